This is an optimization exercise on Yosys and OpenROAD, whose aim is a short achievable clock period and few clock cycles, not a production implementation.
Function was checked by simulation only, so behaviour that the tests miss may differ from the original.
Runs are listed by start time; runs that overlapped did not see each other's results, and the first one shown may already differ from the original design.
Not every run is shown, and edits may drop behaviour that the tests do not exercise.
Power figures rest on the tool's default switching activity, not on a simulated workload.

--- flow/config.mk ---
export PLATFORM = sky130hd
export DESIGN_NAME = tenyrCore
export DESIGN_NICKNAME = tenyrCore
export VERILOG_FILES = /design/flow/design.v
export SDC_FILE = /design/flow/constraint.sdc
export NUM_CORES = 4
export LEC_CHECK = 0
export CAP_MARGIN = 20
export CORE_MARGIN = 2
export CORE_UTILIZATION = 40
export SLEW_MARGIN = 20
--- flow/constraint.sdc ---
create_clock -name core_clock -period 12.5 [get_ports {clk}]
set_input_delay 2.5000 -clock core_clock [delete_from_list [all_inputs] [get_ports {clk}]]
set_output_delay 2.5000 -clock core_clock [all_outputs]
set_load 0.01 [all_outputs]
--- flow/design.v ---
`default_nettype none
`timescale 1ns/1ps
package tenyrPkg;
    localparam int wordWidth = 32;
    localparam int immWidth  = 12;
    typedef logic [wordWidth-1:0] wordT;
    typedef logic [3:0]           regIndexT;
    typedef logic [3:0]           opcodeT;
    typedef logic [3:0]           phaseT;
    localparam int typeBit   = 30;
    localparam int storeBit  = 29;
    localparam int derefBit  = 28;
    localparam int zLsb      = 24;
    localparam int xLsb      = 20;
    localparam int yLsb      = 16;
    localparam int opcodeLsb = 12;
    localparam opcodeT opOr     = 4'h0;
    localparam opcodeT opAnd    = 4'h1;
    localparam opcodeT opAdd    = 4'h2;
    localparam opcodeT opMul    = 4'h3;
    localparam opcodeT opShl    = 4'h5;
    localparam opcodeT opLt     = 4'h6;
    localparam opcodeT opEq     = 4'h7;
    localparam opcodeT opGt     = 4'h8;
    localparam opcodeT opAndNot = 4'h9;
    localparam opcodeT opXor    = 4'ha;
    localparam opcodeT opSub    = 4'hb;
    localparam opcodeT opXnor   = 4'hc;
    localparam opcodeT opShr    = 4'hd;
    localparam opcodeT opNe     = 4'he;
    localparam regIndexT zeroIndex = 4'h0;  
    localparam regIndexT pcIndex   = 4'hf;  
    localparam phaseT phaseFetch     = 4'b0001;
    localparam phaseT phaseExecute   = 4'b0010;
    localparam phaseT phaseCommit    = 4'b0100;
    localparam phaseT phaseWriteback = 4'b1000;
    localparam wordT defaultResetVector = 32'h0000_1000;
endpackage
`default_nettype wire
`default_nettype none
`timescale 1ns/1ps
module instrDecoder (
    input  tenyrPkg::wordT     instr,
    output tenyrPkg::regIndexT indexZ,
    output tenyrPkg::regIndexT indexX,
    output tenyrPkg::regIndexT indexY,
    output tenyrPkg::opcodeT   opcode,
    output tenyrPkg::wordT     immediate,
    output logic               operandSwap,
    output logic               storing,
    output logic               derefRhs,
    output logic               branch,
    output logic               illegal
);
    logic [tenyrPkg::immWidth-1:0] rawImm;
    assign operandSwap = instr[tenyrPkg::typeBit];   
    assign storing     = instr[tenyrPkg::storeBit];
    assign derefRhs    = instr[tenyrPkg::derefBit];
    assign indexZ = instr[tenyrPkg::zLsb +: 4];
    assign indexX = instr[tenyrPkg::xLsb +: 4];
    assign indexY = instr[tenyrPkg::yLsb +: 4];
    assign opcode = instr[tenyrPkg::opcodeLsb +: 4];
    assign rawImm    = instr[tenyrPkg::immWidth-1:0];
    assign immediate = {{(tenyrPkg::wordWidth - tenyrPkg::immWidth){rawImm[tenyrPkg::immWidth-1]}}, rawImm};  
    assign branch  = (indexZ == tenyrPkg::pcIndex) && !storing;
    assign illegal = &instr;   
endmodule
`default_nettype wire
`default_nettype none
`timescale 1ns/1ps
module regFile (
    input  logic               clk,
    input  logic               reset_n,
    input  logic               writeEn,
    input  tenyrPkg::regIndexT indexZ,
    input  tenyrPkg::regIndexT indexX,
    input  tenyrPkg::regIndexT indexY,
    input  tenyrPkg::wordT     writeData,
    input  tenyrPkg::wordT     nextPc,
    output tenyrPkg::wordT     valueZ,
    output tenyrPkg::wordT     valueX,
    output tenyrPkg::wordT     valueY
);
    tenyrPkg::wordT regs [1:14];   
    logic zIsZero;
    logic zIsPc;
    logic commitWrite;
    function automatic tenyrPkg::wordT readPort(input tenyrPkg::regIndexT index, input tenyrPkg::wordT pcValue);
        tenyrPkg::wordT value;
        if (index == tenyrPkg::zeroIndex) begin
            value = '0;
        end else if (index == tenyrPkg::pcIndex) begin
            value = pcValue;
        end else begin
            value = regs[index];
        end
        readPort = value;
    endfunction
    assign valueZ = readPort(indexZ, nextPc);
    assign valueX = readPort(indexX, nextPc);
    assign valueY = readPort(indexY, nextPc);
    assign zIsZero     = (indexZ == tenyrPkg::zeroIndex);
    assign zIsPc       = (indexZ == tenyrPkg::pcIndex);
    assign commitWrite = reset_n && writeEn && !zIsZero && !zIsPc;
    always_ff @(posedge clk) begin
        if (commitWrite) begin
            regs[indexZ] <= writeData;
        end
    end
endmodule
`default_nettype wire
`default_nettype none
`timescale 1ns/1ps
module execUnit (
    input  logic             clk,
    input  logic             executeEn,
    input  tenyrPkg::opcodeT opcode,
    input  tenyrPkg::wordT   left,
    input  tenyrPkg::wordT   right,
    input  tenyrPkg::wordT   addend,
    output tenyrPkg::wordT   rhs
);
    tenyrPkg::wordT opResult;
    logic signedLt;
    logic signedGt;
    logic isEqual;
    assign signedLt = $signed(left) < $signed(right);
    assign signedGt = $signed(left) > $signed(right);
    assign isEqual  = (left == right);
    always_comb begin
        case (opcode)
            tenyrPkg::opOr: begin
                opResult = left | right;
            end
            tenyrPkg::opAnd: begin
                opResult = left & right;
            end
            tenyrPkg::opAdd: begin
                opResult = left + right;
            end
            tenyrPkg::opMul: begin
                opResult = left * right;   
            end
            tenyrPkg::opShl: begin
                opResult = left << right;   
            end
            tenyrPkg::opLt: begin
                opResult = {tenyrPkg::wordWidth{signedLt}};
            end
            tenyrPkg::opEq: begin
                opResult = {tenyrPkg::wordWidth{isEqual}};
            end
            tenyrPkg::opGt: begin
                opResult = {tenyrPkg::wordWidth{signedGt}};
            end
            tenyrPkg::opAndNot: begin
                opResult = left & ~right;
            end
            tenyrPkg::opXor: begin
                opResult = left ^ right;
            end
            tenyrPkg::opSub: begin
                opResult = left - right;
            end
            tenyrPkg::opXnor: begin
                opResult = left ^ ~right;
            end
            tenyrPkg::opShr: begin
                opResult = left >> right;   
            end
            tenyrPkg::opNe: begin
                opResult = {tenyrPkg::wordWidth{!isEqual}};
            end
            default: begin
                opResult = '0;   
            end
        endcase
    end
    always_ff @(posedge clk) begin
        if (executeEn) begin
            rhs <= opResult + addend;
        end
    end
endmodule
`default_nettype wire
`default_nettype none
`timescale 1ns/1ps
module phaseSequencer (
    input  logic            clk,
    input  logic            reset_n,
    input  logic            enable,
    input  logic            haltReq,
    input  logic            illegal,
    output tenyrPkg::phaseT phase,
    output logic            executeEn,
    output logic            commitEn,
    output logic            writeEn,
    output logic            halted
);
    tenyrPkg::phaseT mask;     
    tenyrPkg::phaseT active;
    logic  running;
    logic  atBoundary;
    assign running    = enable && !halted;
    assign active     = phase & mask;
    assign atBoundary = (phase == tenyrPkg::phaseWriteback);
    assign executeEn = running && (active == tenyrPkg::phaseExecute);
    assign commitEn  = running && (active == tenyrPkg::phaseCommit);
    assign writeEn   = running && (active == tenyrPkg::phaseWriteback);
    always_ff @(posedge clk) begin
        if (!reset_n) begin
            phase  <= tenyrPkg::phaseFetch;
            mask   <= '0;
            halted <= 1'b0;
        end else if (running) begin
            phase <= {phase[2:0], phase[3]};
            mask  <= {mask[2:0], atBoundary && !haltReq};
            if ((executeEn && illegal) || (atBoundary && haltReq)) begin
                halted <= 1'b1;   
            end
        end
    end
endmodule
`default_nettype wire
`default_nettype none
`timescale 1ns/1ps
module programCounter #(
    parameter tenyrPkg::wordT resetVector = tenyrPkg::defaultResetVector
) (
    input  logic           clk,
    input  logic           reset_n,
    input  logic           commitEn,
    input  logic           branch,
    input  tenyrPkg::wordT target,
    output tenyrPkg::wordT instrAddr,
    output tenyrPkg::wordT nextPc
);
    tenyrPkg::wordT loadAddr;
    assign loadAddr = branch ? target : nextPc;   
    always_ff @(posedge clk) begin
        if (!reset_n) begin
            instrAddr <= resetVector;
            nextPc    <= resetVector + 1'b1;
        end else if (commitEn) begin
            instrAddr <= loadAddr;
            nextPc    <= loadAddr + 1'b1;
        end
    end
endmodule
`default_nettype wire
`default_nettype none
`timescale 1ns/1ps
module tenyrCore #(
    parameter tenyrPkg::wordT resetVector = tenyrPkg::defaultResetVector
) (
    input  logic           clk,
    input  logic           reset_n,
    input  logic           enable,
    output tenyrPkg::wordT instrAddr,
    input  tenyrPkg::wordT instrData,
    output tenyrPkg::wordT dataAddr,
    output logic           dataWe,
    output tenyrPkg::wordT dataOut,
    input  tenyrPkg::wordT dataIn,
    input  logic           haltReq,
    output logic           halted
);
    tenyrPkg::phaseT    phase;
    logic     executeEn;
    logic     commitEn;
    logic     writeEn;
    tenyrPkg::wordT     instr;
    tenyrPkg::regIndexT indexZ;
    tenyrPkg::regIndexT indexX;
    tenyrPkg::regIndexT indexY;
    tenyrPkg::opcodeT   opcode;
    tenyrPkg::wordT     immediate;
    logic     operandSwap;
    logic     storing;
    logic     derefRhs;
    logic     branch;
    logic     illegal;
    tenyrPkg::wordT     valueZ;
    tenyrPkg::wordT     valueX;
    tenyrPkg::wordT     valueY;
    tenyrPkg::wordT     right;
    tenyrPkg::wordT     addend;
    tenyrPkg::wordT     rhs;
    tenyrPkg::wordT     rhsValue;
    tenyrPkg::wordT     nextPc;
    phaseSequencer u_phaseSequencer (
        .clk       (clk),
        .reset_n   (reset_n),
        .enable    (enable),
        .haltReq   (haltReq),
        .illegal   (illegal),
        .phase     (phase),
        .executeEn (executeEn),
        .commitEn  (commitEn),
        .writeEn   (writeEn),
        .halted    (halted)
    );
    programCounter #(
        .resetVector (resetVector)
    ) u_programCounter (
        .clk       (clk),
        .reset_n   (reset_n),
        .commitEn  (commitEn),
        .branch    (branch),
        .target    (rhsValue),
        .instrAddr (instrAddr),
        .nextPc    (nextPc)
    );
    always_ff @(posedge clk) begin
        if (enable && phase == tenyrPkg::phaseFetch) begin
            instr <= instrData;
        end
    end
    instrDecoder u_instrDecoder (
        .instr       (instr),
        .indexZ      (indexZ),
        .indexX      (indexX),
        .indexY      (indexY),
        .opcode      (opcode),
        .immediate   (immediate),
        .operandSwap (operandSwap),
        .storing     (storing),
        .derefRhs    (derefRhs),
        .branch      (branch),
        .illegal     (illegal)
    );
    regFile u_regFile (
        .clk       (clk),
        .reset_n   (reset_n),
        .writeEn   (writeEn && !storing),   
        .indexZ    (indexZ),
        .indexX    (indexX),
        .indexY    (indexY),
        .writeData (rhsValue),
        .nextPc    (nextPc),
        .valueZ    (valueZ),
        .valueX    (valueX),
        .valueY    (valueY)
    );
    assign right  = operandSwap ? immediate : valueY;   
    assign addend = operandSwap ? valueY : immediate;
    execUnit u_execUnit (
        .clk       (clk),
        .executeEn (executeEn),
        .opcode    (opcode),
        .left      (valueX),
        .right     (right),
        .addend    (addend),
        .rhs       (rhs)
    );
    assign rhsValue = derefRhs ? dataIn : rhs;
    assign dataAddr = derefRhs ? rhs : valueZ;
    assign dataOut  = derefRhs ? valueZ : rhs;
    assign dataWe   = storing && commitEn;
endmodule
`default_nettype wire
--- flow/run.sh ---
#!/bin/bash
# synth_recipe.tcl (not shown) runs the flow's synth.tcl, then flattens the netlist and writes it again
# the make line also repeats each setting of config.mk as NAME=value (left out here)
make -C /OpenROAD-flow-scripts/flow DESIGN_CONFIG=/design/flow/config.mk WORK_HOME=/design/flow/orfs CLKGATE_MAP_FILE= SYNTH_SCRIPT=/design/flow/synth_recipe.tcl finish
==> results.txt, run 1 <==
The run finished with no timing, DRC or antenna violations. For met2 alone, demand over resource in global routing was 0.479. The worst setup path is launched from a flip-flop. Among all stages on the critical path, the largest delay is contributed by sky130_fd_sc_hd__dfxtp_4.

TritonCTS created between 50 and 60 clock buffers. The type of the setup path with the least slack is flip-flop to flip-flop. After synthesis, the mean cell area works out to a little under 10 µm². The count of mapped cells out of synthesis came out at ~6200. The worst-case clock skew came out at between 30 and 40 ps. The cell area after layout is between 60000 and 70000 µm². After detailed routing, the total wire length is ~260000 µm.

Once detail routing completed, the nets flagged for antenna violations numbered 0. The wire length of the first global-routing pass is 370000 µm. The pin count of the biggest net entering global routing came out at between 150 and 200.

The HPWL after detailed placement is ~190000 µm. For this configuration, the core starts out at a cell density of 0.403. The endpoint arrival time on the critical path came out at around 12000 ps. The placed cell area is between 60000 and 70000 µm². The peak fanout along the critical path is 51. For this design, the sink count on the clock tree is slightly below 600. The layout overhead on the synthesized area came out at 10.5%.

The final setup violation count is 0. The top cell types in the final layout, fill and taps aside, are 698 x sky130_fd_sc_hd__nor2_1, 643 x sky130_fd_sc_hd__nand2_1, 599 x sky130_fd_sc_hd__inv_1. The first detailed-routing pass took 9 iterations. The maximum clock path buffer count came out at 3. The clock slew seen by the registers of the worst setup and hold paths is ~70 ps. In the synthesized netlist the async set-or-reset flop fraction comes to 0. The flip-flop and latch count after synthesis came out at slightly below 600. The most used flip-flop cell after synthesis is sky130_fd_sc_hd__edfxtp_1. The core occupancy in the finished layout came out at 0.445. The category of cells accounting for the largest share of critical-path delay is adder cells. The total negative slack came out at 0 ps. The count of final max-slew check failures was 0. The via total after detailed routing came out at 52300. STA puts the critical path data required time at roughly 13000 ps. The core region is about 150000 µm². The initial antenna violation count is 11. The average wire length per cell after detail routing came out at around 32 µm.

The most numerous cell type found on the critical path is sky130_fd_sc_hd__fa_1. The standard-cell row count is about 140. The period utilization came out at 0.959. The floorplan step set the die height to between 300 and 400 µm. The post-synthesis net count is 6924. Setup repair after global routing left no endpoint under its margin. The cell area after synthesis is 59500 µm².

For the pin with the worst max-slew slack, the measured transition is roughly 1300 ps. The count of different cell masters after synthesis came out at about 100. The aggregate global-route resource usage came out at 0.337. The tool flagged a number of max-cap violations equal to 0. The via count of the first global-routing pass came out at ~50000. The count of boundary I/O pins came out at 166.

The headroom to the max-slew limit came out at 0.151. The global route total overflow came out at 0. STA classifies the critical path endpoint as a flip-flop. The area enclosed by the die boundary came out at 152000 µm². The die width came out at 390 µm. For the worst-skew pair, the clock arrives at the later sink with an insertion delay of between 600 and 700 ps.

For this block, the initial DRC count from the detailed router was about 8000. The highest-utilization routing layer at the global route stage is met2. The routed via count divided by cell count came out at 6.36.

The number of flops mapped to enable cells by yosys came out at 512. The final critical-path required period came out at approximately 12000 ps. The path type of the worst min-delay path is flip-flop to flip-flop. The congestion estimate from routability-driven global placement came to just over 1. The count of input and output buffers came out at around 170.

The met1 track utilization from global routing is 0.473. The critical path contains buffers and inverters numbering 6 combined. The number of levels in the clock H-tree is 2.

The commonest non-fill, non-tap cell in the layout is sky130_fd_sc_hd__nor2_1. On the worst path, the slowest cell contributes a delay of ~840 ps. The number of nets in the finished design is 6963.

TritonCTS built the clock tree. The fraction of final layout cells with drive strength greater than 1 came out at 0.116. The Yosys step of the flow raised 5 warnings. The final hold violation count came out at 0. The post-route DRC violation count came out at 0. The sequential cell area fraction in the yosys report is 0.287. The met3 track utilization from global routing came out at 0.0853. The maximum clock frequency came out at 83.4 MHz. The cell sitting at the root of the clock tree is a sky130_fd_sc_hd__clkbuf_16.
==> flip-flops by register name, summed over array words and instances (netlist names), named ones only <==
name and flops:
u_regFile.regs 448, instr 32, u_execUnit.rhs 32, u_programCounter.instrAddr 32, u_programCounter.nextPc 32, u_phaseSequencer.mask 4, u_phaseSequencer.phase 4, u_phaseSequencer.halted 1
==> per-stage QoR <==
stage          instances  worst slack [ps]  hold WS (ps)
2_1_floorplan       6195               966           436
3_3_place_gp        8100               199           442
3_5_place_dp        8101               434           449
4_1_cts             8209               335           458
5_1_grt             8211              4.60           478
6_report            8218               517           458
==> what timing repair did <==
action,CTS,global route
setup buffers,0,2
setup endpoints to repair,0,6
gates resized for setup,0,3
hold buffers,0,0
==> routing by layer <==
layer / vias to the layer above / wire length (µm)
met5: - / 217
met2: 3607 / 107000
met1: 26000 / 105000
met3: 733 / 31900
met4: 14 / 16600
li1: 21900 / -
==> tightest hold or removal path, cell delays in order, from the launching register on <==
cell and delay [ps]:
sky130_fd_sc_hd__dfxtp_1 310, sky130_fd_sc_hd__nand2_1 50, sky130_fd_sc_hd__a21oi_1 50
==> synthesized netlist by cell type (61+ instances only) <==
master / n / area (µm²)
sky130_fd_sc_hd__mux2i_1: 239 / 2390
sky130_fd_sc_hd__dfxtp_1: 85 / 1700
sky130_fd_sc_hd__a21o_1: 103 / 773
sky130_fd_sc_hd__o21ai_0: 271 / 1360
sky130_fd_sc_hd__fa_1: 411 / 8230
sky130_fd_sc_hd__edfxtp_1: 512 / 15400
sky130_fd_sc_hd__nand2_1: 643 / 2410
sky130_fd_sc_hd__o211ai_1: 79 / 593
sky130_fd_sc_hd__a211oi_1: 184 / 1380
sky130_fd_sc_hd__nor2_1: 713 / 2680
sky130_fd_sc_hd__ha_1: 250 / 3130
sky130_fd_sc_hd__clkbuf_1: 290 / 1090
sky130_fd_sc_hd__a21oi_1: 388 / 1940
sky130_fd_sc_hd__nor3_1: 69 / 345
sky130_fd_sc_hd__mux4_2: 217 / 4890
sky130_fd_sc_hd__xnor2_1: 146 / 1280
sky130_fd_sc_hd__buf_1: 61 / 229
sky130_fd_sc_hd__inv_1: 600 / 2250
==> logic make-up after synthesis <==
| kind of cell | synth area share |
|---|---|
| AO/OA/AOI/OAI | 0.157 |
| XOR/XNOR | 0.0304 |
| adder cells (fa/ha/maj) | 0.191 |
| buffers and inverters | 0.0752 |
| flip-flops | 0.287 |
| multiplexers | 0.138 |
| AND/OR/NAND/NOR | 0.121 |
==> area by class of cell <==
type,instances,area [µm²]
Sequential cell,597,17100
Fill cell,14100,82000
Tap cell,1930,2410
Antenna cell,7,17.5
Clock inverter,28,289
Multi-Input combinational cell,4520,38300
Timing Repair Buffer,431,3750
Clock buffer,80,1600
Inverter,625,2350
==> final timing paths <==
kind | start | to | slack, ps | cells past startpoint
worst max-delay path | flip-flop | u_execUnit.rhs[31]$_DFFE_PP_ | 520 | 36
worst min-delay path | u_programCounter.instrAddr[3]$_SDFFE_PN0P_ | u_programCounter.instrAddr[3]$_SDFFE_PN0P_ | 460 | 2
worst max register to register | flip-flop | u_execUnit.rhs[31]$_DFFE_PP_ | 520 | 36
worst min register to register | u_programCounter.instrAddr[3]$_SDFFE_PN0P_ | u_programCounter.instrAddr[3]$_SDFFE_PN0P_ | 460 | 2
Testbench counts, summed over its fixed seeds: cycles 166,396.
Power of run 1 is left out: the tool's default activity adds up to more than one toggle a clock period on the data nets, which glitch-free logic cannot reach.
==> run 2: too many edits to list; what changed since run 1 <==
flow/design.v: 361 -> 3822 lines; modules unchanged: 1
  regRead: new, 23 lines
  execUnit: edited, 71 -> 82 lines
  mulStage1: new, 2767 lines, shown in part
  mulStage2: new, 580 lines, not shown
  tenyrCore: edited, 108 -> 293 lines
  removed: regFile, phaseSequencer, programCounter
  code outside the modules changed too, not shown
==> module regRead as of run 2 <==
module regRead (
    input  wire [14*32-1:0]     regsFlat,
    input  tenyrPkg::regIndexT  index,
    input  tenyrPkg::wordT      pcValue,
    input  logic                fwdMem,
    input  tenyrPkg::wordT      memValue,
    output tenyrPkg::wordT      value
);
    always_comb begin
        value = '0;
        if (index == tenyrPkg::pcIndex) begin
            value = pcValue;
        end else if (fwdMem) begin
            value = memValue;
        end else begin
            for (int i = 1; i <= 14; i++) begin
                if (index == 4'(i)) begin
                    value = regsFlat[(i-1)*32 +: 32];
                end
            end
        end
    end
endmodule
==> module execUnit as of run 2 <==
module execUnit (
    input  logic             clk,
    input  tenyrPkg::opcodeT opcode,
    input  logic             mulBusy,
    input  logic [6*32-1:0]  mulRows,
    input  tenyrPkg::wordT   left,
    input  tenyrPkg::wordT   right,
    input  tenyrPkg::wordT   addend,
    input  tenyrPkg::wordT   predNext,
    output tenyrPkg::wordT   rhs,
    output logic             rhsIsPred,   
    output logic             cmpBit       
);
    tenyrPkg::wordT opResult;
    tenyrPkg::wordT mulSum;
    logic signedLt;
    logic signedGt;
    logic isEqual;
    logic bigShift;
    logic addSub;
    logic isSub;
    logic flagOp;      
    logic flagSet;     
    assign signedLt = $signed(left) < $signed(right);
    assign signedGt = $signed(left) > $signed(right);
    assign isEqual  = (left == right);
    assign bigShift = |right[31:5];
    assign cmpBit   = (opcode == tenyrPkg::opLt) ? signedLt :
                      (opcode == tenyrPkg::opGt) ? signedGt :
                      (opcode == tenyrPkg::opEq) ? isEqual : !isEqual;
    always_comb begin
        case (opcode)
            tenyrPkg::opLt, tenyrPkg::opEq, tenyrPkg::opGt, tenyrPkg::opNe,
            4'h4, 4'hf: flagOp = 1'b1;
            default:    flagOp = 1'b0;
        endcase
    end
    assign flagSet = cmpBit && ((opcode == tenyrPkg::opLt) || (opcode == tenyrPkg::opGt) ||
                                (opcode == tenyrPkg::opEq) || (opcode == tenyrPkg::opNe));
    always_comb begin
        case (opcode)
            tenyrPkg::opOr:     opResult = left | right;
            tenyrPkg::opAnd:    opResult = left & right;
            tenyrPkg::opShl:    opResult = bigShift ? '0 : (left << right[4:0]);
            tenyrPkg::opAndNot: opResult = left & ~right;
            tenyrPkg::opXor:    opResult = left ^ right;
            tenyrPkg::opXnor:   opResult = left ^ ~right;
            tenyrPkg::opShr:    opResult = bigShift ? '0 : (left >> right[4:0]);
            default:            opResult = '0;   
        endcase
    end
    tenyrPkg::wordT rightX;
    tenyrPkg::wordT csaSum;
    tenyrPkg::wordT csaCarry;
    tenyrPkg::wordT sumA;
    tenyrPkg::wordT sumB;
    logic           sumCin;
    assign isSub    = (opcode == tenyrPkg::opSub);
    assign addSub   = (opcode == tenyrPkg::opAdd) || isSub;
    assign rightX   = isSub ? ~right : right;
    assign csaSum   = left ^ rightX ^ addend;
    assign csaCarry = (left & rightX) | (left & addend) | (rightX & addend);
    assign sumA     = addSub ? csaSum : opResult;
    assign sumB     = addSub ? {csaCarry[30:0], 1'b0} : addend;
    assign sumCin   = isSub;
    tenyrPkg::wordT needCarry;
    tenyrPkg::wordT makeCarry;
    logic           sumIsPred;
    assign needCarry = sumA ^ sumB ^ predNext;
    assign makeCarry = (sumA & sumB) | ((sumA ^ sumB) & ~predNext);
    assign sumIsPred = (needCarry == {makeCarry[30:0], sumCin});
    tenyrPkg::wordT addendDec;
    tenyrPkg::wordT predInc;
    assign addendDec = addend - 32'd1;
    assign predInc   = predNext + 32'd1;
    assign rhsIsPred = !flagOp ? sumIsPred :
                       flagSet ? (addend == predInc) : (addend == predNext);
    mulStage2 u_mul2 (.rows(mulRows), .sum(mulSum));
    assign rhs = mulBusy ? mulSum :
                 !flagOp ? (sumA + sumB + {31'd0, sumCin}) :
                 flagSet ? addendDec : addend;
endmodule
==> module mulStage1 as of run 2, first 75 of 2767 lines <==
module mulStage1 (
    input  wire [31:0] a,
    input  wire [31:0] b,
    input  wire [31:0] c,
    output wire [191:0] rows
);
    wire s1_1;
    assign s1_1 = a[0] & b[0];
    wire s1_2;
    assign s1_2 = a[1] & b[0];
    wire s1_3;
    assign s1_3 = a[2] & b[0];
    wire s1_4;
    assign s1_4 = a[3] & b[0];
    wire s1_5;
    assign s1_5 = a[4] & b[0];
    wire s1_6;
    assign s1_6 = a[5] & b[0];
    wire s1_7;
    assign s1_7 = a[6] & b[0];
    wire s1_8;
    assign s1_8 = a[7] & b[0];
    wire s1_9;
    assign s1_9 = a[8] & b[0];
    wire s1_10;
    assign s1_10 = a[9] & b[0];
    wire s1_11;
    assign s1_11 = a[10] & b[0];
    wire s1_12;
    assign s1_12 = a[11] & b[0];
    wire s1_13;
    assign s1_13 = a[12] & b[0];
    wire s1_14;
    assign s1_14 = a[13] & b[0];
    wire s1_15;
    assign s1_15 = a[14] & b[0];
    wire s1_16;
    assign s1_16 = a[15] & b[0];
    wire s1_17;
    assign s1_17 = a[16] & b[0];
    wire s1_18;
    assign s1_18 = a[17] & b[0];
    wire s1_19;
    assign s1_19 = a[18] & b[0];
    wire s1_20;
    assign s1_20 = a[19] & b[0];
    wire s1_21;
    assign s1_21 = a[20] & b[0];
    wire s1_22;
    assign s1_22 = a[21] & b[0];
    wire s1_23;
    assign s1_23 = a[22] & b[0];
    wire s1_24;
    assign s1_24 = a[23] & b[0];
    wire s1_25;
    assign s1_25 = a[24] & b[0];
    wire s1_26;
    assign s1_26 = a[25] & b[0];
    wire s1_27;
    assign s1_27 = a[26] & b[0];
    wire s1_28;
    assign s1_28 = a[27] & b[0];
    wire s1_29;
    assign s1_29 = a[28] & b[0];
    wire s1_30;
    assign s1_30 = a[29] & b[0];
    wire s1_31;
    assign s1_31 = a[30] & b[0];
    wire s1_32;
    assign s1_32 = a[31] & b[0];
    wire s1_33;
    assign s1_33 = a[0] & b[1];
    wire s1_34;
    assign s1_34 = a[1] & b[1];
    wire s1_35;
==> module tenyrCore as of run 2 <==
module tenyrCore #(
    parameter tenyrPkg::wordT resetVector = tenyrPkg::defaultResetVector
) (
    input  logic           clk,
    input  logic           reset_n,
    input  logic           enable,
    output tenyrPkg::wordT instrAddr,
    input  tenyrPkg::wordT instrData,
    output tenyrPkg::wordT dataAddr,
    output logic           dataWe,
    output tenyrPkg::wordT dataOut,
    input  tenyrPkg::wordT dataIn,
    input  logic           haltReq,
    output logic           halted
);
    tenyrPkg::wordT fetchPc;       
    tenyrPkg::wordT fetchPcInc;    
    tenyrPkg::wordT fetchTarget;   
    tenyrPkg::wordT fetchNext;     
    logic           fetchCond;     
    logic           fetchTaken;    
    logic [1:0]     predCtr [0:63];
    tenyrPkg::wordT exInstr;       
    tenyrPkg::wordT exPcInc;       
    tenyrPkg::wordT exPc;          
    tenyrPkg::wordT exPredNext;    
    logic           exCond;
    logic           exPredTaken;
    logic           exValid;
    logic [15:0]    selZ;          
    tenyrPkg::wordT opLeft;        
    tenyrPkg::wordT opRight;
    tenyrPkg::wordT opAddend;
    tenyrPkg::wordT opZ;
    logic           mulBusy;       
    logic [6*32-1:0] mulRows;
    logic [6*32-1:0] mulRowsNext;
    logic           memLoad;       
    logic           memMul;        
    logic           memStore;      
    tenyrPkg::regIndexT memDest;   
    logic [6*32-1:0] memMulRows;
    tenyrPkg::wordT memMulSum;
    tenyrPkg::wordT memResult;     
    tenyrPkg::wordT regs [1:14];
    assign instrAddr = fetchPc;
    assign dataWe    = memStore && enable;
    tenyrPkg::regIndexT idxZ, idxX, idxY;
    tenyrPkg::opcodeT   opcode;
    tenyrPkg::wordT     imm;
    logic opSwap, isStore, isDeref, isIllegal;
    instrDecoder u_dec (
        .instr       (exInstr),
        .indexZ      (idxZ),
        .indexX      (idxX),
        .indexY      (idxY),
        .opcode      (opcode),
        .immediate   (imm),
        .operandSwap (opSwap),
        .storing     (isStore),
        .derefRhs    (isDeref),
        .branch      (),
        .illegal     (isIllegal)
    );
    tenyrPkg::wordT rhs;
    logic rhsIsPred;
    logic cmpBit;
    logic exCmpExact;    
    execUnit u_exec (
        .clk      (clk),
        .opcode   (opcode),
        .mulBusy  (mulBusy),
        .mulRows  (mulRows),
        .left     (opLeft),
        .right    (opRight),
        .addend   (opAddend),
        .predNext (exPredNext),
        .rhs      (rhs),
        .rhsIsPred(rhsIsPred),
        .cmpBit   (cmpBit)
    );
    mulStage1 u_mul1 (.a(opLeft), .b(opRight), .c(opAddend), .rows(mulRowsNext));
    logic running;
    logic loadHazard;
    logic haltNow;
    logic isMul;
    logic mulPlain;     
    logic mulStart;
    logic exGo;         
    logic exJump;       
    logic memJump;      
    logic stall;
    logic exWrite;      
    logic memWrite;     
    assign running = enable && !halted;
    assign loadHazard = (memLoad || memMul) && (memDest != 4'd0) && (memDest != 4'd15) &&
                        ((memDest == idxX) || (memDest == idxY) ||
                         (isStore && (memDest == idxZ)));
    assign haltNow  = exValid && (isIllegal || haltReq);
    assign isMul    = (opcode == tenyrPkg::opMul);
    assign mulPlain = isMul && !isStore && !isDeref;
    assign mulStart = exValid && !loadHazard && !mulBusy &&
                      isMul && (isStore || isDeref);
    assign exGo     = exValid && !haltNow && !loadHazard && !mulStart;
    assign exJump   = exGo && !isStore && !isDeref && !isMul && (idxZ == 4'd15) && !rhsIsPred;
    assign memJump  = (memLoad || memMul) && (memDest == 4'd15);
    assign stall    = exValid && (loadHazard || mulStart);
    assign exCmpExact = exGo && !isStore && !isDeref && !opSwap && (imm == '0) &&
                        ((opcode == tenyrPkg::opLt) || (opcode == tenyrPkg::opEq) ||
                         (opcode == tenyrPkg::opGt) || (opcode == tenyrPkg::opNe));
    assign exWrite  = exGo && !isStore && !isDeref && !isMul && !selZ[0] && !selZ[15];
    logic exWriteFwd;
    assign exWriteFwd = exValid && !loadHazard && !mulStart &&
                        !isStore && !isDeref && !isMul && !selZ[0] && !selZ[15];
    assign memWrite = (memLoad || memMul) && (memDest != 4'd0) && (memDest != 4'd15);
    logic fJump;
    logic fUncond;
    logic fFollowCmp;
    assign fetchPcInc  = fetchPc + 32'd1;
    logic [12:0] tgtLow;
    logic [19:0] incHigh, incHighUp, incHighDown;
    assign tgtLow      = {1'b0, fetchPcInc[11:0]} + {1'b0, instrData[11:0]};
    assign incHigh     = fetchPcInc[31:12];
    assign incHighUp   = incHigh + 20'd1;
    assign incHighDown = incHigh - 20'd1;
    assign fetchTarget[11:0]  = tgtLow[11:0];
    assign fetchTarget[31:12] = (tgtLow[12] == instrData[11]) ? incHigh :
                                tgtLow[12] ? incHighUp : incHighDown;
    assign fJump     = !instrData[tenyrPkg::storeBit] && !instrData[tenyrPkg::derefBit] &&
                       (instrData[tenyrPkg::zLsb +: 4] == 4'd15);
    assign fetchCond = fJump && instrData[tenyrPkg::typeBit] &&
                       (instrData[tenyrPkg::yLsb +: 4] == 4'd15);
    assign fUncond   = fJump && !instrData[tenyrPkg::typeBit] &&
                       (((instrData[tenyrPkg::xLsb +: 4] == 4'd15) && (instrData[tenyrPkg::yLsb +: 4] == 4'd0)) ||
                        ((instrData[tenyrPkg::xLsb +: 4] == 4'd0) && (instrData[tenyrPkg::yLsb +: 4] == 4'd15))) &&
                       ((instrData[tenyrPkg::opcodeLsb +: 4] == tenyrPkg::opOr) ||
                        (instrData[tenyrPkg::opcodeLsb +: 4] == tenyrPkg::opAdd) ||
                        (instrData[tenyrPkg::opcodeLsb +: 4] == tenyrPkg::opXor));
    assign fFollowCmp = exCmpExact && (instrData[tenyrPkg::xLsb +: 4] == idxZ);
    assign fetchTaken = fUncond ||
                        (fetchCond && (fFollowCmp ? cmpBit : predCtr[fetchPc[5:0]][1]));
    assign fetchNext  = fetchTaken ? fetchTarget : fetchPcInc;
    tenyrPkg::wordT srcInstr;
    tenyrPkg::wordT srcPcInc;
    assign srcInstr = instrData;
    assign srcPcInc = fetchPcInc;
    logic [14*32-1:0] regsFlat;
    always_comb begin
        for (int i = 1; i <= 14; i++) begin
            regsFlat[(i-1)*32 +: 32] = regs[i];
        end
    end
    tenyrPkg::regIndexT srcX, srcY, srcZ;
    assign srcX = srcInstr[tenyrPkg::xLsb +: 4];
    assign srcY = srcInstr[tenyrPkg::yLsb +: 4];
    assign srcZ = srcInstr[tenyrPkg::zLsb +: 4];
    tenyrPkg::wordT baseX, baseY, baseZ;
    regRead u_rdX (.regsFlat(regsFlat), .index(srcX), .pcValue(srcPcInc),
                   .fwdMem(memWrite && memDest == srcX), .memValue(memResult), .value(baseX));
    regRead u_rdY (.regsFlat(regsFlat), .index(srcY), .pcValue(srcPcInc),
                   .fwdMem(memWrite && memDest == srcY), .memValue(memResult), .value(baseY));
    regRead u_rdZ (.regsFlat(regsFlat), .index(srcZ), .pcValue(srcPcInc),
                   .fwdMem(memWrite && memDest == srcZ), .memValue(memResult), .value(baseZ));
    logic fwdX, fwdY, fwdZ;    
    assign fwdX = exWriteFwd && (idxZ == srcX);
    assign fwdY = exWriteFwd && (idxZ == srcY);
    assign fwdZ = exWriteFwd && (idxZ == srcZ);
    tenyrPkg::wordT srcImm;
    logic           srcSwap;
    assign srcImm  = {{20{srcInstr[11]}}, srcInstr[11:0]};
    assign srcSwap = srcInstr[tenyrPkg::typeBit];
    logic refX, refY, refZ;
    assign refX = memWrite && (memDest == idxX);
    assign refY = memWrite && (memDest == idxY);
    assign refZ = memWrite && (memDest == idxZ);
    always_ff @(posedge clk) begin
        if (running) begin
            if (!stall) begin
                opLeft   <= fwdX ? rhs : baseX;
                opRight  <= srcSwap ? srcImm : (fwdY ? rhs : baseY);
                opAddend <= srcSwap ? (fwdY ? rhs : baseY) : srcImm;
                opZ      <= fwdZ ? rhs : baseZ;
            end else begin
                if (refX) opLeft <= memResult;
                if (refY && !opSwap) opRight <= memResult;
                if (refY && opSwap) opAddend <= memResult;
                if (refZ) opZ <= memResult;
            end
        end
    end
    always_ff @(posedge clk) begin
        if (!reset_n) begin
            fetchPc    <= resetVector;
            exValid    <= 1'b0;
            mulBusy    <= 1'b0;
            memLoad    <= 1'b0;
            memMul     <= 1'b0;
            memStore   <= 1'b0;
            halted     <= 1'b0;
        end else if (running) begin
            memLoad  <= exGo && !isStore && isDeref;
            memMul   <= exGo && mulPlain;
            memStore <= exGo && isStore;
            mulBusy  <= mulStart;
            if (memJump) begin
                fetchPc    <= memResult;
                exValid    <= 1'b0;
            end else if (haltNow) begin
                fetchPc  <= exPc;
                halted   <= 1'b1;
                memLoad  <= 1'b0;
                memMul   <= 1'b0;
                memStore <= 1'b0;
            end else if (exJump) begin
                fetchPc    <= rhs;
                exValid    <= 1'b0;
            end else if (exGo && (isDeref || mulPlain) && !isStore && idxZ == 4'd15) begin
                exValid    <= 1'b0;
            end else if (!stall) begin
                fetchPc    <= fetchNext;
                exValid    <= 1'b1;
            end
        end
    end
    always_ff @(posedge clk) begin
        if (running && !stall) begin
            exInstr     <= instrData;
            exPc        <= fetchPc;
            exPcInc     <= fetchPcInc;
            exPredNext  <= fetchNext;
            exCond      <= fetchCond;
            exPredTaken <= fetchTaken;
            for (int i = 0; i < 16; i++) begin
                selZ[i] <= (instrData[tenyrPkg::zLsb +: 4] == 4'(i));
            end
        end
    end
    always_ff @(posedge clk) begin
        if (running && mulStart) begin
            mulRows <= mulRowsNext;
        end
    end
    always_ff @(posedge clk) begin
        if (running && exGo && mulPlain) begin
            memMulRows <= mulRowsNext;
        end
    end
    mulStage2 u_memMul (.rows(memMulRows), .sum(memMulSum));
    assign memResult = memMul ? memMulSum : dataIn;
    always_ff @(posedge clk) begin
        if (running && exGo) begin
            memDest  <= idxZ;
            dataAddr <= isDeref ? rhs : opZ;
            dataOut  <= isDeref ? opZ : rhs;
        end
    end
    logic       condDone;
    logic       condTaken;
    logic [5:0] condIndex;
    always_ff @(posedge clk) begin
        if (!reset_n) begin
            condDone <= 1'b0;
        end else if (running) begin
            condDone  <= exGo && exCond;
            condTaken <= exPredTaken ^ exJump;   
            condIndex <= exPc[5:0];
        end
    end
    always_ff @(posedge clk) begin
        for (int i = 0; i < 64; i++) begin
            if (!reset_n) begin
                predCtr[i] <= 2'b10;
            end else if (running && condDone && condIndex == 6'(i)) begin
                if (condTaken && predCtr[i] != 2'b11) begin
                    predCtr[i] <= predCtr[i] + 2'b01;
                end else if (!condTaken && predCtr[i] != 2'b00) begin
                    predCtr[i] <= predCtr[i] - 2'b01;
                end
            end
        end
    end
    always_ff @(posedge clk) begin
        for (int i = 1; i <= 14; i++) begin
            if (running) begin
                if (exWrite && selZ[i]) begin
                    regs[i] <= rhs;
                end else if (memWrite && memDest == 4'(i)) begin
                    regs[i] <= memResult;
                end
            end
        end
    end
endmodule
removed: flow/run.sh
==> flow/flow/run.sh (new file) <==
#!/bin/bash
cp standard.sh standard.sh.txt
cp config.mk config.mk.orig.txt
echo "export SETUP_SLACK_MARGIN = 7" >> config.mk
bash standard.sh > standard.log 2>&1
==> flow/standard.sh (new file) <==
#!/bin/bash
# synth_recipe.tcl (not shown) runs the flow's synth.tcl, then flattens the netlist and writes it again
# the make line also repeats each setting of config.mk as NAME=value (left out here)
make -C /OpenROAD-flow-scripts/flow DESIGN_CONFIG=/design/flow/config.mk WORK_HOME=/design/flow/orfs CLKGATE_MAP_FILE= SYNTH_SCRIPT=/design/flow/synth_recipe.tcl "${@:-finish}"
--- a/flow/config.mk
+++ b/flow/config.mk
@@ -6,6 +6,8 @@
 export NUM_CORES = 4
 export LEC_CHECK = 0
+export ABC_CLOCK_PERIOD_IN_PS = 5000
 export CAP_MARGIN = 20
 export CORE_MARGIN = 2
 export CORE_UTILIZATION = 40
 export SLEW_MARGIN = 20
+export SETUP_SLACK_MARGIN = 7
==> run 2 against run 1 <==
  * Global-route usage up 7.1 points
  * Still clean
  * Via count up 84%
  * Fmax up 90%
  * Clock skew up 60 ps
  * Register-to-register slack better by 5700 ps
  * Non-clock buffer count up 614
  * Largest cell class unchanged
  * Highest routed layer unchanged
  * Critical path depth down 8
  * Count of clock-buffer cells in the layout up 109
==> results.txt, run 2 <==
The pin count of the biggest net entering global routing came out at about 130. STA classifies the critical path startpoint as a flip-flop. Data on the critical path is required at its endpoint by 13160 ps.

The peak fanout along the critical path came out at 18. The run finished with no timing, DRC or antenna violations. The die boundary height came out at 499 µm. The area enclosed by the die boundary came out at approximately 250000 µm². The via count of the first global-routing pass came to around 90000.

The initial cell density of the core came out at 0.403. The sum of routed wire length over all layers is roughly 530000 µm. The total negative slack came out at 0 ps.

At the pin with the least slew margin, the transition time is between 1000 and 1500 ps. The clock insertion delay at the later pin of the skew report came out at 900 ps. The reg-to-reg critical path endpoint is opZ[30]$_DFFE_PP_. The last weighted congestion value of the routability-driven placer came out at about 1.0. The number of cells in the design after placement is 13500.

The worst path in the final design needs a cycle of between 6000 and 7000 ps, including I/O delays and setup. regs holds more flip-flops than any other register. The count of final max-slew check failures was 0. The HPWL after detailed placement came out at roughly 350000 µm.

The share of total power consumed by net switching is 0.386. The number of levels in the clock H-tree came out at 4. The post-route DRC violation count is 0.

The count of different cell masters after synthesis came out at between 100 and 150. The headroom to the max-slew limit came out at 0.144. The via total after detailed routing came out at between 90000 and 100k. The length of the first detailed-routing pass in iterations came out at 13. The initial antenna violation count came out at 54.

The cell sitting at the root of the clock tree is a sky130_fd_sc_hd__clkbuf_16. The flip-flop and latch count after synthesis is ~1300. The number of warning messages in the yosys log is 5. The cell area after layout is between 100000 and 150000 µm². In this run the mean area of a mapped cell was around 9.3 µm². The share of total power dissipated in sequential elements is 0.321. The final hold violation count is 0. The maximum clock path buffer count is 3. Across the routed clock network, the largest skew measured is around 95 ps.

The largest registers in the layout are regs x448, memMulRows x182, mulRows x182. The count of input and output buffers came out at approximately 170. In the post-synthesis netlist, the cell with the most instances is sky130_fd_sc_hd__nor2_1. The depth of the worst register-to-register path came out at 28. Counting instances, the worst hold path has a depth of 0. The total internal power is 0.0101 W. The power density over the cells is around 140 nW/µm². The maximum clock frequency came out at roughly 160 MHz. The setup check on the worst reg-to-reg path leaves a slack of slightly above 6000 ps. The area of the core is roughly 240000 µm². The launching point of the worst reg2reg path is opLeft[15]$_DFFE_PP_.

The layout overhead on the synthesized area is 23.9%. By area the synthesized netlist is led by sky130_fd_sc_hd__edfxtp_1 35%, sky130_fd_sc_hd__fa_1 13%, sky130_fd_sc_hd__nor2_1 5.1%, sky130_fd_sc_hd__a21oi_1 5.1%, sky130_fd_sc_hd__inv_1 3.8%. The synthesized design spends more area on one cell type than any other, namely sky130_fd_sc_hd__edfxtp_1. The max capacitance violation total is 0.

The global route total overflow came out at 0. The sequential cell area fraction in the yosys report is 0.380. The path class of the tightest hold or removal check is flip-flop to flip-flop.

STA classifies the critical path endpoint as a flip-flop. Leaving out fill and tap cells, the most frequent cell in the layout is sky130_fd_sc_hd__nor2_1. Data arrives at the worst endpoint at 6950 ps. The number of flops mapped to enable cells by yosys came out at 1129. The routed via count divided by cell count came out at around 6.7. For this design, the slowest cell found on the critical path is sky130_fd_sc_hd__a221oi_4. The fraction of post-synthesis cell area in the top cell type by area is 0.346. Setup repair after global routing could not meet its margin everywhere. The standard-cell row count is about 180. The number of nets in the synthesized netlist is 11500. The number of nets in the finished design is 11900. The number of hold-repair buffers added at the cts stage came out at 0.

The core occupancy in the finished layout is 0.499. Power comes to between 0.015 and 0.02 W. The number of cells in the finished layout apart from fillers came out at about 14000.

In this run the static leakage power is ~46 nW. The worst hold path terminates at condIndex[4]$_DFFE_PP_. The share of total power dissipated in the clock network is 0.278.

The remaining number of nets flagged by the antenna check after routing came out at 0. Setup violations remaining at the end of the flow were counted as 0. The stage delay of the slowest cell on the critical path is roughly 450 ps.

Ranked by instance count, the synthesized netlist is headed by 1337 x sky130_fd_sc_hd__nor2_1, 1129 x sky130_fd_sc_hd__edfxtp_1, 1000 x sky130_fd_sc_hd__a21oi_1. The worst setup path is of the flip-flop to flip-flop kind. The wire length of the first global-routing pass came out at between 700000 and 800000 µm. The fraction of synthesis flops using an asynchronous set or reset pin came out at 0. The combinational share of power is 0.401. The placed cell area came out at about 100000 µm². The most used flip-flop cell after synthesis is sky130_fd_sc_hd__edfxtp_1. The count of mapped cells out of synthesis came out at 10600. The number of flip-flops in the largest register is between 400 and 500. The average wire length per cell after detail routing is 37.2 µm. The cell area after synthesis is 98000 µm². The peak ir drop on the vdd network came out at approximately 0.00013 V. The period utilization came out at 0.504.

The library cells used most frequently in the layout, excluding fill and tap cells, are 1192 x sky130_fd_sc_hd__nor2_1, 1129 x sky130_fd_sc_hd__edfxtp_1, 965 x sky130_fd_sc_hd__inv_1. The die width came out at between 400 and 500 µm. The count of boundary I/O pins is roughly 170.

The TritonCTS clock tree is done. The aggregate global-route resource usage is 0.408. The startpoint identified for the worst hold timing path is exPc[4]$_DFFE_PP_.

The clock slew seen by the registers of the worst setup and hold paths came out at 70 ps. Of the cells placed in the final design, the portion with a size suffix greater than 1 is 0.190. The clock net in this run drives a total of between 1000 and 1500 sinks. The CTS buffer count came out at between 150 and 200. The violation count after the first detailed-route iteration came out at 16800. The analysis attributes to net switching a power of around 0.0064 W.
run 2: cell count changes after synthesis, moves of 183 or more:
cell,before,now
sky130_fd_sc_hd__nor2_1,713,1337
sky130_fd_sc_hd__edfxtp_1,512,1129
sky130_fd_sc_hd__a21oi_1,388,1000
sky130_fd_sc_hd__clkbuf_1,290,676
sky130_fd_sc_hd__inv_1,600,985
sky130_fd_sc_hd__o21ai_0,271,608
sky130_fd_sc_hd__a22oi_1,11,226
sky130_fd_sc_hd__fa_1,411,618
sky130_fd_sc_hd__mux4_2,217,34
run 2: kinds of logic (layout without fill, tap and decap cells):
family	Yosys count	after routing	synth area share
other	0	41	0
AO/OA/AOI/OAI	2978	2981	0.193
multiplexers	242	243	0.0297
XOR/XNOR	411	411	0.0367
flip-flops	1296	1296	0.380
adder cells (fa/ha/maj)	854	854	0.156
buffers and inverters	1839	2340	0.0715
AND/OR/NAND/NOR	2950	2953	0.133
run 2: metal layers:
metal / up-vias / track usage / wire [µm]
met5: - / 0 / 371
met4: 35 / 0.325 / 54600
met3: 2569 / 0.151 / 74100
met2: 8033 / 0.596 / 221000
met1: 47100 / 0.482 / 182000
li1: 38300 / - / -
run 2: area by class of cell:
| type | instances | area, µm² |
|---|---|---|
| Inverter | 1016 | 3960 |
| Sequential cell | 1296 | 37300 |
| Timing Repair inverter | 1 | 8.76 |
| Tap cell | 3202 | 4010 |
| Fill cell | 22100 | 122000 |
| Multi-Input combinational cell | 7442 | 59500 |
| Clock buffer | 189 | 4040 |
| Timing Repair Buffer | 1045 | 11700 |
| Clock inverter | 89 | 920 |
| Antenna cell | 41 | 103 |
run 2: what timing repair did:
action | in CTS | in global routing
resized for setup | 1066 | 495
pin swaps | 220 | 178
endpoints found under the setup margin | 796 | 561
gates cloned | 54 | 25
setup buffers | 243 | 152
run 2: critical path, delay by kind of cell (launching register included):
family	cells	cell delay, ps
DFF	1	400
muxes	1	250
xor gates and xnor gates	1	310
AOI/OAI and AO/OA	13	2590
buffers and inverters	4	790
adders and majority gates	2	820
and+or+nand+nor	7	810
run 2: metrics by stage:
stage / setup slack, ps / hold WS, ps
after floorplan: 3040 / 424
after global placement: 3980 / 439
after detailed placement: 4070 / 438
after CTS: 6550 / 457
after global routing: 6120 / 467
final: 6210 / 459
run 2: power groups by stage:
stage	combinational, W	sequential, W	clock (W)
after global placement	0.00480	0.00538	0
final	0.00661	0.00530	0.00459
after CTS	0.00584	0.00529	0.00460
after global routing	0.00683	0.00530	0.00475
after detailed placement	0.00486	0.00539	0
after floorplan	0.00276	0.00531	0
run 2: how the worst max path moves through the flow:
stage / start / end / slack [ps] / cells past startpoint
floorplan: haltReq / memMulRows[0]$_DFFE_PP_ / 3040 / 4
global placement: instrData[7] / fetchPc[31]$_SDFFE_PN0P_ / 3980 / 20
detailed placement: instrData[7] / fetchPc[31]$_SDFFE_PN0P_ / 4070 / 20
CTS: opRight[0]$_DFFE_PP_ / opLeft[28]$_DFFE_PP_ / 6550 / 31
global route: opRight[1]$_DFFE_PP_ / opAddend[30]$_DFFE_PP_ / 6120 / 30
finish: opLeft[15]$_DFFE_PP_ / opZ[30]$_DFFE_PP_ / 6210 / 28
Testbench counts for the RTL of run 2, summed over its fixed seeds: cycles 43,278.
==> run 3, diff against run 2 <==
--- a/flow/design.v
+++ b/flow/design.v
@@ -102,4 +102,5 @@
     input  tenyrPkg::wordT   left,
     input  tenyrPkg::wordT   right,
+    input  logic [4:0]       shamtN,      
     input  tenyrPkg::wordT   addend,
     input  tenyrPkg::wordT   predNext,
@@ -138,9 +139,9 @@
             tenyrPkg::opOr:     opResult = left | right;
             tenyrPkg::opAnd:    opResult = left & right;
-            tenyrPkg::opShl:    opResult = bigShift ? '0 : (left << right[4:0]);
+            tenyrPkg::opShl:    opResult = bigShift ? '0 : (left << ~shamtN);
             tenyrPkg::opAndNot: opResult = left & ~right;
             tenyrPkg::opXor:    opResult = left ^ right;
             tenyrPkg::opXnor:   opResult = left ^ ~right;
-            tenyrPkg::opShr:    opResult = bigShift ? '0 : (left >> right[4:0]);
+            tenyrPkg::opShr:    opResult = bigShift ? '0 : (left >> ~shamtN);
             default:            opResult = '0;   
         endcase
@@ -151,5 +152,4 @@
     tenyrPkg::wordT sumA;
     tenyrPkg::wordT sumB;
-    logic           sumCin;
     assign isSub    = (opcode == tenyrPkg::opSub);
     assign addSub   = (opcode == tenyrPkg::opAdd) || isSub;
@@ -158,6 +158,5 @@
     assign csaCarry = (left & rightX) | (left & addend) | (rightX & addend);
     assign sumA     = addSub ? csaSum : opResult;
-    assign sumB     = addSub ? {csaCarry[30:0], 1'b0} : addend;
-    assign sumCin   = isSub;
+    assign sumB     = addSub ? {csaCarry[30:0], isSub} : addend;
     tenyrPkg::wordT needCarry;
     tenyrPkg::wordT makeCarry;
@@ -165,5 +164,5 @@
     assign needCarry = sumA ^ sumB ^ predNext;
     assign makeCarry = (sumA & sumB) | ((sumA ^ sumB) & ~predNext);
-    assign sumIsPred = (needCarry == {makeCarry[30:0], sumCin});
+    assign sumIsPred = (needCarry == {makeCarry[30:0], 1'b0});
     tenyrPkg::wordT addendDec;
     tenyrPkg::wordT predInc;
@@ -173,7 +172,11 @@
                        flagSet ? (addend == predInc) : (addend == predNext);
     mulStage2 u_mul2 (.rows(mulRows), .sum(mulSum));
-    assign rhs = mulBusy ? mulSum :
-                 !flagOp ? (sumA + sumB + {31'd0, sumCin}) :
-                 flagSet ? addendDec : addend;
+    tenyrPkg::wordT sum;
+    tenyrPkg::wordT other;
+    logic           useSum;
+    assign sum    = sumA + sumB;
+    assign useSum = !mulBusy && !flagOp;
+    assign other  = mulBusy ? mulSum : flagSet ? addendDec : addend;
+    assign rhs    = useSum ? sum : other;
 endmodule
 `default_nettype wire
@@ -3561,4 +3564,20 @@
     tenyrPkg::wordT opAddend;
     tenyrPkg::wordT opZ;
+    logic [4:0]     opShamtN;      
+    logic           fwdLeft;       
+    logic           fwdRight;
+    logic           fwdAddend;
+    logic           fwdOpZ;
+    tenyrPkg::wordT exLeft;        
+    tenyrPkg::wordT exRight;
+    tenyrPkg::wordT exAddend;
+    tenyrPkg::wordT exZ;
+    logic [4:0]     exShamtN;
+    tenyrPkg::wordT mulLeftN;
+    tenyrPkg::wordT mulRightN;
+    tenyrPkg::wordT mulAddendN;
+    tenyrPkg::wordT mulLeft;
+    tenyrPkg::wordT mulRight;
+    tenyrPkg::wordT mulAddend;
     logic           mulBusy;       
     logic [6*32-1:0] mulRows;
@@ -3566,4 +3585,6 @@
     logic           memLoad;       
     logic           memMul;        
+    logic           memAlu;        
+    tenyrPkg::wordT memWb;         
     logic           memStore;      
     tenyrPkg::regIndexT memDest;   
@@ -3600,7 +3621,8 @@
         .mulBusy  (mulBusy),
         .mulRows  (mulRows),
-        .left     (opLeft),
-        .right    (opRight),
-        .addend   (opAddend),
+        .left     (exLeft),
+        .right    (exRight),
+        .shamtN   (exShamtN),
+        .addend   (exAddend),
         .predNext (exPredNext),
         .rhs      (rhs),
@@ -3608,5 +3630,13 @@
         .cmpBit   (cmpBit)
     );
-    mulStage1 u_mul1 (.a(opLeft), .b(opRight), .c(opAddend), .rows(mulRowsNext));
+    assign exLeft   = fwdLeft   ? dataAddr : opLeft;
+    assign exRight  = fwdRight  ? dataAddr : opRight;
+    assign exShamtN = fwdRight  ? ~dataAddr[4:0] : opShamtN;
+    assign exAddend = fwdAddend ? dataAddr : opAddend;
+    assign exZ      = fwdOpZ    ? dataAddr : opZ;
+    assign mulLeft   = fwdLeft   ? dataAddr : ~mulLeftN;
+    assign mulRight  = fwdRight  ? dataAddr : ~mulRightN;
+    assign mulAddend = fwdAddend ? dataAddr : ~mulAddendN;
+    mulStage1 u_mul1 (.a(mulLeft), .b(mulRight), .c(mulAddend), .rows(mulRowsNext));
     logic running;
     logic loadHazard;
@@ -3641,18 +3671,10 @@
     assign exWriteFwd = exValid && !loadHazard && !mulStart &&
                         !isStore && !isDeref && !isMul && !selZ[0] && !selZ[15];
-    assign memWrite = (memLoad || memMul) && (memDest != 4'd0) && (memDest != 4'd15);
+    assign memWrite = (memLoad || memMul || memAlu) && (memDest != 4'd0) && (memDest != 4'd15);
     logic fJump;
     logic fUncond;
     logic fFollowCmp;
     assign fetchPcInc  = fetchPc + 32'd1;
-    logic [12:0] tgtLow;
-    logic [19:0] incHigh, incHighUp, incHighDown;
-    assign tgtLow      = {1'b0, fetchPcInc[11:0]} + {1'b0, instrData[11:0]};
-    assign incHigh     = fetchPcInc[31:12];
-    assign incHighUp   = incHigh + 20'd1;
-    assign incHighDown = incHigh - 20'd1;
-    assign fetchTarget[11:0]  = tgtLow[11:0];
-    assign fetchTarget[31:12] = (tgtLow[12] == instrData[11]) ? incHigh :
-                                tgtLow[12] ? incHighUp : incHighDown;
+    assign fetchTarget = {fetchPcInc[31:12], fetchPcInc[11:0] + instrData[11:0]};
     assign fJump     = !instrData[tenyrPkg::storeBit] && !instrData[tenyrPkg::derefBit] &&
                        (instrData[tenyrPkg::zLsb +: 4] == 4'd15);
@@ -3685,9 +3707,9 @@
     tenyrPkg::wordT baseX, baseY, baseZ;
     regRead u_rdX (.regsFlat(regsFlat), .index(srcX), .pcValue(srcPcInc),
-                   .fwdMem(memWrite && memDest == srcX), .memValue(memResult), .value(baseX));
+                   .fwdMem(memWrite && memDest == srcX), .memValue(memWb), .value(baseX));
     regRead u_rdY (.regsFlat(regsFlat), .index(srcY), .pcValue(srcPcInc),
-                   .fwdMem(memWrite && memDest == srcY), .memValue(memResult), .value(baseY));
+                   .fwdMem(memWrite && memDest == srcY), .memValue(memWb), .value(baseY));
     regRead u_rdZ (.regsFlat(regsFlat), .index(srcZ), .pcValue(srcPcInc),
-                   .fwdMem(memWrite && memDest == srcZ), .memValue(memResult), .value(baseZ));
+                   .fwdMem(memWrite && memDest == srcZ), .memValue(memWb), .value(baseZ));
     logic fwdX, fwdY, fwdZ;    
     assign fwdX = exWriteFwd && (idxZ == srcX);
@@ -3705,13 +3727,29 @@
         if (running) begin
             if (!stall) begin
-                opLeft   <= fwdX ? rhs : baseX;
-                opRight  <= srcSwap ? srcImm : (fwdY ? rhs : baseY);
-                opAddend <= srcSwap ? (fwdY ? rhs : baseY) : srcImm;
-                opZ      <= fwdZ ? rhs : baseZ;
+                opLeft    <= baseX;
+                opRight   <= srcSwap ? srcImm : baseY;
+                opShamtN  <= ~(srcSwap ? srcImm[4:0] : baseY[4:0]);
+                opAddend  <= srcSwap ? baseY : srcImm;
+                opZ       <= baseZ;
+                mulLeftN   <= ~baseX;
+                mulRightN  <= ~(srcSwap ? srcImm : baseY);
+                mulAddendN <= ~(srcSwap ? baseY : srcImm);
+                fwdLeft   <= fwdX;
+                fwdRight  <= fwdY && !srcSwap;
+                fwdAddend <= fwdY && srcSwap;
+                fwdOpZ    <= fwdZ;
             end else begin
-                if (refX) opLeft <= memResult;
-                if (refY && !opSwap) opRight <= memResult;
-                if (refY && opSwap) opAddend <= memResult;
-                if (refZ) opZ <= memResult;
+                opLeft    <= refX ? memWb : exLeft;
+                opRight   <= (refY && !opSwap) ? memWb : exRight;
+                opShamtN  <= (refY && !opSwap) ? ~memWb[4:0] : exShamtN;
+                opAddend  <= (refY && opSwap) ? memWb : exAddend;
+                opZ       <= refZ ? memWb : exZ;
+                mulLeftN   <= ~(refX ? memWb : mulLeft);
+                mulRightN  <= ~((refY && !opSwap) ? memWb : mulRight);
+                mulAddendN <= ~((refY && opSwap) ? memWb : mulAddend);
+                fwdLeft   <= 1'b0;
+                fwdRight  <= 1'b0;
+                fwdAddend <= 1'b0;
+                fwdOpZ    <= 1'b0;
             end
         end
@@ -3724,4 +3762,5 @@
             memLoad    <= 1'b0;
             memMul     <= 1'b0;
+            memAlu     <= 1'b0;
             memStore   <= 1'b0;
             halted     <= 1'b0;
@@ -3729,7 +3768,11 @@
             memLoad  <= exGo && !isStore && isDeref;
             memMul   <= exGo && mulPlain;
+            memAlu   <= exWrite;
             memStore <= exGo && isStore;
             mulBusy  <= mulStart;
-            if (memJump) begin
+            if (exJump) begin
+                fetchPc    <= rhs;
+                exValid    <= 1'b0;
+            end else if (memJump) begin
                 fetchPc    <= memResult;
                 exValid    <= 1'b0;
@@ -3739,8 +3782,6 @@
                 memLoad  <= 1'b0;
                 memMul   <= 1'b0;
+                memAlu   <= 1'b0;
                 memStore <= 1'b0;
-            end else if (exJump) begin
-                fetchPc    <= rhs;
-                exValid    <= 1'b0;
             end else if (exGo && (isDeref || mulPlain) && !isStore && idxZ == 4'd15) begin
                 exValid    <= 1'b0;
@@ -3776,9 +3817,10 @@
     mulStage2 u_memMul (.rows(memMulRows), .sum(memMulSum));
     assign memResult = memMul ? memMulSum : dataIn;
+    assign memWb     = memAlu ? dataAddr : memResult;
     always_ff @(posedge clk) begin
         if (running && exGo) begin
             memDest  <= idxZ;
-            dataAddr <= isDeref ? rhs : opZ;
-            dataOut  <= isDeref ? opZ : rhs;
+            dataAddr <= (isDeref || !isStore) ? rhs : exZ;
+            dataOut  <= isDeref ? exZ : rhs;
         end
     end
@@ -3810,10 +3852,6 @@
     always_ff @(posedge clk) begin
         for (int i = 1; i <= 14; i++) begin
-            if (running) begin
-                if (exWrite && selZ[i]) begin
-                    regs[i] <= rhs;
-                end else if (memWrite && memDest == 4'(i)) begin
-                    regs[i] <= memResult;
-                end
+            if (running && memWrite && memDest == 4'(i)) begin
+                regs[i] <= memWb;
             end
         end
==> run 3 against run 2 <==
  * The layout now fails its checks (capacitance limit, slew limit)
  * Core utilization hardly changed
  * Register-to-register slack lost 150 ps
  * Die area grew 1.6%
  * Critical path type unchanged
  * Largest cell class unchanged
==> results.txt, run 3 <==
The core region is approximately 250000 µm². The initial antenna violation count is 35. Counting cells, the worst reg-to-reg path comes to 25. The layout overhead on the synthesized area is 24.2%. The area enclosed by the die boundary came out at about 250000 µm². The kind of cell with the highest combined delay along the critical path is compound AO/OA/AOI/OAI gates. The post-route DRC violation count is 0. After synthesis the netlist holds a flip-flop and latch count of 1388. The first global-routing pass estimated 710000 µm of wire.

The number of nets in the finished design is 11800. The number of fillers in the final layout is between 20000 and 25000. Max-cap violations in this run came to 1. From left edge to right edge, the die measures 503 µm. The clock share of power is 0.299. Row generation in the floorplan step produced around 180 rows. The count of different cell masters after synthesis came out at around 90.

In the synthesized netlist, the cells that appear most often are 1220 x sky130_fd_sc_hd__edfxtp_1, 1189 x sky130_fd_sc_hd__nor2_1, 1067 x sky130_fd_sc_hd__inv_1. The worst setup path is captured at a flip-flop. The fraction of synthesis flops using an asynchronous set or reset pin came out at 0. The Yosys step of the flow raised 5 warnings. The clock slew seen by the registers of the worst setup and hold paths is ~60 ps.

Among all flip-flop cells after synthesis, the most frequent one is sky130_fd_sc_hd__edfxtp_1. Leaving out fill and tap cells, the most frequent cell in the layout is sky130_fd_sc_hd__edfxtp_1. TritonCTS built the clock tree. Counting every net in the synthesized netlist gives between 10000 and 15000. STA classifies the critical path startpoint as a flip-flop.

For this design the static power due to leakage is 47.5 nW. For this run, the register share of the synthesized area comes to 0.402. The cell type contributing the most total cell area after synthesis is sky130_fd_sc_hd__edfxtp_1. The fraction of post-synthesis cell area in the top cell type by area is 0.368. The power density over the cells came out at ~140 nW/µm². The core occupancy in the finished layout came out at 0.499. The peak ir drop on the vdd network is about 0.00013 V. The count of mapped cells out of synthesis came out at about 10000. Clock tree synthesis selected as its root buffer the cell sky130_fd_sc_hd__clkbuf_16. The average wire length per cell after detail routing came out at between 30 and 40 µm. The largest single stage delay on the critical path is 580 ps. The fraction of final layout cells with drive strength greater than 1 came out at 0.201. The checks that failed were capacitance limit, slew limit. Setup repair after global routing could not meet its margin everywhere. The number of logic stages on the critical path including buffering is 25. The final setup violation count is 0. The share of total power dissipated in sequential elements is 0.335. The number of flops mapped to enable cells by yosys is 1220. The analysis attributes to net switching a power of between 0.006 and 0.007 W.

Leaving out fill and tap cells, the most frequent cells in the layout are 1220 x sky130_fd_sc_hd__edfxtp_1, 1100 x sky130_fd_sc_hd__nor2_1, 1031 x sky130_fd_sc_hd__inv_1. In the final layout, the registers with the most flip-flops are regs x448, memMulRows x182, mulRows x182. The pin count of the biggest net entering global routing came out at 134. The most frequently used cell type in the post-synthesis netlist is sky130_fd_sc_hd__edfxtp_1. The initial cell density of the core is 0.401. The maximum clock frequency came out at around 160 MHz. The peak fanout along the critical path came out at 8. The die boundary height is ~500 µm. Once detailed placement completed, the half-perimeter wirelength came to 378000 µm. The measured slew at the worst slew-check pin came out at 1530 ps. The count of boundary I/O pins is between 150 and 200. The combinational share of power is 0.366. The global route total overflow is 0. Ranked by total cell area, the synthesized netlist is headed by sky130_fd_sc_hd__edfxtp_1 37%, sky130_fd_sc_hd__fa_1 12%, sky130_fd_sc_hd__nor2_1 4.5%, sky130_fd_sc_hd__inv_1 4.0%, sky130_fd_sc_hd__o21ai_0 3.5%.

The clock insertion delay at the later pin of the skew report came out at ~950 ps. Averaged over all synthesized cells, the footprint is about 9.7 µm². The clock passes through at most 3 buffers. The worst setup path is of the flip-flop to flip-flop kind. The register ranked first by flip-flop count is regs. The period utilization came out at 0.516.

The via total after detailed routing is 92800. After routing, the total negative slack on setup checks comes to 0 ps. The worst path required time is ~13000 ps. In this design, the critical path's most frequently occurring cell is sky130_fd_sc_hd__buf_12. The critical-path cell with the highest stage delay is sky130_fd_sc_hd__fa_2.

Of the total power, the share spent switching nets is 0.376. The first routing iteration left ~15000 violations. The CTS buffer count came out at around 170. For this run, the detailed router's first-pass iteration total came to 14. For the worst setup path, the data arrival time is roughly 7200 ps. The internal power of the cells totals 0.0106 W. Across all hold checks on the routed design, the worst slack comes to 447 ps.

Routability-driven placement finished with a final weighted congestion of roughly 1.1. The number of buffers and inverters on the critical path is 8. The final hold violation count came out at 0.

The final critical-path required period is around 6400 ps. The flow ran to the end, but the layout failed its checks. The number of flip-flops in the largest register came out at between 400 and 500. The remaining number of nets flagged by the antenna check after routing is 0. The count of final max-slew check failures is 13. The H-tree was split into 4 levels. The routed via count divided by cell count is around 6.4. The clock sink count is ~1400. The count of input and output buffers is about 170.

The via count of the first global-routing pass is 86500. The headroom to the max-slew limit is -0.0224. The aggregate global-route resource usage is 0.404. The sum of routed wire length over all layers came out at between 500000 and 600000 µm. The worst hold path passes through 0 cells. The cell area after synthesis is between 90000 and 100000 µm². The path type of the worst min-delay path is flip-flop to flip-flop. The worst-case clock skew is 97.5 ps.
## run 3: what timing repair did
item                       in CTS  in global routing
gates cloned                   25                 20
hold buffers                    0                  0
pin swaps                     210                248
setup buffers                 243                200
setup endpoints to repair     622                366
gates resized for setup       847                605
## run 3: final timing paths
check | startpoint | end | slack [ps]
max | fwdLeft$_SDFFCE_PP0P_ | fetchPc[28]$_SDFFE_PN0P_ | 6060
min | exPc[5]$_DFFE_PP_ | condIndex[5]$_DFFE_PP_ | 450
max reg2reg | fwdLeft$_SDFFCE_PP0P_ | fetchPc[28]$_SDFFE_PN0P_ | 6060
min reg2reg | exPc[5]$_DFFE_PP_ | condIndex[5]$_DFFE_PP_ | 450
## run 3: kinds of logic after synthesis
kind of cell | Yosys count | share of synthesized area
buffers and inverters | 1702 | 0.0644
muxes | 381 | 0.0401
xor gates and xnor gates | 415 | 0.0365
adders and majority gates | 821 | 0.150
and+or+nand+nor | 2804 | 0.126
AOI/OAI and AO/OA | 2775 | 0.182
DFF | 1388 | 0.402
## run 3: cell type report
class / instances / area (µm²) / share of cell area
flip-flops and latches: 1388 / 40000 / 0.323
diodes: 27 / 67.6 / 0.000546
multi-input cells: 7204 / 59200 / 0.478
repair buffers: 1059 / 10600 / 0.0859
clock inverters: 101 / 1130 / 0.00916
clock buffers: 206 / 4380 / 0.0354
inverters: 1075 / 4200 / 0.0339
well taps: 3330 / 4170 / 0.0337
## run 3: metrics by stage
step | total power (W) | cells | instance area [µm²] | setup slack (ps)
after floorplan | 0.00857 | 10300 | 99800 | 3060
after global placement | 0.0109 | 13600 | 107000 | 3090
after detailed placement | 0.0109 | 13600 | 107000 | 3380
after CTS | 0.0164 | 14100 | 119000 | 6270
after global routing | 0.0174 | 14400 | 124000 | 6070
final | 0.0169 | 14400 | 124000 | 6060
## run 3: routing by layer
| metal | track usage | up-vias | share of wire |
|---|---|---|---|
| met3 | 0.113 | 1577 | 0.12 |
| li1 | - | 37900 | - |
| met1 | 0.525 | 46200 | 0.38 |
| met4 | 0.277 | 22 | 0.089 |
| met2 | 0.582 | 7120 | 0.41 |
| met5 | 0.00247 | - | 0.00040 |
## run 3: power by group through the flow
stage,logic (W),clock network (W),registers [W]
floorplan,0.00287,0,0.00570
global placement,0.00513,0,0.00575
global route,0.00650,0.00524,0.00567
CTS,0.00569,0.00507,0.00565
finish,0.00619,0.00506,0.00566
detailed placement,0.00516,0,0.00575
Testbench counts for the RTL of run 3, summed over its fixed seeds: cycles 43,278.
==> run 4, diff against run 3 <==
--- a/flow/config.mk
+++ b/flow/config.mk
@@ -7,7 +7,7 @@
 export LEC_CHECK = 0
 export ABC_CLOCK_PERIOD_IN_PS = 5000
-export CAP_MARGIN = 20
+export CAP_MARGIN = 40
 export CORE_MARGIN = 2
-export CORE_UTILIZATION = 40
+export CORE_UTILIZATION = 60
 export SLEW_MARGIN = 20
 export SETUP_SLACK_MARGIN = 7
==> run 4 against run 3 <==
  * The run now fails in global routing
  * Synthesized area unchanged
  * Synthesized cell count unchanged
==> results.txt, run 4 <==
The flip-flop and latch count after synthesis is between 1000 and 1500. By area the synthesized netlist is led by sky130_fd_sc_hd__edfxtp_1 37%, sky130_fd_sc_hd__fa_1 12%, sky130_fd_sc_hd__nor2_1 4.5%, sky130_fd_sc_hd__inv_1 4.0%, sky130_fd_sc_hd__o21ai_0 3.5%. The stage where the flow stopped is global routing. The maximum clock path buffer count came out at 3. The clock sink count came out at about 1400. Clock tree synthesis selected as its root buffer the cell sky130_fd_sc_hd__clkbuf_16. The die width came out at around 410 µm.

sky130_fd_sc_hd__edfxtp_1 is the most common cell in the netlist. The count of different cell masters after synthesis came out at 88. Measured along the y axis, the die boundary spans 411 µm.

The count of boundary I/O pins came out at about 170. The number of flops mapped to enable cells by yosys is 1220. Input and output buffers added on the ports amount to 165. The fraction of synthesis flops using an asynchronous set or reset pin is 0. The cell area after synthesis came out at between 90000 and 100000 µm².

In the synthesized netlist, the cells that appear most often are 1220 x sky130_fd_sc_hd__edfxtp_1, 1189 x sky130_fd_sc_hd__nor2_1, 1067 x sky130_fd_sc_hd__inv_1. The count of mapped cells out of synthesis came out at between 10000 and 15000. The post-synthesis net count is ~11000. The sequential cell area fraction in the yosys report is 0.402. The number of levels in the clock H-tree is 4.

Summed over all instances, the cell type with the most area after synthesis is sky130_fd_sc_hd__edfxtp_1. The initial cell density of the core is 0.604. The CTS buffer count is 153. The fraction of post-synthesis cell area in the top cell type by area came out at 0.368.

Entering global routing, the biggest net connects ~160 pins. The number of hold buffers added after CTS was 0. The run stopped with a tool error. For this run, the leading register cell type out of synthesis is sky130_fd_sc_hd__edfxtp_1.

The congestion estimate from routability-driven global placement came to around 1.1. The number of warning messages in the yosys log came out at 5. The HPWL after detailed placement came out at 348000 µm. Dividing the synthesized area by the synthesized cell count gives just under 10 µm². The standard-cell row count is roughly 150. The first error in the log reads "[ERROR GRT-0232] Routing congestion too high. Check the congestion heatmap in the GUI".
-- run 4: cell counts after synthesis --
No cell type changed its count.
-- run 4: how the worst max path moves through the flow --
stage | to | slack (ps) | cells after the start
2_1_floorplan | mulRows[0]$_DFFE_PP_ | 3060 | 4
3_3_place_gp | fetchPc[31]$_SDFFE_PN0P_ | 3300 | 22
3_5_place_dp | fetchPc[31]$_SDFFE_PN0P_ | 3670 | 22
4_1_cts | fetchPc[31]$_SDFFE_PN0P_ | 6550 | 30
-- run 4: what timing repair did --
item | CTS
endpoints found under the setup margin | 568
hold endpoints to repair | 0
setup buffers | 270
gates cloned | 24
pin swaps | 199
resized for setup | 867
-- run 4: cells by family after synthesis --
family                   after synthesis  share of synthesized area
AND/OR/NAND/NOR                     2804                      0.126
AO/OA/AOI/OAI                       2775                      0.182
buffers and inverters               1702                     0.0644
flip-flops                          1388                      0.402
adder cells (fa/ha/maj)              821                      0.150
XOR/XNOR                             415                     0.0365
multiplexers                         381                     0.0401
-- run 4: per-stage QoR --
stage               cells  hold WS (ps)  utilization  cell area [µm²]  setup WS, ps
detailed placement  12400           434        0.643           106000          3670
global placement    12400           430        0.637           105000          3300
CTS                 13000           452        0.713           118000          6550
floorplan           10300           421            -            99800          3060
==> run 5, diff against run 4 <==
--- a/flow/config.mk
+++ b/flow/config.mk
@@ -9,5 +9,5 @@
 export CAP_MARGIN = 40
 export CORE_MARGIN = 2
-export CORE_UTILIZATION = 60
-export SLEW_MARGIN = 20
+export CORE_UTILIZATION = 40
+export SLEW_MARGIN = 40
 export SETUP_SLACK_MARGIN = 7
==> run 5 against run 4 <==
  * The run now finishes clean
  * Synthesized cell count unchanged
  * Synthesized area unchanged
==> results.txt, run 5 <==
The destination of the worst hold path is condIndex[5]$_DFFE_PP_. In the layout the commonest cells are 1220 x sky130_fd_sc_hd__edfxtp_1, 1100 x sky130_fd_sc_hd__nor2_1, 1028 x sky130_fd_sc_hd__inv_1. The total leakage power is between 40 and 50 nW. Yosys instantiated no cell more often than sky130_fd_sc_hd__edfxtp_1.

In the final layout, the registers with the most flip-flops are regs x448, memMulRows x182, mulRows x182. The count of final max-slew check failures came out at 0. The number of warning messages in the yosys log came out at 5.

The sequential cell area fraction in the yosys report came out at 0.402. At the pin with the least slew margin, the transition time is roughly 1100 ps. In this run the critical register-to-register path is captured at fetchPc[8]$_SDFFE_PN0P_. The endpoint arrival time on the critical path is 7180 ps. The endpoint class of the critical path is a flip-flop. The final critical-path required period came out at ~6400 ps. The flip-flop and latch count after synthesis is ~1400. The floorplan step defined a die boundary enclosing about 250000 µm². The detailed router finished its first iteration with 15200 violations.

Of all flip-flops after synthesis, the portion carrying an async set or reset was 0. The number of fillers in the final layout is roughly 23000. The area of the core came out at roughly 250000 µm². The register area came out at roughly 40000 µm². The number of hold-repair buffers added at the cts stage is 0.

The type of the setup path with the least slack is flip-flop to flip-flop. The path class of the tightest hold or removal check is flip-flop to flip-flop. The worst-case clock skew is roughly 74 ps. The most common flop cell mapped by yosys is sky130_fd_sc_hd__edfxtp_1. Using the TritonRoute via totals, the vias-per-cell ratio works out to 6.44. In the routed design, unresolved DRC markers number 0.

The via count of the first global-routing pass is roughly 87000. The tree is rooted in a sky130_fd_sc_hd__clkbuf_16. After clock tree synthesis, the clock-pin slew on the worst setup and hold paths is about 60 ps. The post-synthesis net count came out at between 10000 and 15000.

The launching point of the worst reg2reg path is fwdAddend$_SDFFCE_PP0P_. Of the total synthesized cell area, the portion taken by full adders, half adders and majority gates is 0.150. The wire length of the first global-routing pass is roughly 720000 µm. Yosys attributes the largest share of cell area to sky130_fd_sc_hd__edfxtp_1 37%, sky130_fd_sc_hd__fa_1 12%, sky130_fd_sc_hd__nor2_1 4.5%, sky130_fd_sc_hd__inv_1 4.0%, sky130_fd_sc_hd__o21ai_0 3.5%. The multi-input combinational cells in the finished layout cover a total of approximately 60000 µm². The launch instance of the worst min-delay path is exPc[5]$_DFFE_PP_. On the critical path the largest part of the delay comes from compound AO/OA/AOI/OAI gates.

The die width is between 500 and 600 µm. Of the available clock period, the critical path in the final layout requires 0.514. Timing would allow up to about 160 MHz. The number of cells traversed by the worst hold path came out at 0.

The peak fanout along the critical path came out at 17. The initialized floorplan defines around 180 standard-cell rows. The sum of routed wire length over all layers is 534000 µm. The headroom to the max-slew limit came out at 0.294. The biggest area contributor in the post-synthesis netlist is sky130_fd_sc_hd__edfxtp_1.

The critical path goes through buf_16 -> mux2i_1 -> inv_1 -> fa_1 -> o21ai_1 -> fa_2 -> xor2_4 -> nand4_1 -> nor4_2 -> nand4_1 -> o21ai_2 -> a31oi_4 -> clkbuf_16 -> buf_4 -> a211o_1 -> a32o_1. The layout overhead on the synthesized area is 25.1%. The maximum clock path buffer count came out at 3. The cell that appears most often on the critical path is sky130_fd_sc_hd__nand4_1. The setup slack of the most critical reg-to-reg path is ~6100 ps.

The initial antenna violation count came out at between 40 and 50. CTS built an H-tree with a depth of 4. The worst-case IR drop observed on VDD is 0.000129 V. Entering global routing, the biggest net connects 134 pins. The final setup violation count is 0.

At the later pin of the worst-skew pair, clock insertion delay measures 890 ps. Of the total synthesized cell area, the portion taken by AND, OR, NAND and NOR gates is 0.126. The worst path required time is between 10000 and 15000 ps.

The number of nets in the finished design is ~12000. The via total after detailed routing is between 90000 and 100k. The HPWL after detailed placement came out at 378000 µm. The last weighted congestion value of the routability-driven placer came out at 1.07. The post-synthesis compound-gate area fraction came out at 0.182.

Of the total synthesized cell area, the portion taken by XOR and XNOR cells is 0.0365. The run finished with no timing, DRC or antenna violations. Ranked by flip-flop count, first place goes to regs. The average wire length per cell after detail routing came out at about 37 µm. Synthesis handed over a netlist of 10300 instances.

TritonCTS built the clock tree. The total negative slack came out at 0 ps. The max capacitance violation total is 0. After synthesis, the most frequently instantiated cells are 1220 x sky130_fd_sc_hd__edfxtp_1, 1189 x sky130_fd_sc_hd__nor2_1, 1067 x sky130_fd_sc_hd__inv_1. The final hold violation count came out at 0. Global routing finished with a remaining overflow of 0. The depth of the worst register-to-register path came out at 16. The kind of start point of the critical path is a flip-flop. The number of flops mapped to enable cells by yosys is approximately 1200. The post-synthesis mux area share came out at 0.0401. The power density over the cells is ~140 nW/µm². Setup repair after global routing could not meet its margin everywhere.

The fraction of post-synthesis cell area in the top cell type by area came out at 0.368. The final hold slack came out at approximately 450 ps. The clock sink count is approximately 1400. The initial cell density of the core came out at 0.401.

Buffers inserted during clock tree synthesis total about 170. The number of flip-flops in the largest register came out at roughly 450. During I/O placement, the number of pins put on the boundary was around 170. Counting distinct cell types in the post-synthesis netlist gives 88. The cell area after synthesis is between 90000 and 100000 µm². In this run the vertical extent of the chip is a little over 500 µm. The count of input and output buffers came out at 165. The largest individual stage delay along the critical path comes from the cell sky130_fd_sc_hd__o21ai_1.

Together, buffers and inverters on the worst path number 4. In the final layout, the share of cells above drive strength 1 is 0.210. Before antenna repair, the detailed router went through 10 iterations. The commonest non-fill, non-tap cell in the layout is sky130_fd_sc_hd__edfxtp_1. The aggregate global-route resource usage came out at 0.407. After synthesis, the largest family of logic cells by area is compound AO/OA/AOI/OAI gates. A synthesized cell averages just under 10 µm². The remaining number of nets flagged by the antenna check after routing is 0. The stage delay of the slowest cell on the critical path is between 700 and 800 ps.
[run 5: cell counts after synthesis]
No cell type changed its count.
[run 5: where the power goes]
part | switching, W | total, W | internal, W
clock network | 0.00225 | 0.00521 | 0.00296
logic | 0.00403 | 0.00627 | 0.00225
registers | 0.000128 | 0.00566 | 0.00553
total | 0.00640 | 0.0171 | 0.0107
[run 5: worst max-delay path by stage]
| stage | startpoint | end | slack [ps] | cells after the start |
|---|---|---|---|---|
| after detailed placement | fwdLeft$_SDFFCE_PP0P_ | fetchPc[31]$_SDFFE_PN0P_ | 3350 | 25 |
| after global placement | fwdLeft$_SDFFCE_PP0P_ | fetchPc[31]$_SDFFE_PN0P_ | 3090 | 25 |
| after floorplan | enable | mulRows[0]$_DFFE_PP_ | 3060 | 4 |
| after global routing | exInstr[12]$_DFFE_PP_ | fetchPc[31]$_SDFFE_PN0P_ | 6220 | 24 |
| final | fwdAddend$_SDFFCE_PP0P_ | fetchPc[8]$_SDFFE_PN0P_ | 6080 | 16 |
| after CTS | fwdLeft$_SDFFCE_PP0P_ | fetchPc[31]$_SDFFE_PN0P_ | 6360 | 28 |
[run 5: layer usage]
metal	global-route usage	up-vias	part of all wire
met1	0.527	46200	0.37
met4	0.279	30	0.088
met3	0.120	1574	0.12
met2	0.585	6996	0.41
met5	0	-	0.00040
li1	-	37900	-
[run 5: layout make-up]
type	instances	share of cell area
multi-input combinational	7202	0.480
timing repair buffer	1062	0.0856
inverter	1075	0.0335
clock buffer	210	0.0362
tap	3330	0.0334
sequential	1388	0.321
antenna	26	0.000522
clock inverter	99	0.00975
[run 5: cells by family after synthesis]
kind of cell / after synthesis
XOR/XNOR: 415
flip-flops: 1388
AND/OR/NAND/NOR: 2804
buffers and inverters: 1702
multiplexers: 381
AO/OA/AOI/OAI: 2775
adder cells (fa/ha/maj): 821
[run 5: repair_timing]
item                       CTS  global route
cloned                      23            25
setup buffers              243           190
pin swaps                  159           298
setup endpoints to repair  576           374
gates resized for setup    844           649
[run 5: through the flow]
| stage | total power [W] | instance area (µm²) | utilization | worst slack (ps) | std cells |
|---|---|---|---|---|---|
| CTS | 0.0166 | 120000 | 0.482 | 6360 | 14200 |
| global placement | 0.0109 | 107000 | 0.431 | 3090 | 13600 |
| finish | 0.0171 | 125000 | 0.502 | 6080 | 14400 |
| global route | 0.0176 | 125000 | 0.502 | 6220 | 14400 |
| floorplan | 0.00857 | 99800 | - | 3060 | 10300 |
| detailed placement | 0.0109 | 108000 | 0.434 | 3350 | 13600 |
==> run 6, diff against run 5 <==
--- a/flow/design.v
+++ b/flow/design.v
@@ -152,4 +152,5 @@
     tenyrPkg::wordT sumA;
     tenyrPkg::wordT sumB;
+    logic           sumCin;
     assign isSub    = (opcode == tenyrPkg::opSub);
     assign addSub   = (opcode == tenyrPkg::opAdd) || isSub;
@@ -158,5 +159,6 @@
     assign csaCarry = (left & rightX) | (left & addend) | (rightX & addend);
     assign sumA     = addSub ? csaSum : opResult;
-    assign sumB     = addSub ? {csaCarry[30:0], isSub} : addend;
+    assign sumB     = addSub ? {csaCarry[30:0], 1'b0} : addend;
+    assign sumCin   = isSub;
     tenyrPkg::wordT needCarry;
     tenyrPkg::wordT makeCarry;
@@ -164,5 +166,5 @@
     assign needCarry = sumA ^ sumB ^ predNext;
     assign makeCarry = (sumA & sumB) | ((sumA ^ sumB) & ~predNext);
-    assign sumIsPred = (needCarry == {makeCarry[30:0], 1'b0});
+    assign sumIsPred = (needCarry == {makeCarry[30:0], sumCin});
     tenyrPkg::wordT addendDec;
     tenyrPkg::wordT predInc;
@@ -172,11 +174,7 @@
                        flagSet ? (addend == predInc) : (addend == predNext);
     mulStage2 u_mul2 (.rows(mulRows), .sum(mulSum));
-    tenyrPkg::wordT sum;
-    tenyrPkg::wordT other;
-    logic           useSum;
-    assign sum    = sumA + sumB;
-    assign useSum = !mulBusy && !flagOp;
-    assign other  = mulBusy ? mulSum : flagSet ? addendDec : addend;
-    assign rhs    = useSum ? sum : other;
+    assign rhs = mulBusy ? mulSum :
+                 !flagOp ? (sumA + sumB + {31'd0, sumCin}) :
+                 flagSet ? addendDec : addend;
 endmodule
 `default_nettype wire
@@ -3574,10 +3572,4 @@
     tenyrPkg::wordT exZ;
     logic [4:0]     exShamtN;
-    tenyrPkg::wordT mulLeftN;
-    tenyrPkg::wordT mulRightN;
-    tenyrPkg::wordT mulAddendN;
-    tenyrPkg::wordT mulLeft;
-    tenyrPkg::wordT mulRight;
-    tenyrPkg::wordT mulAddend;
     logic           mulBusy;       
     logic [6*32-1:0] mulRows;
@@ -3635,8 +3627,5 @@
     assign exAddend = fwdAddend ? dataAddr : opAddend;
     assign exZ      = fwdOpZ    ? dataAddr : opZ;
-    assign mulLeft   = fwdLeft   ? dataAddr : ~mulLeftN;
-    assign mulRight  = fwdRight  ? dataAddr : ~mulRightN;
-    assign mulAddend = fwdAddend ? dataAddr : ~mulAddendN;
-    mulStage1 u_mul1 (.a(mulLeft), .b(mulRight), .c(mulAddend), .rows(mulRowsNext));
+    mulStage1 u_mul1 (.a(exLeft), .b(exRight), .c(exAddend), .rows(mulRowsNext));
     logic running;
     logic loadHazard;
@@ -3732,7 +3721,4 @@
                 opAddend  <= srcSwap ? baseY : srcImm;
                 opZ       <= baseZ;
-                mulLeftN   <= ~baseX;
-                mulRightN  <= ~(srcSwap ? srcImm : baseY);
-                mulAddendN <= ~(srcSwap ? baseY : srcImm);
                 fwdLeft   <= fwdX;
                 fwdRight  <= fwdY && !srcSwap;
@@ -3745,7 +3731,4 @@
                 opAddend  <= (refY && opSwap) ? memWb : exAddend;
                 opZ       <= refZ ? memWb : exZ;
-                mulLeftN   <= ~(refX ? memWb : mulLeft);
-                mulRightN  <= ~((refY && !opSwap) ? memWb : mulRight);
-                mulAddendN <= ~((refY && opSwap) ? memWb : mulAddend);
                 fwdLeft   <= 1'b0;
                 fwdRight  <= 1'b0;
@@ -3771,8 +3754,5 @@
             memStore <= exGo && isStore;
             mulBusy  <= mulStart;
-            if (exJump) begin
-                fetchPc    <= rhs;
-                exValid    <= 1'b0;
-            end else if (memJump) begin
+            if (memJump) begin
                 fetchPc    <= memResult;
                 exValid    <= 1'b0;
@@ -3784,4 +3764,7 @@
                 memAlu   <= 1'b0;
                 memStore <= 1'b0;
+            end else if (exJump) begin
+                fetchPc    <= rhs;
+                exValid    <= 1'b0;
             end else if (exGo && (isDeref || mulPlain) && !isStore && idxZ == 4'd15) begin
                 exValid    <= 1'b0;
==> run 6 against run 5 <==
  * Via count fell by 4.4%
  * Fmax fell by 0.45%
  * Worst setup slack got worse by 29 ps
  * Synthesized cell count fell by 4.5%
  * Global-route usage fell by 1.1 points
  * Cell count fell by 4.9%
  * Critical path depth rose by 11
  * Sequential cell count fell by 96
  * Final area fell by 6.1%
  * First-iteration DRC count rose by 5.5%
  * Sequential share of layout area fell by 0.37 points
  * Largest cell class unchanged
==> results.txt, run 6 <==
Clock tree synthesis inserted a total of 150 buffers. The setup slack of the most critical reg-to-reg path is between 6000 and 7000 ps. In this run, synthesis produced a sequential element count of around 1300. The count of mapped cells out of synthesis came out at ~9800. The number of fillers in the final layout came out at roughly 21000. The number of nets in the synthesized netlist is around 11000. Clock-pin slew was measured on the worst setup and hold paths at approximately 60 ps. For the pin with the worst max-slew slack, the measured transition is between 1000 and 1500 ps. Summed over all nets, the half-perimeter wirelength after detailed placement is 330000 µm. The count of different cell masters after synthesis came out at 100. The most used flip-flop cell after synthesis is sky130_fd_sc_hd__edfxtp_1.

TritonCTS built the clock tree. In this run the worst hold path is classified as flip-flop to flip-flop. For this design, the CTS-stage hold fixing added 0 buffers. The violation count after the first detailed-route iteration came out at about 16000.

The flow ran to the end and the layout has no timing, DRC or antenna violations. The peak fanout along the critical path is 22. The total leakage power came out at 44.8 nW.

The biggest area contributor in the post-synthesis netlist is sky130_fd_sc_hd__edfxtp_1. The sequential cell area fraction in the yosys report is 0.393. The clock insertion delay at the later pin of the skew report is between 800 and 900 ps.

The die width came out at approximately 490 µm. The power density over the cells is roughly 130 nW/µm². The initial utilization of the core area, before any placement, comes to 0.402. The stage delay of the slowest cell on the critical path came out at around 740 ps. The aggregate global-route resource usage is 0.396. The clock sink count is 1292. The register area is between 30000 and 40000 µm². The worst setup path is captured at a flip-flop. The reg-to-reg critical path endpoint is fetchPc[28]$_SDFFE_PN0P_. After synthesis, the most frequently instantiated cells are 1124 x sky130_fd_sc_hd__edfxtp_1, 1090 x sky130_fd_sc_hd__nor2_1, 1027 x sky130_fd_sc_hd__inv_1.

Setup repair after global routing could not meet its margin everywhere. The worst register-to-register path begins at dataAddr[17]$_DFFE_PP_. Leaving out fill and tap cells, the most frequent cells in the layout are 1124 x sky130_fd_sc_hd__edfxtp_1, 1020 x sky130_fd_sc_hd__nor2_1, 992 x sky130_fd_sc_hd__inv_1. The average wire length per cell after detail routing is approximately 36 µm. The area of the core came out at ~230000 µm².

The cell seen most often among critical-path stages is sky130_fd_sc_hd__buf_4. The worst-case clock skew came out at between 60 and 70 ps. The period utilization came out at 0.516. The cell area after synthesis came out at between 90000 and 100000 µm². The headroom to the max-slew limit is 0.284. Yosys mapped a number of flops with a built-in enable equal to approximately 1100.

The fraction of post-synthesis cell area in the top cell type by area is 0.357. The final hold violation count is 0. The first global-routing pass estimated roughly 670000 µm of wire. The cell sitting at the root of the clock tree is a sky130_fd_sc_hd__clkbuf_16. By area the synthesized netlist is led by sky130_fd_sc_hd__edfxtp_1 36%, sky130_fd_sc_hd__fa_1 13%, sky130_fd_sc_hd__nor2_1 4.3%, sky130_fd_sc_hd__inv_1 4.1%, sky130_fd_sc_hd__dfxtp_1 3.6%. The via total after detailed routing is between 80000 and 90000. between 150 and 200 I/O pins were placed. The detail route stage leaves a number of antenna-violating nets equal to 0. Routability-driven placement finished with a final weighted congestion of roughly 1.0. The final critical-path required period is approximately 6400 ps. The setup path with the least slack is of type flip-flop to flip-flop. The fraction of synthesis flops using an asynchronous set or reset pin came out at 0. The peak ir drop on the vdd network came out at ~0.00011 V. The sum of routed wire length over all layers came out at slightly below 500000 µm. The final setup violation count is 0. The register with the most flip-flops in the final layout is regs.

The number of warning messages in the yosys log is 5. The critical path ends at fetchPc[28]$_SDFFE_PN0P_. Setup slack on the critical path of the routed design comes to slightly above 6000 ps. The critical-path cell with the highest stage delay is sky130_fd_sc_hd__edfxtp_1.

STA puts the critical path data arrival time at a little over 7000 ps. The post-route DRC violation count came out at 0. The final layout contains between 10000 and 15000 nets.

The number of flip-flops in the largest register came out at between 400 and 500. The area enclosed by the die boundary is between 200000 and 250000 µm². The total buffers and inverters traversed by the critical path is 5. The routed via count divided by cell count is 6.48. The number of logic stages on the critical path including buffering is 27.

Broken down by cell family, the worst path's largest delay share belongs to compound AO/OA/AOI/OAI gates. STA classifies the critical path startpoint as a flip-flop. The standard-cell row count is 178. The global route total overflow came out at 0. The length of the first detailed-routing pass in iterations came out at 14. The initial antenna violation count came out at 53. The via count of the first global-routing pass is between 80000 and 90000.

The number of cells on the worst reg-to-reg path is 27. Leaving out fill and tap cells, the most frequent cell in the layout is sky130_fd_sc_hd__edfxtp_1. The most common cell in the synthesized netlist is sky130_fd_sc_hd__edfxtp_1. The critical path starts at dataAddr[17]$_DFFE_PP_. Averaged over all synthesized cells, the footprint is 9.61 µm². The multi-input combinational cells in the finished layout cover a total of between 50000 and 60000 µm². The total negative slack is 0 ps. The pin count of the biggest net entering global routing is about 130. The count of buffers added on input and output ports is ~170. The largest registers in the layout are regs x448, memMulRows x182, mulRows x182. Of the cells placed in the final design, the portion with a size suffix greater than 1 is 0.186.

The maximum clock frequency is between 150 and 200 MHz. The maximum clock path buffer count is 3. STA puts the critical path data required time at about 13000 ps.

At the placement stage, the worst setup path has a slack of 4060 ps. The die boundary height came out at a little under 500 µm. The layout overhead on the synthesized area is 23.9%.

The number of levels in the clock H-tree came out at 4. The max capacitance violation total is 0. The count of final max-slew check failures is 0.
-- run 6: cell types whose count changed after synthesis, sizes merged, moves of 24 or more --
| cell | before | now |
|---|---|---|
| edfxtp | 1220 | 1124 |
| xor2 | 148 | 93 |
| nor2 | 1189 | 1090 |
| a211o | 36 | 12 |
| o21ai | 704 | 621 |
| o21a | 124 | 99 |
| mux2 | 136 | 80 |
| nand2 | 759 | 795 |
| or2 | 54 | 25 |
| a21o | 92 | 47 |
| a31oi | 201 | 225 |
| inv | 1067 | 1034 |
| nand2b | 87 | 53 |
| xnor2 | 267 | 327 |
-- run 6: repair_timing --
item,in CTS,in global routing
gates cloned,42,8
pin swaps,175,185
setup buffers,326,116
endpoints found under the hold margin,0,0
gates resized for setup,867,343
setup endpoints to repair,621,384
-- run 6: report_power, final --
part	total, W	switching (W)	internal, W
Sequential	0.00528	0.000136	0.00515
Combinational	0.00589	0.00373	0.00215
Clock	0.00448	0.00200	0.00248
Total	0.0157	0.00587	0.00979
-- run 6: worst min-delay path by stage --
| stage | startpoint | end | slack (ps) | cells after the start |
|---|---|---|---|---|
| 6_report | exPc[5]$_DFFE_PP_ | condIndex[5]$_DFFE_PP_ | 520 | 0 |
| 5_1_grt | exPc[3]$_DFFE_PP_ | condIndex[3]$_DFFE_PP_ | 520 | 0 |
| 4_1_cts | exPc[3]$_DFFE_PP_ | condIndex[3]$_DFFE_PP_ | 510 | 0 |
| 3_5_place_dp | exPc[3]$_DFFE_PP_ | condIndex[3]$_DFFE_PP_ | 480 | 0 |
| 3_3_place_gp | exPc[3]$_DFFE_PP_ | condIndex[3]$_DFFE_PP_ | 490 | 0 |
| 2_1_floorplan | exInstr[24]$_DFFE_PP_ | memDest[0]$_DFFE_PP_ | 420 | 0 |
-- run 6: kinds of logic after synthesis --
family          Yosys count  synth area share
buf+inv                1668            0.0671
xor+xnor                420            0.0389
mux                     334            0.0369
flops                  1292             0.393
compound gates         2581             0.177
fa+ha+maj               834             0.159
simple gates           2698             0.128
-- run 6: metal layers --
layer	track usage	wire length [µm]	up-vias
li1	-	-	36100
met1	0.473	171000	43300
met2	0.566	201000	7180
met3	0.148	67100	2056
met4	0.328	51700	30
met5	0	217	-
-- run 6: final cells by class --
class / count / area share
Multi-Input combinational cell: 6883 / 0.483
Sequential cell: 1292 / 0.317
Timing Repair Buffer: 1012 / 0.0882
Inverter: 1052 / 0.0351
Clock buffer: 189 / 0.0338
Tap cell: 3150 / 0.0337
Clock inverter: 83 / 0.00807
Antenna cell: 29 / 0.000620
-- run 6: worst reg2reg max path, stage by stage, from the launching register on --
cell                        delay (ps)
sky130_fd_sc_hd__edfxtp_1          740
sky130_fd_sc_hd__buf_4             420
sky130_fd_sc_hd__mux2i_4           210
sky130_fd_sc_hd__buf_8             290
sky130_fd_sc_hd__nand4_1           190
sky130_fd_sc_hd__nor4_2            280
sky130_fd_sc_hd__nand2_1           100
sky130_fd_sc_hd__buf_4             270
sky130_fd_sc_hd__a21oi_4           250
sky130_fd_sc_hd__a2111oi_4          50
sky130_fd_sc_hd__buf_4             190
sky130_fd_sc_hd__fa_2              370
sky130_fd_sc_hd__fa_2              380
sky130_fd_sc_hd__nor2b_4           140
sky130_fd_sc_hd__o31a_1            200
sky130_fd_sc_hd__o2111ai_2         200
sky130_fd_sc_hd__a31oi_4           310
sky130_fd_sc_hd__nor2_4             70
sky130_fd_sc_hd__o31ai_4           340
sky130_fd_sc_hd__a41oi_2           250
sky130_fd_sc_hd__o21ai_2           280
sky130_fd_sc_hd__xnor2_1           160
sky130_fd_sc_hd__mux2i_1            90
sky130_fd_sc_hd__mux2i_1           140
sky130_fd_sc_hd__buf_4             160
sky130_fd_sc_hd__nand2_4            50
sky130_fd_sc_hd__a31oi_4           180
sky130_fd_sc_hd__nor2_1             60
-- run 6: through the flow --
stage	hold slack (ps)	cells	utilization	area, µm²	total power (W)
3_3_place_gp	492	12900	0.432	101000	0.0102
4_1_cts	508	13500	0.487	114000	0.0153
2_1_floorplan	424	9827	-	94700	0.00814
3_5_place_dp	482	12900	0.434	102000	0.0103
6_report	515	13700	0.498	117000	0.0157
5_1_grt	521	13700	0.498	117000	0.0161
Testbench counts for the RTL of run 6, summed over its fixed seeds: cycles 43,278.
==> run 7, diff against run 6 <==
==> flow/design.v: back to that of run 3 <==
--- a/flow/config.mk
+++ b/flow/config.mk
@@ -6,5 +6,5 @@
 export NUM_CORES = 4
 export LEC_CHECK = 0
-export ABC_CLOCK_PERIOD_IN_PS = 5000
+export ABC_CLOCK_PERIOD_IN_PS = 2500
 export CAP_MARGIN = 40
 export CORE_MARGIN = 2
==> run 7 against run 6 <==
  * Count of clock-buffer cells in the layout is 21 higher
  * Wire length is 8.7% higher
  * Highest routed layer unchanged
  * Clock skew is 6.1 ps higher
  * Combinational power is 6.5% higher
==> results.txt, run 7 <==
In this run the tightest slew margin relative to its limit is 0.294. The endpoint class of the critical path is a flip-flop. The global route total overflow is 0. The sequential cell area fraction in the yosys report came out at 0.402. The power density over the cells came out at between 100 and 150 nW/µm². The net switching component of the power came out at roughly 0.0064 W. Max-cap violations in this run came to 0.

The maximum clock path buffer count is 3. The depth of the worst register-to-register path is 16. Of the total power, the share spent switching nets is 0.373. The floorplan step set the die width to ~500 µm. In this run the critical register-to-register path is launched from fwdAddend$_SDFFCE_PP0P_. The setup slack of the most critical reg-to-reg path came out at a little over 6000 ps.

The floorplan has 183 rows. The number of flops mapped to enable cells by yosys came out at 1220. The largest registers in the layout are regs x448, memMulRows x182, mulRows x182. The post-synthesis net count came out at 11200. The count of input and output buffers is about 170. The library cell used most frequently in the layout, excluding fill and tap cells, is sky130_fd_sc_hd__edfxtp_1. For this run, the leading register cell type out of synthesis is sky130_fd_sc_hd__edfxtp_1. The count of boundary I/O pins is ~170.

The stage delay of the slowest cell on the critical path came out at roughly 730 ps. The clock insertion delay at the later pin of the skew report came out at between 800 and 900 ps. The die boundary height came out at between 500 and 600 µm.

The measured slew at the worst slew-check pin is 1050 ps. In the post-synthesis netlist, the cell with the most instances is sky130_fd_sc_hd__edfxtp_1. The total internal power is between 0.01 and 0.015 W. The period utilization came out at 0.514.

The flip-flop and latch count after synthesis came out at roughly 1400. The number of logic stages on the critical path including buffering is 16. Walking the worst path, the cells encountered are buf_16 -> mux2i_1 -> inv_1 -> fa_1 -> o21ai_1 -> fa_2 -> xor2_4 -> nand4_1 -> nor4_2 -> nand4_1 -> o21ai_2 -> a31oi_4 -> clkbuf_16 -> buf_4 -> a211o_1 -> a32o_1. The wire length of the first global-routing pass came out at ~700000 µm.

Of the post-synthesis cell area, the dominant cell type holds 0.368. The number of warning messages in the yosys log came out at 5. The share of power burned in registers came out at 0.330.

The initial antenna violation count came out at 46. In the layout the commonest cells are 1220 x sky130_fd_sc_hd__edfxtp_1, 1100 x sky130_fd_sc_hd__nor2_1, 1028 x sky130_fd_sc_hd__inv_1. STA classifies the critical path startpoint as a flip-flop. The last weighted congestion value of the routability-driven placer is approximately 1.1.

Once detail routing completed, the nets flagged for antenna violations numbered 0. The peak ir drop on the vdd network is about 0.00013 V. After clock tree synthesis, the clock-pin slew on the worst setup and hold paths is ~60 ps. The number of nets in the finished design is about 12000.

The post-route DRC violation count is 0. In this run, the number of DRC markers left after iteration 0 of detailed routing was approximately 15000. The pin count of the biggest net entering global routing is between 100 and 150.

The cell seen most often among critical-path stages is sky130_fd_sc_hd__nand4_1. In the routed layout, each cell is associated on average with a via count of around 6.4. The total leakage power came out at roughly 48 nW.

The largest total area in the synthesized netlist belongs to sky130_fd_sc_hd__edfxtp_1. The total negative slack is 0 ps. In this run, CTS created clock tree buffers numbering about 170. The fraction of synthesis flops using an asynchronous set or reset pin came out at 0. The worst path required time came out at 13260 ps. Setup repair after global routing could not meet its margin everywhere.

The count of final max-slew check failures came out at 0. The aggregate global-route resource usage came out at 0.407. The placed cell area is roughly 110000 µm². The average wire length per cell after detail routing is ~37 µm. The number of fillers in the final layout came out at 22600. The area enclosed by the die boundary is approximately 250000 µm². The count of different cell masters after synthesis is 88.

The number of hold-repair buffers added at the cts stage is 0. By count the netlist is led by 1220 x sky130_fd_sc_hd__edfxtp_1, 1189 x sky130_fd_sc_hd__nor2_1, 1067 x sky130_fd_sc_hd__inv_1. The share of total power dissipated in combinational logic is 0.366.

The most critical setup path has its endpoint at fetchPc[8]$_SDFFE_PN0P_. At the end of the flow the core is filled with cells to 0.502. The via count of the first global-routing pass is around 87000. The final setup violation count is 0. The worst-case clock skew is approximately 74 ps. TritonCTS built the clock tree. The number of buffers and inverters on the critical path is 4. The cell area after synthesis is ~100000 µm². The via total after detailed routing is 92700. From synthesis to final layout, the design area changed by 25.1%. The number of flip-flops in the largest register is roughly 450. The initial cell density of the core is 0.401. The cell area after layout came out at about 120000 µm². The path type of the worst min-delay path is flip-flop to flip-flop. The count of mapped cells out of synthesis is between 10000 and 15000.

By area the synthesized netlist is led by sky130_fd_sc_hd__edfxtp_1 37%, sky130_fd_sc_hd__fa_1 12%, sky130_fd_sc_hd__nor2_1 4.5%, sky130_fd_sc_hd__inv_1 4.0%, sky130_fd_sc_hd__o21ai_0 3.5%. The synthesized area per cell is 9.68 µm². The register with the most flip-flops in the final layout is regs. The final critical-path required period came out at approximately 6400 ps.

The fraction of final layout cells with drive strength greater than 1 came out at 0.210. Clock tree synthesis selected as its root buffer the cell sky130_fd_sc_hd__clkbuf_16. Derived from the worst setup path, the maximum achievable clock frequency is ~160 MHz.

The area of the core came out at 248000 µm². The peak fanout along the critical path came out at 17. Once detailed placement completed, the half-perimeter wirelength came to 378000 µm. The endpoint arrival time on the critical path came out at roughly 7200 ps. The run finished with no timing, DRC or antenna violations. Among cell families on the critical path, the largest total delay comes from compound AO/OA/AOI/OAI gates.

The worst register-to-register path ends at fetchPc[8]$_SDFFE_PN0P_. The critical path starts at fwdAddend$_SDFFCE_PP0P_. The final hold violation count is 0. The clock sink count came out at around 1400. The length of the first detailed-routing pass in iterations is 10. Among all stages on the critical path, the largest delay is contributed by sky130_fd_sc_hd__o21ai_1.

CTS built an H-tree with a depth of 4. The type of the setup path with the least slack is flip-flop to flip-flop. The share of total power dissipated in the clock network is 0.304. For this block, the routed nets add up to 534000 µm of wire.
-- run 7: worst min-delay path by stage --
stage                 startpoint                      to  depth (start not counted)
6_report       exPc[5]$_DFFE_PP_  condIndex[5]$_DFFE_PP_                          0
5_1_grt        exPc[3]$_DFFE_PP_  condIndex[3]$_DFFE_PP_                          0
4_1_cts        exPc[5]$_DFFE_PP_  condIndex[5]$_DFFE_PP_                          0
3_5_place_dp   exPc[5]$_DFFE_PP_  condIndex[5]$_DFFE_PP_                          0
3_3_place_gp   exPc[5]$_DFFE_PP_  condIndex[5]$_DFFE_PP_                          0
2_1_floorplan  exPc[0]$_DFFE_PP_  condIndex[0]$_DFFE_PP_                          0
-- run 7: what timing repair did --
action	CTS	global route
resized for setup	844	649
cloned	23	25
setup endpoints to repair	576	374
setup buffers	243	190
pin swaps	159	298
-- run 7: area by class of cell --
class	count	area [µm²]	area share
clock inverters	99	1210	0.00975
flip-flops and latches	1388	40000	0.321
clock buffers	210	4510	0.0362
diodes	26	65.1	0.000522
well taps	3330	4170	0.0334
multi-input cells	7202	59800	0.480
repair buffers	1062	10700	0.0856
inverters	1075	4180	0.0335
-- run 7: kinds of logic (layout without fill, tap and decap cells) --
family | Yosys count | in the layout | share of synthesized area
simple gates | 2804 | 2805 | 0.126
compound gates | 2775 | 2779 | 0.182
buf+inv | 1702 | 2446 | 0.0644
flops | 1388 | 1388 | 0.402
fa+ha+maj | 821 | 821 | 0.150
xor+xnor | 415 | 415 | 0.0365
mux | 381 | 382 | 0.0401
other cells | 0 | 26 | 0
-- run 7: through the flow --
stage | setup WS [ps] | std cells | power, W | hold slack [ps]
floorplan | 3060 | 10300 | 0.00857 | 421
global placement | 3090 | 13600 | 0.0109 | 429
detailed placement | 3350 | 13600 | 0.0109 | 432
CTS | 6360 | 14200 | 0.0166 | 446
global route | 6220 | 14400 | 0.0176 | 473
finish | 6080 | 14400 | 0.0171 | 447
-- run 7: routing by layer --
metal / part of all wire / wire, µm / track usage
met5: 0.00040 / 213 / 0
met4: 0.088 / 47100 / 0.279
met3: 0.12 / 66000 / 0.120
met2: 0.41 / 221000 / 0.585
met1: 0.37 / 200000 / 0.527
-- run 7: power groups by stage --
stage	Combinational (W)	Clock, W	Sequential [W]
detailed placement	0.00519	0	0.00575
global placement	0.00513	0	0.00575
global route	0.00657	0.00539	0.00566
CTS	0.00571	0.00523	0.00565
finish	0.00627	0.00521	0.00566
floorplan	0.00287	0	0.00570
-- run 7: worst register-to-register path: stages, from the launching register on --
cell and delay, ps:
sky130_fd_sc_hd__edfxtp_1 420, sky130_fd_sc_hd__buf_16 260, sky130_fd_sc_hd__mux2i_1 660, sky130_fd_sc_hd__inv_1 530, sky130_fd_sc_hd__fa_1 570, sky130_fd_sc_hd__o21ai_1 730, sky130_fd_sc_hd__fa_2 670, sky130_fd_sc_hd__xor2_4 310
sky130_fd_sc_hd__nand4_1 230, sky130_fd_sc_hd__nor4_2 300, sky130_fd_sc_hd__nand4_1 330, sky130_fd_sc_hd__o21ai_2 310, sky130_fd_sc_hd__a31oi_4 110, sky130_fd_sc_hd__clkbuf_16 270, sky130_fd_sc_hd__buf_4 140, sky130_fd_sc_hd__a211o_1 230
sky130_fd_sc_hd__a32o_1 250
Testbench counts for the RTL of run 7, summed over its fixed seeds: cycles 43,278.

-- port drivers added, routing unchanged --
No port has a modelled driver above. Below, the same layouts with a new extraction and two added sets of constraints. Step 1 (the two cells are an assumption about what drives the block):
set clk [get_ports {clk}]
set_driving_cell -lib_cell sky130_fd_sc_hd__clkbuf_16 $clk
set_driving_cell -lib_cell sky130_fd_sc_hd__buf_2 [delete_from_list [all_inputs] $clk]
Step 2 adds t to the input delays and takes it off the output delays; t is the mean of the earliest and latest rising clock arrival at the registers after step 1. Input paths then give back, and output paths get back, about the clock's delay inside the block. Slacks: ideal / step 1 / step 2; pairs: ideal / step 1.
| run | t, ns | slack for setup (ns) | worst hold slack (ns) | latest minus earliest clock arrival (ns) |
|---|---|---|---|---|
| run 1 | 0.726 | 0.517 / 0.517 / 0.517 | 0.458 / 0.458 / 0.458 | 0.035 / 0.035 |
| run 2 | 0.946 | 6.205 / 6.205 / 5.629 | 0.459 / 0.459 / 0.459 | 0.108 / 0.108 |
| run 3 | 0.994 | 6.056 / 6.056 / 5.806 | 0.447 / 0.447 / 0.447 | 0.101 / 0.101 |
| run 5 | 0.949 | 6.079 / 6.079 / 5.712 | 0.447 / 0.447 / 0.447 | 0.074 / 0.073 |
| run 6 | 0.959 | 6.050 / 6.050 / 5.919 | 0.515 / 0.515 / 0.515 | 0.073 / 0.072 |
| run 7 | 0.949 | 6.079 / 6.079 / 5.712 | 0.447 / 0.447 / 0.447 | 0.074 / 0.073 |
The setup slack of run 2, which loses most, moves by 0.000 ns with the drivers and by -0.576 ns with both steps.
